From an optimization exercise on the open Yosys and OpenROAD flow, aimed at a short achievable clock period and few clock cycles per item; shortcuts taken in it are not production practice.
Only simulation tests tie the RTL to the original design; equivalence was not proved.
The runs stand in the order in which they began. Some may have run side by side, so a run need not build on the results above it, and the first need not be the original design.
Not every run is shown, and edits may drop behaviour that the tests do not exercise.
No activity file was given, so power comes from the tool's default toggle rates.

**design/flow/config.mk**
```make
export PLATFORM = sky130hd
export DESIGN_NAME = seed_seek_top
export DESIGN_NICKNAME = seed_seek_top
export VERILOG_FILES = /design/flow/design.v
export SDC_FILE = /design/flow/constraint.sdc
export NUM_CORES = 4
export LEC_CHECK = 0
export CAP_MARGIN = 20
export CORE_MARGIN = 2
export CORE_UTILIZATION = 40
export SLEW_MARGIN = 20
```
**design/flow/constraint.sdc**
```tcl
create_clock -name core_clock -period 8.0 [get_ports {clk}]
set_input_delay 1.6000 -clock core_clock [delete_from_list [all_inputs] [get_ports {clk}]]
set_output_delay 1.6000 -clock core_clock [all_outputs]
set_load 0.01 [all_outputs]
```
**design/flow/design.v**
```verilog
package seed_pkg;
    localparam int READ_LEN    = 16;
    localparam int POS_W       = 5;
    localparam int KLS_W       = 8;
    localparam int OCC_DEPTH   = 64;
    localparam int OCC_AW      = 6;
    localparam int QUEUE_DEPTH = 16;
    localparam logic [POS_W-1:0] READ_END = POS_W'(READ_LEN);
    typedef logic [1:0] sym_t;
    typedef sym_t [READ_LEN-1:0] read_t;
    typedef struct packed {
        logic [KLS_W-1:0] k;         
        logic [KLS_W-1:0] l;         
        logic [KLS_W-1:0] s;         
    } interval_t;
    typedef struct packed {
        interval_t        iv;
        logic [POS_W-1:0] i;
        logic [POS_W-1:0] j;
    } work_item_t;
    typedef logic [3:0][KLS_W-1:0] occ_row_t;   
    typedef struct packed {
        logic [OCC_AW-1:0] addr;
        occ_row_t          row;
    } occ_load_t;
    typedef struct packed {
        logic [3:0][KLS_W-1:0] c;      
        logic [KLS_W-1:0]      primary;
        logic [KLS_W-1:0]      bwt_len;
        logic [POS_W-1:0]      min_len;
        logic [KLS_W-1:0]      min_intv;
    } seed_cfg_t;
endpackage
`timescale 1ns/1ns
module occ_table (
    input  logic                          clk,
    input  logic                          rst,
    input  logic                          load_valid,
    input  seed_pkg::occ_load_t           load,
    input  logic [seed_pkg::OCC_AW-1:0]   addr_a,
    input  logic [seed_pkg::OCC_AW-1:0]   addr_b,
    output logic [3:0][seed_pkg::KLS_W-1:0] row_a,
    output logic [3:0][seed_pkg::KLS_W-1:0] row_b
);
    logic [4*seed_pkg::KLS_W-1:0] mem [0:seed_pkg::OCC_DEPTH-1];
    always_ff @(posedge clk) begin
        if (load_valid) begin
            mem[load.addr] <= load.row;
        end
    end
    always_ff @(posedge clk) begin
        if (rst) begin
            row_a <= '0;
            row_b <= '0;
        end else begin
            row_a <= mem[addr_a];
            row_b <= mem[addr_b];
        end
    end
endmodule
`timescale 1ns/1ns
module interval_extend (
    input  logic                  clk,
    input  logic                  rst,
    input  seed_pkg::seed_cfg_t   cfg,
    input  logic                  start,
    input  logic                  fwd,
    input  seed_pkg::sym_t        sym,
    input  seed_pkg::interval_t   iv_in,
    output logic                  done,
    output seed_pkg::interval_t   iv_out,
    input  logic                  load_valid,
    input  seed_pkg::occ_load_t   load
);
    seed_pkg::interval_t iv_sw;         
    seed_pkg::interval_t iv_q;
    seed_pkg::sym_t      a_q;           
    logic                fwd_q;
    logic                busy_q;
    logic [seed_pkg::KLS_W-1:0]  ks_sum;
    logic [seed_pkg::OCC_AW-1:0] addr_k;
    logic [seed_pkg::OCC_AW-1:0] addr_ks;
    logic [3:0][seed_pkg::KLS_W-1:0] row_k;    
    logic [3:0][seed_pkg::KLS_W-1:0] row_ks;
    logic [3:0][seed_pkg::KLS_W-1:0] k_new;
    logic [3:0][seed_pkg::KLS_W-1:0] l_new;
    logic [3:0][seed_pkg::KLS_W-1:0] s_new;
    logic [seed_pkg::KLS_W:0]        k_end;   
    logic                            sentinel;
    always_comb begin
        iv_sw = iv_in;
        if (fwd) begin
            iv_sw.k = iv_in.l;
            iv_sw.l = iv_in.k;
        end
    end
    assign ks_sum  = iv_sw.k + iv_sw.s;
    assign addr_k  = iv_sw.k[seed_pkg::OCC_AW-1:0];
    assign addr_ks = ks_sum[seed_pkg::OCC_AW-1:0];
    occ_table u_occ (
        .clk        (clk),
        .rst        (rst),
        .load_valid (load_valid),
        .load       (load),
        .addr_a     (addr_k),
        .addr_b     (addr_ks),
        .row_a      (row_k),
        .row_b      (row_ks)
    );
    always_ff @(posedge clk) begin
        if (start) begin
            iv_q  <= iv_sw;
            a_q   <= fwd ? ~sym : sym;    
            fwd_q <= fwd;
        end
    end
    always_comb begin
        for (int b = 0; b < 4; b++) begin
            k_new[b] = cfg.c[b] + row_k[b] + 1'b1;
            s_new[b] = row_ks[b] - row_k[b];
        end
        k_end    = {1'b0, iv_q.k} + {1'b0, iv_q.s};
        sentinel = (iv_q.k <= cfg.primary) && ({1'b0, cfg.primary} < k_end);
        l_new[3] = iv_q.l + {{(seed_pkg::KLS_W-1){1'b0}}, sentinel};
        for (int b = 2; b >= 0; b--) begin
            l_new[b] = l_new[b+1] + s_new[b+1];
        end
    end
    always_ff @(posedge clk) begin
        if (busy_q) begin
            iv_out.s <= s_new[a_q];
            iv_out.k <= fwd_q ? l_new[a_q] : k_new[a_q];   
            iv_out.l <= fwd_q ? k_new[a_q] : l_new[a_q];
        end
    end
    always_ff @(posedge clk) begin
        if (rst) begin
            busy_q <= 1'b0;
            done   <= 1'b0;
        end else begin
            busy_q <= start;
            done   <= busy_q;
        end
    end
endmodule
`timescale 1ns/1ns
module work_queue (
    input  logic                  clk,
    input  logic                  rst,
    input  logic                  push,
    input  seed_pkg::work_item_t  din,
    input  logic                  pop,
    output seed_pkg::work_item_t  dout,
    output logic                  empty
);
    logic [3*seed_pkg::KLS_W+2*seed_pkg::POS_W-1:0] mem [0:seed_pkg::QUEUE_DEPTH-1];
    logic [$clog2(seed_pkg::QUEUE_DEPTH)-1:0] wr_ptr;
    logic [$clog2(seed_pkg::QUEUE_DEPTH)-1:0] rd_ptr;
    logic [$clog2(seed_pkg::QUEUE_DEPTH):0]   count;
    always_ff @(posedge clk) begin
        if (push) begin
            mem[wr_ptr] <= din;
        end
        if (pop) begin
            dout <= mem[rd_ptr];    
        end
    end
    always_ff @(posedge clk) begin
        if (rst) begin
            wr_ptr <= '0;
            rd_ptr <= '0;
            count  <= '0;
        end else begin
            if (push) wr_ptr <= wr_ptr + 1'b1;    
            if (pop)  rd_ptr <= rd_ptr + 1'b1;
            case ({push, pop})
                2'b10:   count <= count + 1'b1;
                2'b01:   count <= count - 1'b1;
                default: count <= count;
            endcase
        end
    end
    assign empty = (count == '0);
endmodule
`timescale 1ns/1ns
module seed_control (
    input  logic                          clk,
    input  logic                          rst,
    input  seed_pkg::seed_cfg_t           cfg,
    input  logic                          job_valid,
    output logic                          job_ready,
    input  logic [seed_pkg::READ_LEN-1:0][1:0] job_read,
    input  logic [seed_pkg::POS_W-1:0]    job_pos,
    output logic                          ext_start,
    output logic                          ext_fwd,
    output seed_pkg::sym_t                ext_sym,
    output seed_pkg::interval_t           ext_in,
    input  logic                          ext_done,
    input  seed_pkg::interval_t           ext_out,
    output logic                          q_push,
    output seed_pkg::work_item_t          q_din,
    output logic                          q_pop,
    input  seed_pkg::work_item_t          q_dout,
    input  logic                          q_empty,
    output logic                          seed_valid,
    input  logic                          seed_ready,
    output seed_pkg::work_item_t          seed,
    output logic [seed_pkg::POS_W-1:0]    next_pos,
    output logic                          done
);
    localparam int IDX_W = $clog2(seed_pkg::READ_LEN);
    typedef enum logic [3:0] {
        S_IDLE,
        S_FWD_EXT,
        S_FWD_WAIT,
        S_FWD_CHK,
        S_POP,
        S_LOAD,
        S_BWD_EXT,
        S_BWD_WAIT,
        S_BWD_CHK,
        S_EMIT
    } state_t;
    state_t state;
    logic [seed_pkg::READ_LEN-1:0][1:0] read_q;
    seed_pkg::work_item_t        cur;        
    seed_pkg::interval_t         new_iv;     
    logic [seed_pkg::POS_W-1:0]  end_pos;
    logic [seed_pkg::POS_W-1:0]  j_nxt;
    logic [seed_pkg::POS_W-1:0]  i_prv;
    logic [seed_pkg::POS_W-1:0]  match_len;
    logic                        s_changed;
    logic                        keep_going;
    logic                        want_push;
    logic                        want_emit;
    logic                        bwd_step;
    assign j_nxt     = cur.j + 1'b1;
    assign i_prv     = cur.i - 1'b1;
    assign match_len = cur.j - cur.i + 1'b1;
    assign s_changed  = (new_iv.s != cur.iv.s);
    assign keep_going = (new_iv.s > cfg.min_intv);
    assign want_push  = s_changed && (cur.iv.s != cfg.bwt_len);
    assign want_emit  = s_changed && (match_len >= cfg.min_len);
    assign bwd_step = (state == S_BWD_CHK && !want_emit)
                   || (state == S_EMIT && seed_ready);
    assign ext_start = (state == S_FWD_EXT && j_nxt != seed_pkg::READ_END)
                    || (state == S_BWD_EXT && cur.i != '0);
    assign ext_fwd   = (state == S_FWD_EXT);
    assign ext_sym   = ext_fwd ? read_q[j_nxt[IDX_W-1:0]] : read_q[i_prv[IDX_W-1:0]];
    assign ext_in    = cur.iv;
    assign q_push = (state == S_FWD_CHK) && want_push;
    assign q_din  = cur;
    assign q_pop  = (state == S_POP) && !q_empty;
    assign job_ready  = (state == S_IDLE);
    assign seed_valid = (state == S_EMIT);
    assign seed       = cur;      
    always_ff @(posedge clk) begin
        if (rst) begin
            state    <= S_IDLE;
            done     <= 1'b0;
            next_pos <= '0;
        end else begin
            done <= 1'b0;
            case (state)
                S_IDLE: begin
                    if (job_valid) state <= S_FWD_EXT;
                end
                S_FWD_EXT: begin
                    state <= ext_start ? S_FWD_WAIT : S_FWD_CHK;
                end
                S_FWD_WAIT: begin
                    if (ext_done) state <= S_FWD_CHK;
                end
                S_FWD_CHK: begin
                    state <= keep_going ? S_FWD_EXT : S_POP;
                end
                S_POP: begin
                    if (q_empty) begin
                        state    <= S_IDLE;
                        done     <= 1'b1;
                        next_pos <= end_pos;
                    end else begin
                        state <= S_LOAD;
                    end
                end
                S_LOAD: begin
                    state <= S_BWD_EXT;     
                end
                S_BWD_EXT: begin
                    state <= ext_start ? S_BWD_WAIT : S_BWD_CHK;
                end
                S_BWD_WAIT: begin
                    if (ext_done) state <= S_BWD_CHK;
                end
                S_BWD_CHK, S_EMIT: begin
                    if (state == S_BWD_CHK && want_emit) begin
                        state <= S_EMIT;
                    end else if (bwd_step) begin
                        state <= keep_going ? S_BWD_EXT : S_POP;
                    end
                end
                default: state <= S_IDLE;
            endcase
        end
    end
    always_ff @(posedge clk) begin
        case (state)
            S_IDLE: begin
                if (job_valid) begin
                    read_q   <= job_read;
                    cur.iv.k <= '0;
                    cur.iv.l <= '0;
                    cur.iv.s <= cfg.bwt_len;    
                    cur.i    <= job_pos;
                    cur.j    <= job_pos - 1'b1;
                end
            end
            S_FWD_EXT, S_BWD_EXT: begin
                if (!ext_start) new_iv <= '0;   
            end
            S_FWD_WAIT, S_BWD_WAIT: begin
                if (ext_done) new_iv <= ext_out;
            end
            S_FWD_CHK: begin
                if (keep_going) begin
                    cur.iv <= new_iv;
                    cur.j  <= j_nxt;
                end else begin
                    end_pos <= j_nxt;
                end
            end
            S_LOAD: begin
                cur <= q_dout;
            end
            S_BWD_CHK, S_EMIT: begin
                if (bwd_step && keep_going) begin
                    cur.iv <= new_iv;
                    cur.i  <= i_prv;
                end
            end
            default: begin
            end
        endcase
    end
endmodule
`timescale 1ns/1ns
module seed_seek_top (
    input  logic                          clk,
    input  logic                          rst,
    input  logic                          occ_load_valid,
    input  logic [seed_pkg::OCC_AW-1:0]   occ_load_addr,
    input  logic [4*seed_pkg::KLS_W-1:0]  occ_load_row,
    input  logic                          cfg_valid,
    input  logic [4*seed_pkg::KLS_W-1:0]  cfg_c,
    input  logic [seed_pkg::KLS_W-1:0]    cfg_primary,
    input  logic [seed_pkg::KLS_W-1:0]    cfg_bwt_len,
    input  logic [seed_pkg::POS_W-1:0]    cfg_min_len,
    input  logic [seed_pkg::KLS_W-1:0]    cfg_min_intv,
    input  logic                          job_valid,
    output logic                          job_ready,
    input  logic [2*seed_pkg::READ_LEN-1:0] job_read,
    input  logic [seed_pkg::POS_W-1:0]    job_pos,
    output logic                          seed_valid,
    input  logic                          seed_ready,
    output logic [seed_pkg::KLS_W-1:0]    seed_k,
    output logic [seed_pkg::KLS_W-1:0]    seed_l,
    output logic [seed_pkg::KLS_W-1:0]    seed_s,
    output logic [seed_pkg::POS_W-1:0]    seed_i,
    output logic [seed_pkg::POS_W-1:0]    seed_j,
    output logic [seed_pkg::POS_W-1:0]    next_pos,
    output logic                          done
);
    seed_pkg::seed_cfg_t  cfg;
    seed_pkg::occ_load_t  occ_load;
    seed_pkg::work_item_t seed;
    seed_pkg::seed_cfg_t  cfg_q;
    logic                 ext_start;
    logic                 ext_fwd;
    logic                 ext_done;
    seed_pkg::sym_t       ext_sym;
    seed_pkg::interval_t  ext_in;
    seed_pkg::interval_t  ext_out;
    logic                 q_push;
    logic                 q_pop;
    logic                 q_empty;
    seed_pkg::work_item_t q_din;
    seed_pkg::work_item_t q_dout;
    assign cfg.c        = cfg_c;
    assign cfg.primary  = cfg_primary;
    assign cfg.bwt_len  = cfg_bwt_len;
    assign cfg.min_len  = cfg_min_len;
    assign cfg.min_intv = cfg_min_intv;
    assign occ_load.addr = occ_load_addr;
    assign occ_load.row  = occ_load_row;
    assign seed_k = seed.iv.k;
    assign seed_l = seed.iv.l;
    assign seed_s = seed.iv.s;
    assign seed_i = seed.i;
    assign seed_j = seed.j;
    always_ff @(posedge clk) begin
        if (rst) begin
            cfg_q <= '0;
        end else if (cfg_valid) begin
            cfg_q <= cfg;           
        end
    end
    seed_control u_ctrl (
        .clk        (clk),
        .rst        (rst),
        .cfg        (cfg_q),
        .job_valid  (job_valid),
        .job_ready  (job_ready),
        .job_read   (job_read),
        .job_pos    (job_pos),
        .ext_start  (ext_start),
        .ext_fwd    (ext_fwd),
        .ext_sym    (ext_sym),
        .ext_in     (ext_in),
        .ext_done   (ext_done),
        .ext_out    (ext_out),
        .q_push     (q_push),
        .q_din      (q_din),
        .q_pop      (q_pop),
        .q_dout     (q_dout),
        .q_empty    (q_empty),
        .seed_valid (seed_valid),
        .seed_ready (seed_ready),
        .seed       (seed),
        .next_pos   (next_pos),
        .done       (done)
    );
    interval_extend u_ext (
        .clk        (clk),
        .rst        (rst),
        .cfg        (cfg_q),
        .start      (ext_start),
        .fwd        (ext_fwd),
        .sym        (ext_sym),
        .iv_in      (ext_in),
        .done       (ext_done),
        .iv_out     (ext_out),
        .load_valid (occ_load_valid),
        .load       (occ_load)
    );
    work_queue u_queue (
        .clk   (clk),
        .rst   (rst),
        .push  (q_push),
        .din   (q_din),
        .pop   (q_pop),
        .dout  (q_dout),
        .empty (q_empty)
    );
endmodule
```
**design/flow/run.sh**
```bash
#!/bin/bash
# synth_recipe.tcl (not shown) runs the flow's synth.tcl, then flattens the netlist and writes it again
# the make line also repeats each setting of config.mk as NAME=value (left out here)
make -C /OpenROAD-flow-scripts/flow DESIGN_CONFIG=/design/flow/config.mk WORK_HOME=/design/flow/orfs CLKGATE_MAP_FILE= SYNTH_SCRIPT=/design/flow/synth_recipe.tcl finish
```
==> results.yml, run 1 <==
sta:
  finClkSkew_ns: 0.102
  slew_violations: 0
  hold_viol_final: 0
  rsz0062_at_grt: "no"
  setup_tns_ns: 0
  whs_ns: 0.489
  post-route-period-util_pct: 86.2
  setup_violations: 0
  max_slew_margin_pct: 13.4
  fin_ws_ns: 1.10
  layout_min_cycle_time_ns: 6.90
  fmax_mhz: 145
  tightest_slew_ns: 1.29
placement:
  place_inst: 13700
  dp_hpwl_um: 256000
  gp_congestion: 0.868
  dpl_worst_slack_ns: 1.26
  port_buffers: 183
clock_tree:
  clock-sinks: 2922
  numCtsBuffers: 311
  clock_latency_ns: 0.97
  clk_path_buf_depth: 4
  cts_tree: "built"
  cts.clk_slew.worst_paths_ns: 0.06
  cts-htree-levels: 5
  cts_resized: 0
  cts_setup_buffers: 0
  cts_hold_buffers: 0
  ctsRootBufferMaster: "clkbuf_16"
floorplan:
  initial_utilization_pct: 40.1
  ioPinCount: 184
  core_mm2: 0.336
  dieArea_mm2: 0.342
  die_y_um: 585
  die_width_um: 585
  num_rows: 213
synth:
  ys.flop_type: "edfxtp_1"
  yosysSeqAreaShare_pct: 63.9
  ys_ff_latch: 2922
  async_flop_share_pct: 0
  yosysWarnings: 5
  syn_area_mm2: 0.135
  syn_avg_cell_area_um2: 14.3
  postSynthCellCount: 9444
  syn_nets: 9740
  synthDistinctLibCells: 76
  synth_edf_count: 2772
drt:
  drt_iter0_markers: 13200
  finalWirelength_um: 441000
  drc: 0
  wl_per_cell_um: 30.9
  vias_per_cell: 6.23
  ant_nets: 0
  drtPass1Iterations: 13
  vias: 88900
worst_setup_path:
  cp_num_buf_inv: 4
  cp_cell_sequence: "inv_4 -> nor2_4 -> nand2_8 -> inv_6 -> mux2i_4 -> inv_8 -> fa_4 -> buf_12 -> mux4_2 -> mux4_2 -> nor2b_1 -> a211oi_1 -> a211oi_1"
  cp-start-kind: "flop"
  cpMaxStageDelayCell: "fa_4"
  r2r_slack_ns: 1.10
  crit_fanout: 119
  crit_arrival_ns: 7.59
  cp.required_ns: 8.69
  cp_slowest_stage_delay_ns: 1.12
  cpLargestDelayFamily: "multiplexers"
  crit_type: "reg2reg"
  endpoint_kind: "flop"
grt:
  antenna_found_initial: 19
  grt_pass1_wl_um: 623000
  grt_max_degree: 168
  track_usage_pct: 25.2
  gr-total-overflow: 0
  grt_pass1_vias: 85500
finish:
  final_core_util_pct: 45.3
  drive_gt1_share_pct: 17.5
  final_cell_mix: "edfxtp_1, nand2_1, nand3_1"
  layout.cells.non_filler: 14300
  syn_to_final_growth_pct: 13.0
  nNetsFinal: 9793
  mostFrequentLayoutCell: "edfxtp_1"
  fill_cells: 29200
pwr:
  power.density_mw_per_mm2: 466
  p_leak_nw: 50.7
  irDropWorstVdd_mv: 0.678
min_path:
  hold_path_class: "reg2reg"
outcome:
  outcome: "timing/DRC/antenna clean"
flow_run:
  drv_cap: 0
[area by class of cell]
| cell class | instances | area [um2] | area share, % |
|---|---|---|---|
| antenna | 6 | 15.0 | 0.00985 |
| multi-input combinational | 5710 | 45700 | 30.0 |
| inverter | 127 | 518 | 0.340 |
| timing repair buffer | 425 | 4080 | 2.67 |
| sequential | 2922 | 86300 | 56.6 |
| clock inverter | 169 | 1820 | 1.19 |
| tap | 4515 | 5650 | 3.71 |
| clock buffer | 398 | 8420 | 5.52 |
[per-layer routing]
layer / wire (um) / GRT usage (%) / share of wire, %
met4: 20400 / 10.3 / 4.6
met2: 197000 / 38.4 / 45
met1: 171000 / 34.9 / 39
met5: 77 / 0 / 0.017
met3: 51900 / 5.66 / 12
[registers in the layout, indices dropped and copies added (netlist names), 24 cells and up]
name               flops
cfg_q                 61
u_ext.iv_q            24
u_queue.dout          34
u_ctrl.read_q         32
u_ext.iv_out          24
u_ext.u_occ.mem     2048
u_queue.mem          544
u_ext.u_occ.row_b     32
u_ctrl.cur            34
u_ext.u_occ.row_a     32
u_ctrl.new_iv         24
[Yosys cell counts (30+ instances only)]
| master | count | area [um2] |
|---|---|---|
| a211oi_1 | 81 | 608 |
| dfxtp_1 | 150 | 3000 |
| and3_1 | 139 | 870 |
| o21ai_0 | 71 | 355 |
| ha_1 | 139 | 1740 |
| buf_4 | 58 | 435 |
| nor3_1 | 30 | 150 |
| a31oi_1 | 120 | 751 |
| nand2_1 | 2120 | 7960 |
| nor2b_1 | 66 | 413 |
| buf_2 | 264 | 1320 |
| a311oi_1 | 222 | 1940 |
| and2_1 | 31 | 194 |
| inv_1 | 122 | 458 |
| mux2i_1 | 125 | 1250 |
| xor2_1 | 48 | 420 |
| clkbuf_1 | 277 | 1040 |
| xnor2_1 | 81 | 709 |
| edfxtp_1 | 2772 | 83200 |
| mux4_2 | 836 | 18800 |
| buf_1 | 66 | 248 |
| nand3_1 | 994 | 4970 |
| nor2_1 | 218 | 818 |
| a21oi_1 | 104 | 521 |
[logic make-up (layout without fill, tap and decap cells)]
group	count (synthesis)	count (layout)	synth area share (%)
AO/OA/AOI/OAI	778	778	4.14
buffers and inverters	812	1119	2.79
XOR/XNOR	130	130	0.849
other	0	6	0
flip-flops	2922	2922	63.9
AND/OR/NAND/NOR	3675	3675	11.8
multiplexers	972	972	15.0
adder cells (fa/ha/maj)	155	155	1.52
[through the flow]
stage	power (W)	instance area, um2
after CTS	0.0704	152000
after floorplan	0.0436	135000
after detailed placement	0.0558	142000
final	0.0710	152000
after global routing	0.0738	152000
after global placement	0.0556	142000
[report_power, final]
part,switching (W),internal (W)
clock network,0.00614,0.00852
logic,0.0226,0.0151
registers,0.000801,0.0178
[path summary, 6_finish.rpt]
check,end,startpoint,cells after the start
setup reg to reg,u_ext.u_occ.row_b[14]$_SDFF_PP0_,u_ctrl.state[0]$_SDFFE_PP0P_,13
setup / recovery,u_ext.u_occ.row_b[14]$_SDFF_PP0_,u_ctrl.state[0]$_SDFFE_PP0P_,13
hold / removal,u_ctrl.next_pos[3]$_SDFFE_PP0P_,u_ctrl.end_pos[3]$_DFFE_PP_,2
hold reg to reg,u_ctrl.next_pos[3]$_SDFFE_PP0P_,u_ctrl.end_pos[3]$_DFFE_PP_,2
[worst min-delay path: stages, from the launching register on]
cell and delay, ns:
edfxtp_1 0.32, mux2i_1 0.06, nor2_1 0.07
Testbench counts, summed over its fixed seeds: cycles 31,275, jobs 596.
==> run 2, diff against run 1 <==
==> design/flow/design.v (replaced) <==
package seed_pkg;
    localparam int READ_LEN    = 16;
    localparam int POS_W       = 5;
    localparam int KLS_W       = 8;
    localparam int OCC_DEPTH   = 64;
    localparam int OCC_AW      = 6;
    localparam int QUEUE_DEPTH = 16;
    localparam int N_ENG       = 12;
    localparam int ENG_W       = $clog2(N_ENG);
    localparam int SEED_DEPTH  = 4;
    localparam int DONE_DEPTH  = 3;
    localparam int ORDER_DEPTH = N_ENG * DONE_DEPTH;
    localparam int SEED_W      = 3*KLS_W + 2*POS_W;
    localparam logic [POS_W-1:0] READ_END = POS_W'(READ_LEN);
endpackage
`timescale 1ns/1ns
module occ_table (
    input  logic                          clk,
    input  logic                          load_valid,
    input  logic [seed_pkg::OCC_AW-1:0]   load_addr,
    input  logic [4*seed_pkg::KLS_W-1:0]  load_row,
    output logic [seed_pkg::OCC_DEPTH*4*seed_pkg::KLS_W-1:0] rows
);
    localparam int RW = 4*seed_pkg::KLS_W;
    always_ff @(posedge clk) begin
        for (int r = 0; r < seed_pkg::OCC_DEPTH; r++) begin
            if (load_valid && load_addr == seed_pkg::OCC_AW'(r)) begin
                rows[r*RW +: RW] <= load_row;
            end
        end
    end
endmodule
`timescale 1ns/1ns
module interval_extend (
    input  logic [4*seed_pkg::KLS_W-1:0]  row_k,      
    input  logic [4*seed_pkg::KLS_W-1:0]  row_e,      
    input  logic [seed_pkg::KLS_W-1:0]    ck,         
    input  logic [seed_pkg::KLS_W-1:0]    ce,         
    input  logic [seed_pkg::KLS_W-1:0]    cc,         
    input  logic [3:1]                    above,      
    input  logic                          sentinel,   
    output logic [seed_pkg::KLS_W-1:0]    k_new,
    output logic [seed_pkg::KLS_W-1:0]    e_new,
    output logic [seed_pkg::KLS_W-1:0]    s_new,
    output logic [seed_pkg::KLS_W-1:0]    l_add
);
    localparam int W = seed_pkg::KLS_W;
    logic [3:1][W-1:0] sb;         
    logic [W-1:0]      x, y, z;    
    logic [W-1:0]      cs_s, cs_c;
    always_comb begin
        for (int b = 1; b < 4; b++) begin
            sb[b] = above[b] ? (row_e[b*W +: W] - row_k[b*W +: W]) : '0;
        end
        x = sb[1];
        y = sb[2];
        z = sb[3];
        cs_s = x ^ y ^ z;
        cs_c = (x & y) | (x & z) | (y & z);
    end
    assign k_new = cc + ck;
    assign e_new = cc + ce;
    assign s_new = ce - ck;
    assign l_add = cs_s + {cs_c[W-2:0], 1'b0} + {{(W-1){1'b0}}, sentinel};
endmodule
`timescale 1ns/1ns
module work_queue #(
    parameter int W = 8,
    parameter int D = 4
) (
    input  logic              clk,
    input  logic              rst,
    input  logic              push,
    input  logic [W-1:0]      din,
    input  logic              pop,
    output logic [D-1:0]      v,
    output logic [W-1:0]      d0,
    output logic [W-1:0]      d1
);
    logic [D-1:0][W-1:0] d;
    always_ff @(posedge clk) begin
        if (rst) begin
            v <= '0;
        end else begin
            for (int n = 0; n < D; n++) begin
                logic v_here, v_next, v_prev;
                v_here = v[n];
                v_next = (n + 1 < D) ? v[n+1 < D ? n+1 : n] : 1'b0;
                v_prev = (n == 0) ? 1'b1 : v[n > 0 ? n-1 : 0];
                if (pop) begin
                    v[n] <= v_next || (push && v_here && !v_next);
                end else begin
                    v[n] <= v_here || (push && v_prev);
                end
            end
        end
    end
    always_ff @(posedge clk) begin
        for (int n = 0; n < D; n++) begin
            logic v_here, v_next, v_prev;
            v_here = v[n];
            v_next = (n + 1 < D) ? v[n+1 < D ? n+1 : n] : 1'b0;
            v_prev = (n == 0) ? 1'b1 : v[n > 0 ? n-1 : 0];
            if (pop) begin
                if (v_next)      d[n] <= d[n+1 < D ? n+1 : n];
                else if (v_here) d[n] <= din;
            end else if (!v_here && v_prev) begin
                d[n] <= din;
            end
        end
    end
    assign d0 = d[0];
    assign d1 = d[D > 1 ? 1 : 0];
endmodule
module ring_queue #(
    parameter int W = 8,
    parameter int D = 4
) (
    input  logic              clk,
    input  logic              rst,
    input  logic              push,
    input  logic [W-1:0]      din,
    input  logic              pop,
    output logic [D-1:0]      v,
    output logic [W-1:0]      d0,
    output logic [W-1:0]      d1
);
    localparam int AW = $clog2(D);
    logic [D-1:0][W-1:0] d;
    logic [AW-1:0]       rp, wp;
    logic [AW:0]         cnt;
    always_ff @(posedge clk) begin
        if (rst) begin
            rp  <= '0;
            wp  <= '0;
            cnt <= '0;
        end else begin
            if (pop)  rp <= rp + 1'b1;
            if (push) wp <= wp + 1'b1;
            cnt <= cnt + (AW+1)'(push) - (AW+1)'(pop);
        end
    end
    always_ff @(posedge clk) begin
        if (!v[D-1]) d[wp] <= din;
    end
    always_comb begin
        for (int n = 0; n < D; n++) v[n] = (cnt > (AW+1)'(n));
    end
    assign d0 = d[rp];
    assign d1 = d[AW'(rp + 1'b1)];
endmodule
`timescale 1ns/1ns
module seed_control (
    input  logic                          clk,
    input  logic                          rst,
    input  logic [seed_pkg::OCC_DEPTH*4*seed_pkg::KLS_W-1:0] rows,
    input  logic [4*seed_pkg::KLS_W-1:0]  c1,
    input  logic [seed_pkg::KLS_W-1:0]    primary,
    input  logic [seed_pkg::KLS_W-1:0]    bwt_len,
    input  logic [seed_pkg::POS_W-1:0]    min_len,
    input  logic [seed_pkg::KLS_W-1:0]    min_intv,
    input  logic                          start,
    input  logic [2*seed_pkg::READ_LEN-1:0] job_read,
    input  logic [seed_pkg::POS_W-1:0]    job_pos,
    output logic                          free,
    output logic                          sq0_v,
    output logic [1:0]                    sq0_tag,
    output logic [seed_pkg::SEED_W-1:0]   sq0_data,
    output logic                          sq1_v,
    output logic [1:0]                    sq1_tag,
    input  logic                          sq_pop,
    output logic                          dq_v,
    output logic [seed_pkg::POS_W-1:0]    dq_np,
    input  logic                          dq_pop
);
    localparam int W  = seed_pkg::KLS_W;
    localparam int PW = seed_pkg::POS_W;
    localparam int AW = seed_pkg::OCC_AW;
    localparam int QD = seed_pkg::QUEUE_DEPTH;
    localparam int SD = seed_pkg::SEED_DEPTH;
    localparam int DD = seed_pkg::DONE_DEPTH;
    localparam int SW = seed_pkg::SEED_W;
    localparam int RL = 2*seed_pkg::READ_LEN;
    localparam int RW = 4*W;
    logic              busy, fwd;
    logic [RL-1:0]     rd;
    logic [PW-1:0]     p, ci, cj, np_q, qw, qr;
    logic [W-1:0]      ck, cs, ce;           
    logic [W-1:0]      cl, dl;               
    logic [1:0]        tag;
    logic [QD-1:0][W-1:0]  itk, itl, its;    
    logic [QD-1:0][PW-1:0] itj;
    logic              av;                   
    logic              afwd;
    logic [PW-1:0]     apos;                 
    logic [AW-1:0]     ak, ae;               
    logic [RW-1:0]     rowk, rowe;
    logic [1:0]        sym, a;
    logic [W-1:0]      cka, cea, cca;
    logic [AW-1:0]     ak_n, ae_n;
    assign rowk = rows[ak*RW +: RW];
    assign rowe = rows[ae*RW +: RW];
    assign sym  = rd[2*apos[3:0] +: 2];
    assign a    = afwd ? ~sym : sym;
    assign cka  = rowk[a*W +: W];
    assign cea  = rowe[a*W +: W];
    assign cca  = c1[a*W +: W];
    assign ak_n = cca[AW-1:0] + cka[AW-1:0];
    assign ae_n = cca[AW-1:0] + cea[AW-1:0];
    logic              bv;
    logic [RW-1:0]     browk, browe;
    logic [W-1:0]      bcka, bcea, bcc;
    logic [3:1]        babove;
    logic              bzero;
    logic [PW-1:0]  jn, ip;
    logic [W-1:0]   xk, xe, xs, xl;
    logic [W-1:0]   ns;
    logic [W:0]     kend;
    logic           sent;
    logic           chg, cont, push, emit, pz;
    logic [PW-1:0]  mlen;
    logic           stall, step;
    logic           has_next;
    logic [PW-1:0]  nidx;
    logic [W-1:0]   ld_k, ld_l, ld_s, ld_e;
    logic [PW-1:0]  ld_j;
    logic           finish;
    logic           sq_full;
    logic [DD-1:0]  dqv;
    assign jn = cj + 1'b1;
    assign ip = ci - 1'b1;
    assign kend = {1'b0, ck} + {1'b0, cs};
    assign sent = (ck <= primary) && ({1'b0, primary} < kend);
    interval_extend u_ext (
        .row_k    (browk),
        .row_e    (browe),
        .ck       (bcka),
        .ce       (bcea),
        .cc       (bcc),
        .above    (babove),
        .sentinel (sent),
        .k_new    (xk),
        .e_new    (xe),
        .s_new    (xs),
        .l_add    (xl)
    );
    assign ns   = bzero ? '0 : xs;
    assign mlen = cj - ci + 1'b1;
    assign chg  = (ns != cs);
    assign cont = (ns > min_intv);
    assign pz   = (p == '0);
    assign push = fwd && chg && (cs != bwt_len) && !pz;
    assign emit = chg && (mlen >= min_len)
               && (!fwd || (pz && cs != bwt_len && cs != '0));
    assign stall = (!fwd || pz) && sq_full;
    assign step  = busy && bv && !stall;
    assign nidx     = fwd ? '0 : qr + 1'b1;
    assign has_next = fwd ? (qw != '0 || push) : (nidx < qw);
    always_comb begin
        if (fwd && qw == '0) begin
            ld_k = cl + dl;
            ld_l = ck;
            ld_s = cs;
            ld_j = cj;
        end else begin
            ld_k = itk[nidx[3:0]];
            ld_l = itl[nidx[3:0]];
            ld_s = its[nidx[3:0]];
            ld_j = itj[nidx[3:0]];
        end
        ld_e = ld_k + ld_s;
    end
    assign finish = step && !cont && !has_next;
    assign free = !busy && !dqv[DD-1];
    always_ff @(posedge clk) begin
        if (rst) begin
            busy <= 1'b0;
            tag  <= '0;
            av   <= 1'b0;
            bv   <= 1'b0;
        end else if (start) begin
            busy <= 1'b1;
            av   <= 1'b1;
            bv   <= 1'b0;
        end else if (!(busy && stall)) begin
            if (finish) begin
                busy <= 1'b0;
                tag  <= tag + 1'b1;
            end
            if (step && !cont) begin
                bv <= 1'b0;
                av <= has_next;
            end else begin
                bv <= av;
            end
        end
    end
    always_ff @(posedge clk) begin
        if (start) begin
            afwd <= 1'b1;
            apos <= job_pos;
            ak   <= '0;
            ae   <= bwt_len[AW-1:0];
        end else if (!(busy && stall)) begin
            if (step && !cont) begin
                afwd <= 1'b0;
                apos <= p - 1'b1;
                ak   <= ld_k[AW-1:0];
                ae   <= ld_e[AW-1:0];
            end else begin
                apos <= afwd ? apos + 1'b1 : apos - 1'b1;
                ak   <= ak_n;
                ae   <= ae_n;
            end
        end
    end
    always_ff @(posedge clk) begin
        if (!(busy && stall)) begin
            browk <= rowk;
            browe <= rowe;
            bcka  <= cka;
            bcea  <= cea;
            bcc   <= cca;
            for (int b = 1; b < 4; b++) babove[b] <= (2'(b) > a);
            bzero <= afwd ? (apos == seed_pkg::READ_END) : (apos == '1);
        end
    end
    always_ff @(posedge clk) begin
        if (start) begin
            fwd <= 1'b1;
            rd  <= job_read;
            p   <= job_pos;
            ci  <= job_pos;
            cj  <= job_pos - 1'b1;
            ck  <= '0;
            cl  <= '0;
            dl  <= '0;
            cs  <= bwt_len;
            ce  <= bwt_len;
            qw  <= '0;
            qr  <= '0;
        end else if (step) begin
            if (fwd && !qw[4]) begin
                itk[qw[3:0]] <= cl + dl;
                itl[qw[3:0]] <= ck;
                its[qw[3:0]] <= cs;
                itj[qw[3:0]] <= cj;
            end
            if (push) qw <= qw + 1'b1;
            if (cont) begin
                ck <= xk;
                cl <= cl + dl;
                dl <= xl;
                cs <= ns;
                ce <= xe;
                if (fwd) cj <= jn;
                else     ci <= ip;
            end else begin
                if (fwd) np_q <= jn;
                fwd <= 1'b0;
                qr  <= nidx;
                ck  <= ld_k;
                cl  <= ld_l;
                dl  <= '0;
                cs  <= ld_s;
                ce  <= ld_e;
                ci  <= p;
                cj  <= ld_j;
            end
        end
    end
    logic [W-1:0]  l_now;
    logic [SW-1:0] sq_new;
    logic [SD-1:0] sv;
    logic [SW+1:0] s_d0, s_d1;
    logic [PW-1:0] d_d0, d_d1;
    assign l_now  = cl + dl;
    assign sq_new = fwd ? {l_now, ck, cs, ci, cj} : {ck, l_now, cs, ci, cj};
    ring_queue #(.W(SW + 2), .D(SD)) u_sq (
        .clk  (clk),
        .rst  (rst),
        .push (step && emit),
        .din  ({tag, sq_new}),
        .pop  (sq_pop),
        .v    (sv),
        .d0   (s_d0),
        .d1   (s_d1)
    );
    work_queue #(.W(PW), .D(DD)) u_dq (
        .clk  (clk),
        .rst  (rst),
        .push (finish),
        .din  (fwd ? jn : np_q),
        .pop  (dq_pop),
        .v    (dqv),
        .d0   (d_d0),
        .d1   (d_d1)
    );
    assign sq_full  = sv[SD-1];
    assign sq0_v    = sv[0];
    assign sq0_tag  = s_d0[SW +: 2];
    assign sq0_data = s_d0[SW-1:0];
    assign sq1_v    = sv[1];
    assign sq1_tag  = s_d1[SW +: 2];
    assign dq_v     = dqv[0];
    assign dq_np    = d_d0;
endmodule
`timescale 1ns/1ns
module seed_seek_top (
    input  logic                          clk,
    input  logic                          rst,
    input  logic                          occ_load_valid,
    input  logic [seed_pkg::OCC_AW-1:0]   occ_load_addr,
    input  logic [4*seed_pkg::KLS_W-1:0]  occ_load_row,
    input  logic                          cfg_valid,
    input  logic [4*seed_pkg::KLS_W-1:0]  cfg_c,
    input  logic [seed_pkg::KLS_W-1:0]    cfg_primary,
    input  logic [seed_pkg::KLS_W-1:0]    cfg_bwt_len,
    input  logic [seed_pkg::POS_W-1:0]    cfg_min_len,
    input  logic [seed_pkg::KLS_W-1:0]    cfg_min_intv,
    input  logic                          job_valid,
    output logic                          job_ready,
    input  logic [2*seed_pkg::READ_LEN-1:0] job_read,
    input  logic [seed_pkg::POS_W-1:0]    job_pos,
    output logic                          seed_valid,
    input  logic                          seed_ready,
    output logic [seed_pkg::KLS_W-1:0]    seed_k,
    output logic [seed_pkg::KLS_W-1:0]    seed_l,
    output logic [seed_pkg::KLS_W-1:0]    seed_s,
    output logic [seed_pkg::POS_W-1:0]    seed_i,
    output logic [seed_pkg::POS_W-1:0]    seed_j,
    output logic [seed_pkg::POS_W-1:0]    next_pos,
    output logic                          done
);
    localparam int N  = seed_pkg::N_ENG;
    localparam int CW = seed_pkg::ENG_W;
    localparam int W  = seed_pkg::KLS_W;
    localparam int PW = seed_pkg::POS_W;
    localparam int SW = seed_pkg::SEED_W;
    logic [4*W-1:0] c1_q;        
    logic [W-1:0]   primary_q;
    logic [W-1:0]   bwt_len_q;
    logic [PW-1:0]  min_len_q;
    logic [W-1:0]   min_intv_q;
    always_ff @(posedge clk) begin
        if (rst) begin
            c1_q       <= '0;
            primary_q  <= '0;
            bwt_len_q  <= '0;
            min_len_q  <= '0;
            min_intv_q <= '0;
        end else if (cfg_valid) begin
            for (int b = 0; b < 4; b++) begin
                c1_q[b*W +: W] <= cfg_c[b*W +: W] + 1'b1;
            end
            primary_q  <= cfg_primary;
            bwt_len_q  <= cfg_bwt_len;
            min_len_q  <= cfg_min_len;
            min_intv_q <= cfg_min_intv;
        end
    end
    logic [seed_pkg::OCC_DEPTH*4*W-1:0] rows;
    occ_table u_occ (
        .clk        (clk),
        .load_valid (occ_load_valid),
        .load_addr  (occ_load_addr),
        .load_row   (occ_load_row),
        .rows       (rows)
    );
    logic [N-1:0]           e_free;
    logic [N-1:0]           e_start;
    logic [N-1:0]           s_sq0_v, s_sq1_v, s_dq_v;
    logic [N-1:0][1:0]      s_sq0_tag, s_sq1_tag;
    logic [N-1:0][SW-1:0]   s_sq0_data;
    logic [N-1:0][PW-1:0]   s_dq_np;
    logic [N-1:0]           s_sq_pop, s_dq_pop;
    for (genvar g = 0; g < N; g++) begin : g_eng
        seed_control u_eng (
            .clk      (clk),
            .rst      (rst),
            .rows     (rows),
            .c1       (c1_q),
            .primary  (primary_q),
            .bwt_len  (bwt_len_q),
            .min_len  (min_len_q),
            .min_intv (min_intv_q),
            .start    (e_start[g]),
            .job_read (job_read),
            .job_pos  (job_pos),
            .free     (e_free[g]),
            .sq0_v    (s_sq0_v[g]),
            .sq0_tag  (s_sq0_tag[g]),
            .sq0_data (s_sq0_data[g]),
            .sq1_v    (s_sq1_v[g]),
            .sq1_tag  (s_sq1_tag[g]),
            .sq_pop   (s_sq_pop[g]),
            .dq_v     (s_dq_v[g]),
            .dq_np    (s_dq_np[g]),
            .dq_pop   (s_dq_pop[g])
        );
    end
    logic [N-1:0]  pick;
    logic [CW-1:0] pick_id;
    logic          accept;
    always_comb begin
        pick    = '0;
        pick_id = '0;
        for (int n = N - 1; n >= 0; n--) begin
            if (e_free[n]) begin
                pick    = '0;
                pick[n] = 1'b1;
                pick_id = CW'(n);
            end
        end
    end
    assign job_ready = |e_free;
    assign accept    = job_valid && job_ready;
    assign e_start   = accept ? pick : '0;
    logic [seed_pkg::ORDER_DEPTH-1:0] h_vv;
    logic          h_v;
    logic [CW-1:0] h, h_d1;
    logic          h_pop;
    logic [N-1:0][1:0] h_tag;       
    work_queue #(.W(CW), .D(seed_pkg::ORDER_DEPTH)) u_order (
        .clk  (clk),
        .rst  (rst),
        .push (accept),
        .din  (pick_id),
        .pop  (h_pop),
        .v    (h_vv),
        .d0   (h),
        .d1   (h_d1)
    );
    assign h_v = h_vv[0];
    logic          o_sv;
    logic          o_dn;
    logic [SW-1:0] o_seed;
    logic [PW-1:0] o_np;
    logic          adv;
    logic          s0, s1, fin;
    logic [1:0]    ht;
    assign ht  = h_tag[h];
    assign s0  = h_v && s_sq0_v[h] && (s_sq0_tag[h] == ht);
    assign s1  = s_sq1_v[h] && (s_sq1_tag[h] == ht);
    assign fin = h_v && s_dq_v[h];
    assign adv   = !o_sv || seed_ready;
    assign h_pop = adv && fin && !(s0 && s1);
    always_comb begin
        s_sq_pop = '0;
        s_dq_pop = '0;
        s_sq_pop[h] = adv && s0;
        s_dq_pop[h] = h_pop;
    end
    always_ff @(posedge clk) begin
        if (rst) begin
            o_sv  <= 1'b0;
            o_dn  <= 1'b0;
            h_tag <= '0;
        end else if (adv) begin
            o_sv <= s0;
            o_dn <= fin && !(s0 && s1);
            if (h_pop) h_tag[h] <= ht + 1'b1;
        end
    end
    always_ff @(posedge clk) begin
        if (adv) begin
            o_seed <= s_sq0_data[h];
            o_np   <= s_dq_np[h];
        end
    end
    assign seed_valid = o_sv;
    assign done       = o_dn && adv;
    assign {seed_k, seed_l, seed_s, seed_i, seed_j} = o_seed;
    assign next_pos   = o_np;
endmodule
--- a/design/flow/config.mk
+++ b/design/flow/config.mk
@@ -7,2 +7,3 @@
 export LEC_CHECK = 0
+export ABC_CLOCK_PERIOD_IN_PS = 3500
 export CAP_MARGIN = 20
@@ -10,2 +11,4 @@
 export CORE_UTILIZATION = 40
+export SETUP_SLACK_MARGIN = 4.0
 export SLEW_MARGIN = 20
+export TNS_END_PERCENT = 10
==> run 2 against run 1 <==
The flow now stops in global routing (5_1_grt). Synthesized cell count grew to 8.2 times the previous value. Synthesized area rose to 7.6 times the previous value.
==> results.yml, run 2 <==
outcome:
  outcome: "did not finish"
  haltStage: "global routing (5_1_grt)"
  error: "[ERROR GRT-0232] Routing congestion too high. Check the congestion heatmap in the GUI."
clock_tree:
  cts_hold_buffers: 0
  numCtsBuffers: 1463
  ctsRootBufferMaster: "clkbuf_16"
  clock-sinks: 12300
  cts-htree-levels: 7
  clk_path_buf_depth: 6
placement:
  placed_area_mm2: 1.07
  dpl_worst_slack_ns: 1.19
  gp_congestion: 1.10
  port_buffers: 183
  dp_hpwl_um: 3750000
synth:
  synthTopCellsByCount: "mux4_2, edfxtp_1, nand2_1, clkbuf_1, o21ai_0"
  synth_edf_count: 11500
  postSynthCellCount: 77700
  async_flop_share_pct: 0
  yosysMostFrequentCell: "mux4_2"
  syn_nets: 79700
  ys_ff_latch: 12300
  yosysWarnings: 7
  yosysSeqAreaShare_pct: 35.3
  syn_area_mm2: 1.02
  synthDistinctLibCells: 113
  ys.flop_type: "edfxtp_1"
  syn_avg_cell_area_um2: 13.1
  yosysTopAreaCellShare_pct: 37.3
  yosys-top-cells-area: "mux4_2, edfxtp_1, nand2_1"
  yosysTopAreaCell: "mux4_2"
floorplan:
  initial_utilization_pct: 40.0
  ioPinCount: 184
  die_width_um: 1600
  die_y_um: 1600
  num_rows: 587
grt:
  gr-total-overflow: 2
  grt_max_degree: 191
  track_usage_pct: 46.2
run 2: logic make-up after synthesis:
logic type | share of synthesized area [%]
multiplexers | 40.8
XOR/XNOR | 1.20
flip-flops | 35.3
buffers and inverters | 5.02
AO/OA/AOI/OAI | 8.85
AND/OR/NAND/NOR | 6.35
adder cells (fa/ha/maj) | 2.49
run 2: power by group through the flow:
stage          logic, W  clock network (W)  registers [W]
4_1_cts           0.400             0.0701         0.0902
3_5_place_dp      0.342                  0         0.0939
3_3_place_gp      0.339                  0         0.0939
2_1_floorplan     0.190                  0         0.0863
run 2: repair_timing:
item,4_1_cts
cloned,582
setup endpoints to repair,5518
pin swaps,891
gates resized for setup,3921
setup buffers,1753
run 2: how the worst min path moves through the flow:
stage / slack [ns] / start / to / cells past startpoint
floorplan: 0.43 / h_tag[20]$_SDFFE_PP0P_ / h_tag[20]$_SDFFE_PP0P_ / 1
global placement: 0.44 / h_tag[4]$_SDFFE_PP0P_ / h_tag[4]$_SDFFE_PP0P_ / 1
detailed placement: 0.45 / h_tag[20]$_SDFFE_PP0P_ / h_tag[20]$_SDFFE_PP0P_ / 1
CTS: 0.30 / job_pos[3] / g_eng[8].u_eng.p[3]$_DFFE_PP_ / 1
run 2: per-stage QoR:
step           power [W]  instances
2_1_floorplan      0.276      77700
3_3_place_gp       0.433     105000
3_5_place_dp       0.436     105000
4_1_cts            0.560     110000
run 2: metal layers:
| metal | track usage, % | overflow |
|---|---|---|
| met1 | 48.9 | 0 |
| met5 | 21.2 | 0 |
| met3 | 33.9 | 0 |
| met2 | 56.8 | 0 |
| met4 | 42.2 | 2 |
Testbench counts for the RTL of run 2, summed over its fixed seeds: cycles 1,056, jobs 596.
==> run 3, diff against run 2 <==
--- a/design/flow/design.v
+++ b/design/flow/design.v
@@ -7,3 +7,3 @@
     localparam int QUEUE_DEPTH = 16;
-    localparam int N_ENG       = 12;
+    localparam int N_ENG       = 2;
     localparam int ENG_W       = $clog2(N_ENG);
@@ -21,9 +21,25 @@
     input  logic [4*seed_pkg::KLS_W-1:0]  load_row,
+    input  logic                          cfg_valid,
+    input  logic [4*seed_pkg::KLS_W-1:0]  c1_old,     
+    input  logic [4*seed_pkg::KLS_W-1:0]  c1_new,     
     output logic [seed_pkg::OCC_DEPTH*4*seed_pkg::KLS_W-1:0] rows
 );
-    localparam int RW = 4*seed_pkg::KLS_W;
+    localparam int W  = seed_pkg::KLS_W;
+    localparam int RW = 4*W;
+    logic [4*W-1:0] c1_use;
+    logic [4*W-1:0] c1_delta;
+    always_comb begin
+        for (int b = 0; b < 4; b++) begin
+            c1_use[b*W +: W]   = cfg_valid ? c1_new[b*W +: W] : c1_old[b*W +: W];
+            c1_delta[b*W +: W] = c1_new[b*W +: W] - c1_old[b*W +: W];
+        end
+    end
     always_ff @(posedge clk) begin
         for (int r = 0; r < seed_pkg::OCC_DEPTH; r++) begin
-            if (load_valid && load_addr == seed_pkg::OCC_AW'(r)) begin
-                rows[r*RW +: RW] <= load_row;
+            for (int b = 0; b < 4; b++) begin
+                if (load_valid && load_addr == seed_pkg::OCC_AW'(r)) begin
+                    rows[r*RW + b*W +: W] <= load_row[b*W +: W] + c1_use[b*W +: W];
+                end else if (cfg_valid) begin
+                    rows[r*RW + b*W +: W] <= rows[r*RW + b*W +: W] + c1_delta[b*W +: W];
+                end
             end
@@ -38,3 +54,2 @@
     input  logic [seed_pkg::KLS_W-1:0]    ce,         
-    input  logic [seed_pkg::KLS_W-1:0]    cc,         
     input  logic [3:1]                    above,      
@@ -60,4 +75,4 @@
     end
-    assign k_new = cc + ck;
-    assign e_new = cc + ce;
+    assign k_new = ck;
+    assign e_new = ce;
     assign s_new = ce - ck;
@@ -156,3 +171,2 @@
     input  logic [seed_pkg::OCC_DEPTH*4*seed_pkg::KLS_W-1:0] rows,
-    input  logic [4*seed_pkg::KLS_W-1:0]  c1,
     input  logic [seed_pkg::KLS_W-1:0]    primary,
@@ -164,3 +178,4 @@
     input  logic [seed_pkg::POS_W-1:0]    job_pos,
-    output logic                          free,
+    output logic                          free,       
+    output logic                          free_d,     
     output logic                          sq0_v,
@@ -198,4 +213,3 @@
     logic [1:0]        sym, a;
-    logic [W-1:0]      cka, cea, cca;
-    logic [AW-1:0]     ak_n, ae_n;
+    logic [W-1:0]      cka, cea;
     assign rowk = rows[ak*RW +: RW];
@@ -206,8 +220,5 @@
     assign cea  = rowe[a*W +: W];
-    assign cca  = c1[a*W +: W];
-    assign ak_n = cca[AW-1:0] + cka[AW-1:0];
-    assign ae_n = cca[AW-1:0] + cea[AW-1:0];
     logic              bv;
     logic [RW-1:0]     browk, browe;
-    logic [W-1:0]      bcka, bcea, bcc;
+    logic [W-1:0]      bcka, bcea;
     logic [3:1]        babove;
@@ -238,3 +249,2 @@
         .ce       (bcea),
-        .cc       (bcc),
         .above    (babove),
@@ -273,3 +283,10 @@
     assign finish = step && !cont && !has_next;
-    assign free = !busy && !dqv[DD-1];
+    logic dq_full_n;
+    assign dq_full_n = dqv[DD-1] ? !(dq_pop && !finish)
+                                 : (dqv[DD-2] && finish && !dq_pop);
+    assign free_d    = !(start || (busy && !finish)) && !dq_full_n;
+    always_ff @(posedge clk) begin
+        if (rst) free <= 1'b1;
+        else     free <= free_d;
+    end
     always_ff @(posedge clk) begin
@@ -311,4 +328,4 @@
                 apos <= afwd ? apos + 1'b1 : apos - 1'b1;
-                ak   <= ak_n;
-                ae   <= ae_n;
+                ak   <= cka[AW-1:0];
+                ae   <= cea[AW-1:0];
             end
@@ -322,3 +339,2 @@
             bcea  <= cea;
-            bcc   <= cca;
             for (int b = 1; b < 4; b++) babove[b] <= (2'(b) > a);
@@ -440,2 +456,3 @@
     logic [4*W-1:0] c1_q;        
+    logic [4*W-1:0] c1_in;
     logic [W-1:0]   primary_q;
@@ -452,5 +469,3 @@
         end else if (cfg_valid) begin
-            for (int b = 0; b < 4; b++) begin
-                c1_q[b*W +: W] <= cfg_c[b*W +: W] + 1'b1;
-            end
+            c1_q       <= c1_in;
             primary_q  <= cfg_primary;
@@ -461,3 +476,6 @@
     end
-    logic [seed_pkg::OCC_DEPTH*4*W-1:0] rows;
+    always_comb begin
+        for (int b = 0; b < 4; b++) c1_in[b*W +: W] = cfg_c[b*W +: W] + 1'b1;
+    end
+    logic [seed_pkg::OCC_DEPTH*4*W-1:0] vrows;
     occ_table u_occ (
@@ -467,5 +485,9 @@
         .load_row   (occ_load_row),
-        .rows       (rows)
+        .cfg_valid  (cfg_valid && !rst),
+        .c1_old     (c1_q),
+        .c1_new     (c1_in),
+        .rows       (vrows)
     );
     logic [N-1:0]           e_free;
+    logic [N-1:0]           e_free_d;
     logic [N-1:0]           e_start;
@@ -480,4 +502,3 @@
             .rst      (rst),
-            .rows     (rows),
-            .c1       (c1_q),
+            .rows     (vrows),
             .primary  (primary_q),
@@ -490,2 +511,3 @@
             .free     (e_free[g]),
+            .free_d   (e_free_d[g]),
             .sq0_v    (s_sq0_v[g]),
@@ -515,3 +537,8 @@
     end
-    assign job_ready = |e_free;
+    logic jr_q;
+    always_ff @(posedge clk) begin
+        if (rst) jr_q <= 1'b1;
+        else     jr_q <= |e_free_d;
+    end
+    assign job_ready = jr_q;
     assign accept    = job_valid && job_ready;
@@ -534,2 +561,4 @@
     assign h_v = h_vv[0];
+    logic [N-1:0]  hot;
+    logic [N-1:0]  s0e, s1e;
     logic          o_sv;
@@ -540,14 +569,33 @@
     logic          s0, s1, fin;
-    logic [1:0]    ht;
-    assign ht  = h_tag[h];
-    assign s0  = h_v && s_sq0_v[h] && (s_sq0_tag[h] == ht);
-    assign s1  = s_sq1_v[h] && (s_sq1_tag[h] == ht);
-    assign fin = h_v && s_dq_v[h];
+    logic [SW-1:0] h_data;
+    logic [PW-1:0] h_np;
+    always_comb begin
+        for (int n = 0; n < N; n++) begin
+            s0e[n] = s_sq0_v[n] && (s_sq0_tag[n] == h_tag[n]);
+            s1e[n] = s_sq1_v[n] && (s_sq1_tag[n] == h_tag[n]);
+        end
+        s0     = |(hot & s0e);
+        s1     = |(hot & s1e);
+        fin    = |(hot & s_dq_v);
+        h_data = '0;
+        h_np   = '0;
+        for (int n = 0; n < N; n++) begin
+            h_data = h_data | (hot[n] ? s_sq0_data[n] : '0);
+            h_np   = h_np   | (hot[n] ? s_dq_np[n]    : '0);
+        end
+    end
     assign adv   = !o_sv || seed_ready;
     assign h_pop = adv && fin && !(s0 && s1);
-    always_comb begin
-        s_sq_pop = '0;
-        s_dq_pop = '0;
-        s_sq_pop[h] = adv && s0;
-        s_dq_pop[h] = h_pop;
+    assign s_sq_pop = (adv && s0) ? hot : '0;
+    assign s_dq_pop = h_pop ? hot : '0;
+    always_ff @(posedge clk) begin
+        if (rst) begin
+            hot <= '0;
+        end else if (h_pop) begin
+            if (h_vv[1])     hot <= N'(1) << h_d1;
+            else if (accept) hot <= pick;
+            else             hot <= '0;
+        end else if (!h_v) begin
+            hot <= accept ? pick : '0;
+        end
     end
@@ -558,6 +606,10 @@
             h_tag <= '0;
-        end else if (adv) begin
-            o_sv <= s0;
-            o_dn <= fin && !(s0 && s1);
-            if (h_pop) h_tag[h] <= ht + 1'b1;
+        end else begin
+            if (adv) begin
+                o_sv <= s0;
+                o_dn <= fin && !(s0 && s1);
+            end
+            for (int n = 0; n < N; n++) begin
+                if (s_dq_pop[n]) h_tag[n] <= h_tag[n] + 1'b1;
+            end
         end
@@ -566,4 +618,4 @@
         if (adv) begin
-            o_seed <= s_sq0_data[h];
-            o_np   <= s_dq_np[h];
+            o_seed <= h_data;
+            o_np   <= h_np;
         end
--- a/design/flow/config.mk
+++ b/design/flow/config.mk
@@ -10,3 +10,4 @@
 export CORE_MARGIN = 2
-export CORE_UTILIZATION = 40
+export CORE_UTILIZATION = 35
+export PLACE_DENSITY = 0.5
 export SETUP_SLACK_MARGIN = 4.0
==> run 3 against run 2 <==
The run now finishes clean. Synthesized cell count down 66%. Synthesized area down 70%.
==> results.yml, run 3 <==
worst_setup_path:
  crit_fanout: 2
  crit_type: "reg2reg"
  r2r_start: "g_eng[0].u_eng.cs[0]$_DFFE_PP_"
  cp-start-kind: "flop"
  crit_arrival_ns: 6.06
  worstSetupStartpoint: "g_eng[0].u_eng.cs[0]$_DFFE_PP_"
  endpoint_kind: "flop"
  cp.required_ns: 9.07
placement:
  dpl_worst_slack_ns: 1.47
  place_inst: 36800
  gp_congestion: 0.976
  dp_hpwl_um: 878000
  port_buffers: 183
grt:
  grt_max_degree: 146
  grt_busiest_layer: "met2"
  grt_use_met3_pct: 8.85
  grtUsageMet1_pct: 36.2
  antenna_found_initial: 133
  use_met2_pct: 45.0
  grt_pass1_vias: 228000
  gr-total-overflow: 0
  grt_pass1_wl_um: 1820000
  track_usage_pct: 28.8
finish:
  largest_reg_flops: 2048
  final_cell_mix: "edfxtp_1, nand2_1, mux4_2"
  multi_input_area_mm2: 0.187
  mostFrequentLayoutCell: "edfxtp_1"
  syn_to_final_growth_pct: 14.8
  fill_cells: 81900
  layout.cells.non_filler: 38300
  final_core_util_pct: 40.3
  largest_register: "u_occ.rows"
  reg.largest.list: "u_occ.rows: 2048 flops, g_eng.u_eng.u_sq.d: 288 flops"
  final-seq-area_mm2: 0.113
  nNetsFinal: 28800
  drive_gt1_share_pct: 23.9
synth:
  yosysMostFrequentCell: "edfxtp_1"
  ys_ff_latch: 3808
  yosysWarnings: 7
  syn_nets: 28800
  yosysSeqAreaShare_pct: 36.8
  yosysTopAreaCell: "edfxtp_1"
  yosysTopAreaCellShare_pct: 35.5
  synth_edf_count: 3616
  async_flop_share_pct: 0
  syn_area_mm2: 0.306
  ys.flop_type: "edfxtp_1"
  postSynthCellCount: 26300
  syn_avg_cell_area_um2: 11.6
  yosys-top-cells-area: "edfxtp_1, mux4_2, ha_1"
  synthDistinctLibCells: 82
  synthTopCellsByCount: "edfxtp_1, nand2_1, mux4_2, o21ai_0, a21oi_1"
floorplan:
  die_width_um: 939
  dieArea_mm2: 0.881
  ioPinCount: 184
  die_y_um: 939
  initial_utilization_pct: 35.1
  num_rows: 343
  core_mm2: 0.872
clock_tree:
  ctsRootBufferMaster: "clkbuf_16"
  numCtsBuffers: 479
  clock-sinks: 3808
  cts_tree: "built"
  clock_latency_ns: 1.17
  clk_path_buf_depth: 4
  cts.clk_slew.worst_paths_ns: 0.06
  cts-htree-levels: 5
pwr:
  p_sw_w: 0.0776
  clock_power_share_pct: 13.8
  swShare_pct: 46.0
  intPower_w: 0.0909
  irDropWorstVdd_mv: 0.581
  p_leak_nw: 129
  p_seq_share_pct: 22.0
  power.density_mw_per_mm2: 480
  p_comb_share_pct: 64.2
sta:
  hold_viol_final: 0
  layout_min_cycle_time_ns: 4.99
  slew_violations: 0
  finClkSkew_ns: 0.152
  post-route-period-util_pct: 62.4
  rsz0062_at_grt: "yes"
  setup_violations: 0
  fmax_mhz: 200
  fin_ws_ns: 3.01
  max_slew_margin_pct: 18.9
  whs_ns: 0.464
  tightest_slew_ns: 1.22
min_path:
  min_from: "g_eng[0].u_eng.cl[5]$_SDFFE_PP0P_"
  hold_path_class: "reg2reg"
flow_run:
  drv_cap: 0
drt:
  wl_per_cell_um: 34.5
  drc: 0
  drtPass1Iterations: 8
  vias: 237000
  ant_nets: 0
  finalWirelength_um: 1320000
  drt_iter0_markers: 29100
  vias_per_cell: 6.19
outcome:
  outcome: "timing/DRC/antenna clean"
## run 3: cell types whose count changed after synthesis, moves of 703 or more
cell,change
edfxtp_1,-7855
nand2_1,-5987
mux2i_1,-987
buf_2,-737
clkbuf_1,-7820
inv_1,-703
nand3_1,-1055
mux4_2,-14000
a22o_1,-1035
mux2_2,-1281
buf_1,-1229
o21ai_0,-2261
## run 3: power groups by stage
stage	combinational (W)	sequential, W	clock [W]
floorplan	0.0646	0.0341	0
global placement	0.0945	0.0372	0
detailed placement	0.0958	0.0375	0
CTS	0.104	0.0370	0.0234
global route	0.114	0.0376	0.0241
finish	0.108	0.0371	0.0232
## run 3: through the flow
step | power (W) | setup TNS [ns] | cell area (um2)
floorplan | 0.0987 | -2886.54 | 306000
global placement | 0.132 | 0 | 322000
detailed placement | 0.133 | 0 | 322000
CTS | 0.164 | 0 | 349000
global route | 0.175 | 0 | 351000
finish | 0.168 | 0 | 351000
## run 3: kinds of logic after synthesis
family | Yosys count | synth area share, %
AO/OA/AOI/OAI | 6046 | 11.5
XOR/XNOR | 2063 | 5.92
adder cells (fa/ha/maj) | 2390 | 10.5
buffers and inverters | 2722 | 3.52
flip-flops | 3808 | 36.8
multiplexers | 3865 | 24.8
AND/OR/NAND/NOR | 5382 | 7.02
## run 3: layout make-up
| class | count | share of cell area, % |
|---|---|---|
| Sequential cell | 3808 | 32.0 |
| Timing Repair inverter | 2 | 0.00499 |
| Antenna cell | 52 | 0.0371 |
| Clock buffer | 584 | 3.60 |
| Clock inverter | 311 | 0.978 |
| Multi-Input combinational cell | 19800 | 53.3 |
| Tap cell | 11600 | 4.12 |
| Inverter | 874 | 0.953 |
| Timing Repair Buffer | 1308 | 4.92 |
## run 3: per-layer routing
| metal | share of wire [%] | vias up |
|---|---|---|
| met5 | 0.057 | - |
| met4 | 6.3 | 68 |
| met3 | 11 | 2780 |
| met2 | 45 | 12600 |
| met1 | 38 | 121000 |
| li1 | - | 101000 |
## run 3: what timing repair did
| item | in CTS | in global routing |
|---|---|---|
| hold endpoints to repair | 0 | 0 |
| pin swaps | 183 | 38 |
| hold buffers | 0 | 0 |
| setup buffers | 334 | 53 |
| gates cloned | 120 | 18 |
| setup endpoints to repair | 3848 | 3400 |
| gates resized for setup | 937 | 114 |
## run 3: worst paths after layout
| kind | slack, ns | depth (start not counted) | endpoint |
|---|---|---|---|
| min reg2reg | 0.46 | 2 | g_eng[0].u_eng.cl[5]$_SDFFE_PP0P_ |
| min | 0.46 | 2 | g_eng[0].u_eng.cl[5]$_SDFFE_PP0P_ |
| max | 3.01 | 22 | g_eng[0].u_eng.dl[7]$_SDFFE_PP0P_ |
| max reg2reg | 3.01 | 22 | g_eng[0].u_eng.dl[7]$_SDFFE_PP0P_ |
## run 3: critical path: stages, from the launching register on
cell	delay (ns)
edfxtp_1	0.41
ha_2	0.22
fa_2	0.51
inv_1	0.04
ha_1	0.26
a21o_1	0.18
a21o_1	0.15
a21o_1	0.15
a21o_1	0.17
a21o_1	0.17
a21o_1	0.15
a21oi_1	0.11
o31a_1	0.33
ha_2	0.26
a21o_1	0.13
a21oi_2	0.06
nor2b_1	0.12
o21a_1	0.16
o41a_1	0.24
xnor2_1	0.17
xnor2_1	0.17
xor3_2	0.52
o31ai_1	0.23
Testbench counts for the RTL of run 3, summed over its fixed seeds: cycles 4,187, jobs 596.
==> run 4, diff against run 3 <==
--- a/design/flow/design.v
+++ b/design/flow/design.v
@@ -7,3 +7,3 @@
     localparam int QUEUE_DEPTH = 16;
-    localparam int N_ENG       = 2;
+    localparam int N_ENG       = 3;
     localparam int ENG_W       = $clog2(N_ENG);
==> run 4 against run 3 <==
Still clean on timing, DRC and antenna. Sequential cell count up 837. First-iteration DRC count up 57%. Non-clock buffer count up 996. Clock-buffer cell count is 187 higher. Sequential share of layout area shrank 1.6 points. Die area rose by 25%. Combinational power grew 42%. Synthesized area up 25%. Final cell count increased by 24%. Worst hold slack better by 0.0027 ns. Maximum frequency fell by 2.7%. Largest power group unchanged.
==> results.yml, run 4 <==
outcome:
  outcome: "timing/DRC/antenna clean"
sta:
  setup_tns_ns: 0
  post-route-period-util_pct: 64.1
  max_slew_margin_pct: 15.3
  fmax_mhz: 195
  hold_viol_final: 0
  layout_min_cycle_time_ns: 5.13
  fin_ws_ns: 2.87
  slew_violations: 0
  setup_violations: 0
  rsz0062_at_grt: "yes"
  finClkSkew_ns: 0.116
  tightest_slew_ns: 1.26
worst_setup_path:
  cp.required_ns: 9.02
  endpoint_kind: "flop"
  crit_arrival_ns: 6.15
  crit_type: "reg2reg"
  cpMaxStageDelayCell: "o41ai_4"
  path_common_cell: "a21oi_2"
  cpLargestDelayFamily: "compound AO/OA/AOI/OAI gates"
  crit_fanout: 2
  cp-start-kind: "flop"
  cp_num_buf_inv: 1
  cp_slowest_stage_delay_ns: 0.57
  cp_cell_sequence: "buf_12 -> ha_4 -> fa_2 -> a21o_1 -> a21oi_2 -> o21bai_1 -> a21oi_2 -> xor2_1 -> ha_1 -> a21o_1 -> a21oi_2 -> o31a_1 -> ha_4 -> a21o_1 -> a21oi_2 -> nor2b_1 -> o21a_1 -> o41ai_4 -> xnor2_1 -> xnor2_1 -> xnor3_2 -> o31ai_2"
clock_tree:
  numCtsBuffers: 619
  clock_latency_ns: 1.15
  cts-htree-levels: 6
  ctsRootBufferMaster: "clkbuf_16"
  cts_tree: "built"
  clk_path_buf_depth: 5
  cts_hold_buffers: 0
  cts.clk_slew.worst_paths_ns: 0.06
  clock-sinks: 4645
drt:
  vias_per_cell: 6.56
  drc: 0
  finalWirelength_um: 1820000
  wl_per_cell_um: 38.3
  drt_iter0_markers: 45500
  vias: 313000
  ant_nets: 0
  drtPass1Iterations: 7
grt:
  gr-total-overflow: 0
  grt_pass1_wl_um: 2450000
  antenna_found_initial: 205
  grt_pass1_vias: 293000
  track_usage_pct: 31.6
  grt_max_degree: 202
synth:
  syn_area_mm2: 0.383
  async_flop_share_pct: 0
  syn_avg_cell_area_um2: 11.9
  yosysMostFrequentCell: "edfxtp_1"
  postSynthCellCount: 32100
  synthDistinctLibCells: 91
  ys.flop_type: "edfxtp_1"
  ys_ff_latch: 4645
  yosys-top-cells-area: "edfxtp_1, mux4_2, ha_1"
  yosysTopAreaCell: "edfxtp_1"
  yosysWarnings: 7
  synth_edf_count: 4389
  yosysSeqAreaShare_pct: 35.8
  synthTopCellsByCount: "edfxtp_1, mux4_2, nand2_1, o21ai_0, ha_1"
  syn_nets: 34700
  yosysTopAreaCellShare_pct: 34.4
finish:
  fill_cells: 102000
  final-seq-area_mm2: 0.137
  mostFrequentLayoutCell: "edfxtp_1"
  drive_gt1_share_pct: 29.8
  largest_reg_flops: 2048
  layout.cells.non_filler: 47600
  syn_to_final_growth_pct: 17.6
  largest_register: "u_occ.rows"
  reg.largest.list: "u_occ.rows: 2048 flops, g_eng.u_eng.u_sq.d: 432 flops"
  nNetsFinal: 35200
  final_cell_mix: "edfxtp_1, mux4_2, nand2_1"
  multi_input_area_mm2: 0.241
placement:
  place_inst: 45200
  dp_hpwl_um: 1210000
  dpl_worst_slack_ns: 1.16
  port_buffers: 183
  gp_congestion: 1.01
pwr:
  power.density_mw_per_mm2: 505
  p_leak_nw: 164
  irDropWorstVdd_mv: 1.06
  clock_power_share_pct: 12.7
  swShare_pct: 48.2
  intPower_w: 0.118
  p_comb_share_pct: 67.5
  p_sw_w: 0.110
  p_seq_share_pct: 19.8
  fin_total_pwr_w: 0.227
min_path:
  hold_path_class: "reg2reg"
floorplan:
  core_mm2: 1.09
  dieArea_mm2: 1.10
  ioPinCount: 184
  initial_utilization_pct: 35.1
  die_width_um: 1050
  die_y_um: 1050
  num_rows: 384
flow_run:
  drv_cap: 0
## run 4: changes by cell type after synthesis, sizes merged, moves of 113 or more
| cell | before | now |
|---|---|---|
| nand2 | 3339 | 4197 |
| inv | 865 | 1003 |
| ha | 2090 | 2209 |
| edfxtp | 3616 | 4389 |
| clkbuf | 1385 | 1793 |
| nor2 | 1459 | 1630 |
| mux4 | 2881 | 4312 |
| nand3 | 159 | 272 |
| o21ai | 2151 | 2530 |
| buf | 463 | 668 |
## run 4: final timing paths
check	cells after the start	slack (ns)	endpoint	start
hold reg to reg	2	0.47	g_eng[0].u_eng.qr[4]$_SDFFE_PP0N_	g_eng[0].u_eng.qr[4]$_SDFFE_PP0N_
setup reg to reg	22	2.87	g_eng[2].u_eng.dl[7]$_SDFFE_PP0P_	g_eng[2].u_eng.cs[0]$_DFFE_PP_
hold / removal	2	0.47	g_eng[0].u_eng.qr[4]$_SDFFE_PP0N_	g_eng[0].u_eng.qr[4]$_SDFFE_PP0N_
setup / recovery	22	2.87	g_eng[2].u_eng.dl[7]$_SDFFE_PP0P_	g_eng[2].u_eng.cs[0]$_DFFE_PP_
## run 4: cell families (layout without fill, tap and decap cells)
| logic type | after synthesis | in the layout | synth area share [%] |
|---|---|---|---|
| xor gates and xnor gates | 2176 | 2176 | 5.00 |
| adders and majority gates | 2527 | 2527 | 8.89 |
| AOI/OAI and AO/OA | 7066 | 7066 | 11.0 |
| other | 0 | 123 | 0 |
| muxes | 5466 | 5466 | 28.7 |
| buffers and inverters | 3482 | 4424 | 3.57 |
| and+or+nand+nor | 6713 | 6720 | 7.07 |
| DFF | 4645 | 4645 | 35.8 |
## run 4: stage by stage
step                utilization, %  cell area (um2)  hold WS [ns]
finish                        41.2           450000         0.467
floorplan                        -           383000         0.436
global route                  41.2           450000         0.489
CTS                           40.6           443000         0.470
global placement              37.0           403000         0.452
detailed placement            37.0           404000         0.462
## run 4: layer usage
metal	GRT usage, %	wire length [um]	part of all wire (%)
met5	0.899	2370	0.13
met4	18.4	133000	7.3
met3	13.3	264000	14
met2	46.2	773000	42
met1	38.9	650000	36
## run 4: layout make-up
class | count | share of cell area (%)
antenna | 123 | 0.0684
multi-input combinational | 24000 | 53.6
clock buffer | 771 | 3.66
inverter | 1021 | 0.877
clock inverter | 328 | 0.759
tap | 14500 | 4.02
timing repair buffer | 2304 | 6.55
sequential | 4645 | 30.5
## run 4: worst register-to-register path: cells and delay by family, from the launching register on
| kind | cells | cell delay [ns] |
|---|---|---|
| flops | 1 | 0.43 |
| fa+ha+maj | 4 | 1.03 |
| buf+inv | 1 | 0.16 |
| simple gates | 1 | 0.07 |
| xor+xnor | 4 | 0.93 |
| compound gates | 12 | 2.42 |
## run 4: repair_timing
action	in CTS	in global routing
gates resized for setup	1946	555
pin swaps	570	337
endpoints found under the hold margin	0	0
gates cloned	161	56
setup endpoints to repair	4130	3560
setup buffers	718	295
## run 4: power groups by stage
stage               Clock, W  Combinational, W  Sequential (W)
global route          0.0299             0.157          0.0452
CTS                   0.0291             0.141          0.0446
floorplan                  0            0.0821          0.0399
finish                0.0289             0.153          0.0449
detailed placement         0             0.128          0.0452
global placement           0             0.126          0.0449
Testbench counts for the RTL of run 4, summed over its fixed seeds: cycles 2,843, jobs 596.

-- separate check: timing with driven ports --
No port has a modelled driver above. Below, the same layouts with a new extraction and two added sets of constraints. Step 1 assumes that a clkbuf_16 drives the clock port and a buf_2 every other input. Step 2 moves the port delays by t, midway between the first and last clock arrival at a register: inputs arrive t later, outputs are due t later. That takes back most of the time a late clock gives input paths. Slacks: ideal / step 1 / step 2; pairs: ideal / step 1.
| run | t, ns | slack for setup (ns) | worst hold slack (ns) | clock arrival spread, ns |
|---|---|---|---|---|
| run 1 | 1.030 | 1.101 / 1.101 / 1.101 | 0.489 / 0.489 / 0.489 | 0.105 / 0.106 |
| run 3 | 1.247 | 3.010 / 3.010 / 2.110 | 0.464 / 0.464 / 0.464 | 0.154 / 0.154 |
| run 4 | 1.245 | 2.870 / 2.870 / 1.962 | 0.467 / 0.467 / 0.467 | 0.134 / 0.135 |
After both steps setup and hold are still met in every run listed. For run 4, which loses most, drivers alone change the setup slack by 0.000 ns; drivers and shift together by -0.908 ns.
